Context: an optimization exercise on an open-source flow, tuned for small area. The choices shown serve that exercise and are no tape-out recipe. Where RTL was checked, it was by simulation tests only, not by an equivalence proof against the original. Order is by start time. A run may have started before the one above it ended, and the first run may already hold edits. Not every run is shown, and edits may drop behaviour that the tests do not exercise. No functional check of the RTL was part of runs 8 and 9. No activity file was given, so power comes from the tool's default toggle rates.

[flow/design.v]
module core_id_pipe #(
  parameter int unsigned XLEN = 32,
  parameter int unsigned NREG = 32
) (
  input  logic            i_clk,
  input  logic            i_rst_n,
  input  logic            i_valid,
  output logic            o_ready,
  input  logic [31:0]     i_instr,
  input  logic [XLEN-1:0] i_pc,
  input  logic            i_flush,
  input  logic            i_ex_valid,
  input  logic            i_ex_mem_read,
  input  logic [4:0]      i_ex_rd,
  input  logic            i_wb_reg_write,
  input  logic [4:0]      i_wb_rd,
  input  logic [XLEN-1:0] i_rd_din,
  output logic            o_valid,
  input  logic            i_ready,
  output logic [XLEN-1:0] o_pc,
  output logic [6:0]      o_opcode,
  output logic [2:0]      o_funct3,
  output logic [6:0]      o_funct7,
  output logic [4:0]      o_rd,
  output logic [4:0]      o_rs1,
  output logic [4:0]      o_rs2,
  output logic [XLEN-1:0] o_imm,
  output logic [XLEN-1:0] o_rs1_dout,
  output logic [XLEN-1:0] o_rs2_dout,
  output logic            o_illegal
);
  localparam int unsigned AW = (NREG > 1) ? $clog2(NREG) : 1;
  localparam logic [6:0] OP_LUI    = 7'b0110111;
  localparam logic [6:0] OP_AUIPC  = 7'b0010111;
  localparam logic [6:0] OP_JAL    = 7'b1101111;
  localparam logic [6:0] OP_JALR   = 7'b1100111;
  localparam logic [6:0] OP_BRANCH = 7'b1100011;
  localparam logic [6:0] OP_LOAD   = 7'b0000011;
  localparam logic [6:0] OP_STORE  = 7'b0100011;
  localparam logic [6:0] OP_IMM    = 7'b0010011;
  localparam logic [6:0] OP_OP     = 7'b0110011;
  localparam logic [6:0] OP_MISC   = 7'b0001111;
  localparam logic [6:0] OP_SYSTEM = 7'b1110011;
  function automatic logic in_range(input logic [4:0] idx);
    in_range = {27'd0, idx} < NREG;
  endfunction
  logic [6:0]        opcode;
  logic [4:0]        rd, rs1, rs2;
  logic              uses_rs1, uses_rs2, writes_rd, known_op;
  logic signed [31:0] imm;
  logic              illegal, hazard, wr_en, load_en;
  logic [XLEN-1:0]   rs1_data, rs2_data;
  logic [XLEN-1:0]   rf [NREG];
  assign opcode = i_instr[6:0];
  assign rd     = i_instr[11:7];
  assign rs1    = i_instr[19:15];
  assign rs2    = i_instr[24:20];
  always_comb begin : decode
    uses_rs1  = 1'b1;
    uses_rs2  = 1'b0;
    writes_rd = 1'b1;
    known_op  = 1'b1;
    imm       = '0;
    case (opcode)
      OP_LUI, OP_AUIPC: begin
        uses_rs1 = 1'b0;
        imm      = {i_instr[31:12], 12'b0};
      end
      OP_JAL: begin
        uses_rs1 = 1'b0;
        imm      = $signed({i_instr[31], i_instr[19:12], i_instr[20], i_instr[30:21], 1'b0});
      end
      OP_JALR, OP_LOAD, OP_IMM, OP_MISC, OP_SYSTEM:
        imm = $signed(i_instr[31:20]);
      OP_STORE: begin
        uses_rs2  = 1'b1;
        writes_rd = 1'b0;
        imm       = $signed({i_instr[31:25], i_instr[11:7]});
      end
      OP_BRANCH: begin
        uses_rs2  = 1'b1;
        writes_rd = 1'b0;
        imm       = $signed({i_instr[31], i_instr[7], i_instr[30:25], i_instr[11:8], 1'b0});
      end
      OP_OP:
        uses_rs2 = 1'b1;
      default: begin
        known_op  = 1'b0;
        writes_rd = 1'b0;
      end
    endcase
  end
  assign illegal = ~known_op
                 | (uses_rs1  & ~in_range(rs1))
                 | (uses_rs2  & ~in_range(rs2))
                 | (writes_rd & ~in_range(rd));
  assign hazard = i_valid & i_ex_valid & i_ex_mem_read & (i_ex_rd != 5'd0)
                & ((uses_rs1 & (rs1 == i_ex_rd)) | (uses_rs2 & (rs2 == i_ex_rd)));
  assign o_ready = i_flush | ((~o_valid | i_ready) & ~hazard);
  assign load_en = ~o_valid | i_ready;
  assign wr_en   = i_wb_reg_write & (i_wb_rd != 5'd0) & in_range(i_wb_rd);
  assign rf[0] = '0;
  for (genvar g = 1; g < NREG; g++) begin : g_rf
    logic [XLEN-1:0] q;
    always_ff @(posedge i_clk or negedge i_rst_n) begin
      if (!i_rst_n)
        q <= '0;
      else if (wr_en && (i_wb_rd == g))
        q <= i_rd_din;
    end
    assign rf[g] = q;
  end
  always_comb begin : rf_read
    rs1_data = in_range(rs1) ? rf[rs1[AW-1:0]] : '0;
    rs2_data = in_range(rs2) ? rf[rs2[AW-1:0]] : '0;
    if (wr_en && (i_wb_rd == rs1)) rs1_data = i_rd_din;
    if (wr_en && (i_wb_rd == rs2)) rs2_data = i_rd_din;
  end
  always_ff @(posedge i_clk or negedge i_rst_n) begin : id_ex
    if (!i_rst_n) begin
      o_valid    <= 1'b0;
      o_pc       <= '0;
      o_opcode   <= '0;
      o_funct3   <= '0;
      o_funct7   <= '0;
      o_rd       <= '0;
      o_rs1      <= '0;
      o_rs2      <= '0;
      o_imm      <= '0;
      o_rs1_dout <= '0;
      o_rs2_dout <= '0;
      o_illegal  <= 1'b0;
    end else if (i_flush) begin
      o_valid <= 1'b0;
    end else if (load_en) begin
      o_valid <= i_valid & ~hazard;
      if (i_valid && !hazard) begin
        o_pc       <= i_pc;
        o_opcode   <= opcode;
        o_funct3   <= i_instr[14:12];
        o_funct7   <= i_instr[31:25];
        o_rd       <= rd;
        o_rs1      <= rs1;
        o_rs2      <= rs2;
        o_imm      <= known_op ? imm : '0;
        o_rs1_dout <= rs1_data;
        o_rs2_dout <= rs2_data;
        o_illegal  <= illegal;
      end
    end else begin
      if (i_wb_reg_write && (i_wb_rd != 5'd0) && (i_wb_rd == o_rs1)) o_rs1_dout <= i_rd_din;
      if (i_wb_reg_write && (i_wb_rd != 5'd0) && (i_wb_rd == o_rs2)) o_rs2_dout <= i_rd_din;
    end
  end
endmodule
[flow/run.sh]
#!/bin/bash
# synth_recipe.tcl (not shown) runs the flow's synth.tcl, then flattens the netlist and writes it again
# the make line also repeats each setting of config.mk as NAME=value (left out here)
make -C /OpenROAD-flow-scripts/flow DESIGN_CONFIG=/design/flow/config.mk WORK_HOME=/design/flow/orfs CLKGATE_MAP_FILE= SYNTH_SCRIPT=/design/flow/synth_recipe.tcl finish
[flow/config.mk]
export PLATFORM = sky130hd
export DESIGN_NAME = core_id_pipe
export DESIGN_NICKNAME = core_id_pipe
export VERILOG_FILES = /design/flow/design.v
export SDC_FILE = /design/flow/constraint.sdc
export NUM_CORES = 8
export LEC_CHECK = 0
export CAP_MARGIN = 20
export CORE_MARGIN = 2
export CORE_UTILIZATION = 40
export SLEW_MARGIN = 20
[flow/constraint.sdc]
create_clock -name core_clock -period 5.0 [get_ports {i_clk}]
set_input_delay 1.0000 -clock core_clock [delete_from_list [all_inputs] [get_ports {i_clk}]]
set_output_delay 1.0000 -clock core_clock [all_outputs]
set_load 0.01 [all_outputs]
==> results of run 1 <==
==> synthesized netlist by cell type, types with 45 or more instances <==
cell type                  instances
sky130_fd_sc_hd__a21oi_1          86
sky130_fd_sc_hd__a221oi_1         63
sky130_fd_sc_hd__a22o_1           94
sky130_fd_sc_hd__a22oi_1         557
sky130_fd_sc_hd__a31oi_1          45
sky130_fd_sc_hd__buf_1            49
sky130_fd_sc_hd__buf_2           105
sky130_fd_sc_hd__clkbuf_1        298
sky130_fd_sc_hd__dfrtp_1        1154
sky130_fd_sc_hd__mux2_2         1050
sky130_fd_sc_hd__mux2i_1         149
sky130_fd_sc_hd__nand2_1         331
sky130_fd_sc_hd__nand3_1          57
sky130_fd_sc_hd__nand4_1          85
sky130_fd_sc_hd__nor2_1          160
sky130_fd_sc_hd__nor3_1           63
sky130_fd_sc_hd__o21ai_0          79
==> worst max-delay path, delay by kind of cell <==
kind            cells  cell delay [ns]
simple gates        3             0.82
compound gates      3             0.57
buf+inv             2             1.08
==> how the worst max path moves through the flow <==
stage,start,end,slack (ns),cells past startpoint
after CTS,i_ex_rd[1],o_ready,0.50,8
after detailed placement,i_ex_rd[1],o_ready,0.49,8
final,i_ex_rd[1],o_ready,0.52,8
after floorplan,i_instr[6],o_ready,1.87,7
after global placement,i_ex_rd[1],o_ready,0.46,8
after global routing,i_ex_rd[1],o_ready,0.43,8
==> power by group <==
group | switching, uW | total [uW] | internal, uW | leakage, uW
Sequential | 1760 | 12900 | 11100 | 0.0147
Clock | 4310 | 10500 | 6180 | 0.00227
Combinational | 2370 | 4740 | 2370 | 0.0129
Total | 8440 | 28100 | 19700 | 0.0299
==> final cells by class <==
type,count,area [um2]
repair buffers,648,6300
inverters,11,41.3
fillers,13000,73600
multi-input cells,3288,27400
clock buffers,197,3950
clock inverters,42,691
well taps,1903,2380
flip-flops and latches,1154,28900
diodes,30,75.1
==> flip-flops by register name (all words and copies together) (netlist names) <==
| register | cells |
|---|---|
| g_rf.q | 992 |
| o_funct3 | 3 |
| o_funct7 | 7 |
| o_illegal | 1 |
| o_imm | 32 |
| o_opcode | 7 |
| o_pc | 32 |
| o_rd | 5 |
| o_rs1 | 5 |
| o_rs1_dout | 32 |
| o_rs2 | 5 |
| o_rs2_dout | 32 |
| o_valid | 1 |
==> stage by stage <==
step	cell area (um2)	instances
finish	69700	7273
global route	69700	7244
CTS	69700	7243
detailed placement	65100	7004
global placement	65100	7002
floorplan	57600	4913
==> layout by cell type (no fill, tap or decap), drive strengths merged, types with 22 or more instances in the layout <==
cell	n
a21oi	86
a221oi	63
a22o	94
a22oi	557
a31oi	45
a32oi	23
buf	407
clkbuf	197
clkdlybuf4s50	241
clkinv	22
dfrtp	1154
diode	30
mux2	1063
mux2i	149
nand2	331
nand3	57
nand4	85
nor2	167
nor2b	26
nor3	63
o21ai	96
o22a	37
o22ai	26
==> cell families after synthesis <==
group / after synthesis / synth area share [%]
multiplexers: 1219 / 23.7
flip-flops: 1154 / 50.1
AND/OR/NAND/NOR: 879 / 7.35
buffers and inverters: 471 / 3.37
XOR/XNOR: 30 / 0.456
AO/OA/AOI/OAI: 1160 / 15.0
==> layer usage <==
metal | share of wire [%] | GRT usage [%] | routed length (um)
met1 | 36 | 53.2 | 115000
met2 | 39 | 58.0 | 126000
met3 | 15 | 18.4 | 47900
met4 | 9.6 | 31.3 | 30500
met5 | 0.036 | 0.0650 | 116
==> run summary, run 1 <==
Floorplanning
The total area inside the core boundary comes to 143000 um2. Measured along the y axis, the die boundary spans 384 um. Row generation in the floorplan step produced 139 rows. In this run the count of I/O pins placed on the die edge is 277. The floorplan step defined a die boundary enclosing 147000 um2. The die outline width is 384 um. For this configuration, the core starts out at a cell density of 40.2%.

STA
The number of hold-slack violations in the final timing report was 0. The hold slack is 0.144 ns. The number of setup violations in the final report is 0.

The final cycle utilization of the critical path is 89.5%. Setup repair after global routing left no endpoint under its margin. The transition time of the tightest slew-check pin is 1.35 ns. Static timing analysis puts the maximum clock frequency at 223 MHz. Counting I/O delays and the setup requirement, the final critical path takes 4.48 ns. In the final timing run, aggregate negative setup slack is 0 ns. The final-report max-slew violation count is 0. The worst path setup slack after routing is 0.523 ns.

In this run the tightest slew margin relative to its limit is 9.46%. The setup skew after layout is 0.0385 ns.

Route
The remaining routing DRC violations is 0. The average wire per standard cell is 43.9 um. The first routing iteration left 8666 violations.

In this run the remaining antenna-violating nets after routing total 0. For this block, the routed nets add up to 319000 um of wire. The total number of vias is 52900. After detailed routing, the number of vias per cell comes to 7.28. The first detailed-routing pass ran for 12 iterations.

Critical path
The slowest stage of the critical path is the sky130_fd_sc_hd__or4_1 cell. The cell seen most often among critical-path stages is sky130_fd_sc_hd__clkdlybuf4s50_1. The type of destination of the critical path is an output port. The startpoint of the worst register-to-register path is o_valid. At the worst endpoint, the arrival time is 3.48 ns. Data on the critical path is required at its endpoint by 4.00 ns. The destination of the worst register-to-register timing path is o_rs2_dout[29]. The setup slack of the most critical reg-to-reg path is 2.23 ns. The maximum single-stage delay on the critical path is 0.59 ns. By startpoint and endpoint, the worst setup path is classified as in -> out. For the worst flop-to-flop path, the logic depth is 6. Walking the worst path, the cells encountered are clkdlybuf4s50_1 -> or4_1 -> o211ai_2 -> nor3_1 -> a21oi_1 -> o21ai_0 -> nand2b_1 -> clkdlybuf4s50_1. The category of the worst setup path launch point is an input port. In this run the worst path has a maximum fanout of 3.

Pwr
The power density relative to cell area is 403 nW/um2. The maximum VDD drop is 0.252 mV. The post-layout total power is 28100 uW. The total leakage power is 0.0299 uW.

Clock tree
Counting along the longest clock path gives a buffer depth of 3. The clock network latency to the later pin of the worst-skew pair is 0.82 ns. CTS placed an instance of sky130_fd_sc_hd__clkbuf_16 at the clock tree root.

Gates resized during post-CTS repair numbered 0. Clock-pin slew was measured on the worst setup and hold paths at 0.06 ns. The total CTS buffers is 135.

The CTS tree is done. CTS saw 1154 sinks. The number of buffers added to fix hold violations after cts is 0. The number of buffers inserted to repair setup after CTS is 0.

CTS built an H-tree with a depth of 4.

Placed design
At the placement stage, the worst setup path has a slack of 0.491 ns. The routability-driven placement congestion ratio is 1.01. The count of buffers added on input and output ports is 276. The HPWL reported at the end of detailed placement is 202000 um.

Cells and area
In the final layout, the share of cells above drive strength 1 is 33.9%. The area growth from synthesis to layout is 21.0%. Cells fill 48.7% of the core in the end. The final net count is 5352.

Synthesis
By area the synthesized netlist is led by sky130_fd_sc_hd__dfrtp_1 50%, sky130_fd_sc_hd__mux2_2 21%, sky130_fd_sc_hd__a22oi_1 7.3%, sky130_fd_sc_hd__mux2i_1 2.6%, sky130_fd_sc_hd__nand2_1 2.2%. The number of different library cells used by synthesis comes to 73. The net count of the mapped netlist is 5027.

The area of the mapped netlist is 57600 um2. For this run, the number of Yosys warnings is 2. The gate count after technology mapping is 4913.

Of the post-synthesis cell area, the dominant cell type holds 50.1%. The largest total area in the synthesized netlist belongs to sky130_fd_sc_hd__dfrtp_1. The number of register bits inferred by synthesis is 1154. Of all flip-flops after synthesis, the portion carrying an async set or reset was 100%. The number of flops mapped to enable cells by yosys is 0.

Sequential cells were found to cover 50.1% of the synthesized design area. The average instance in the mapped netlist occupies 11.7 um2. The predominant post-synthesis flop cell is sky130_fd_sc_hd__dfrtp_1.

Global routing
Entering global routing, the biggest net connects 112 pins. The number of global-route vias before repair is 49900. The number of antenna violations at the first check in global routing was 28. The first-pass GRT wire length is 429000 um.

The total overflow left after global routing is 0. The global-route usage over all layers is 42.5%.

Status
The flow ran to the end and the layout has no timing, DRC or antenna violations.

Job
Max-cap violations in this run came to 0.

Hold path
The min-delay analysis places its worst path in the category in -> async.
==> run 2, diff against run 1 <==
==> flow/design.v (replaced) <==
module core_id_pipe #(
  parameter int unsigned XLEN = 32,
  parameter int unsigned NREG = 32
) (
  input  logic            i_clk,
  input  logic            i_rst_n,
  input  logic            i_valid,
  output logic            o_ready,
  input  logic [31:0]     i_instr,
  input  logic [XLEN-1:0] i_pc,
  input  logic            i_flush,
  input  logic            i_ex_valid,
  input  logic            i_ex_mem_read,
  input  logic [4:0]      i_ex_rd,
  input  logic            i_wb_reg_write,
  input  logic [4:0]      i_wb_rd,
  input  logic [XLEN-1:0] i_rd_din,
  output logic            o_valid,
  input  logic            i_ready,
  output logic [XLEN-1:0] o_pc,
  output logic [6:0]      o_opcode,
  output logic [2:0]      o_funct3,
  output logic [6:0]      o_funct7,
  output logic [4:0]      o_rd,
  output logic [4:0]      o_rs1,
  output logic [4:0]      o_rs2,
  output logic [XLEN-1:0] o_imm,
  output logic [XLEN-1:0] o_rs1_dout,
  output logic [XLEN-1:0] o_rs2_dout,
  output logic            o_illegal
);
  localparam logic [6:0] OP_LUI    = 7'b0110111;
  localparam logic [6:0] OP_AUIPC  = 7'b0010111;
  localparam logic [6:0] OP_JAL    = 7'b1101111;
  localparam logic [6:0] OP_JALR   = 7'b1100111;
  localparam logic [6:0] OP_BRANCH = 7'b1100011;
  localparam logic [6:0] OP_LOAD   = 7'b0000011;
  localparam logic [6:0] OP_STORE  = 7'b0100011;
  localparam logic [6:0] OP_IMM    = 7'b0010011;
  localparam logic [6:0] OP_OP     = 7'b0110011;
  localparam logic [6:0] OP_MISC   = 7'b0001111;
  localparam logic [6:0] OP_SYSTEM = 7'b1110011;
  logic [6:0] opcode;
  logic [4:0] rs1, rs2;
  logic       uses_rs1, uses_rs2, hazard, load_en;
  assign opcode = i_instr[6:0];
  assign rs1    = i_instr[19:15];
  assign rs2    = i_instr[24:20];
  always_comb begin : use_dec
    uses_rs1 = 1'b1;
    uses_rs2 = 1'b0;
    case (opcode)
      OP_LUI, OP_AUIPC, OP_JAL:     uses_rs1 = 1'b0;
      OP_STORE, OP_BRANCH, OP_OP:   uses_rs2 = 1'b1;
      default: ;
    endcase
  end
  assign hazard = i_valid & i_ex_valid & i_ex_mem_read & (i_ex_rd != 5'd0)
                & ((uses_rs1 & (rs1 == i_ex_rd)) | (uses_rs2 & (rs2 == i_ex_rd)));
  assign load_en = ~o_valid | i_ready;
  assign o_ready = i_flush | (load_en & ~hazard);
  logic [31:0] ir;
  always_ff @(posedge i_clk or negedge i_rst_n) begin : id_ex_valid
    if (!i_rst_n)
      o_valid <= 1'b0;
    else if (i_flush)
      o_valid <= 1'b0;
    else if (load_en)
      o_valid <= i_valid & ~hazard;
  end
  always_ff @(posedge i_clk) begin : id_ex_payload
    if (load_en) begin
      ir   <= i_instr;
      o_pc <= i_pc;
    end
  end
  assign o_opcode = ir[6:0];
  assign o_rd     = ir[11:7];
  assign o_funct3 = ir[14:12];
  assign o_rs1    = ir[19:15];
  assign o_rs2    = ir[24:20];
  assign o_funct7 = ir[31:25];
  always_comb begin : imm_dec
    o_illegal = 1'b0;
    o_imm     = '0;
    case (ir[6:0])
      OP_LUI, OP_AUIPC:
        o_imm = {ir[31:12], 12'b0};
      OP_JAL:
        o_imm = {{12{ir[31]}}, ir[19:12], ir[20], ir[30:21], 1'b0};
      OP_JALR, OP_LOAD, OP_IMM, OP_MISC, OP_SYSTEM:
        o_imm = {{20{ir[31]}}, ir[31:20]};
      OP_STORE:
        o_imm = {{20{ir[31]}}, ir[31:25], ir[11:7]};
      OP_BRANCH:
        o_imm = {{20{ir[31]}}, ir[7], ir[30:25], ir[11:8], 1'b0};
      OP_OP: ;
      default:
        o_illegal = 1'b1;
    endcase
  end
  logic [NREG-1:0] rv;                
  logic [XLEN-1:0] rf [NREG];
  logic [NREG-1:0] we, sel1, sel2;
  assign rv[0] = 1'b0;
  assign rf[0] = '0;
  for (genvar g = 1; g < NREG; g++) begin : g_rf
    assign we[g] = i_wb_reg_write & (i_wb_rd == g);
    always_ff @(posedge i_clk or negedge i_rst_n) begin
      if (!i_rst_n)
        rv[g] <= 1'b0;
      else if (we[g])
        rv[g] <= 1'b1;
    end
    always_ff @(posedge i_clk) begin
      if (we[g])
        rf[g] <= i_rd_din;
    end
  end
  assign we[0] = 1'b0;
  always_comb begin : rf_read
    o_rs1_dout = '0;
    o_rs2_dout = '0;
    for (int i = 0; i < NREG; i++) begin
      sel1[i] = rv[i] & (o_rs1 == i);
      sel2[i] = rv[i] & (o_rs2 == i);
      o_rs1_dout = o_rs1_dout | (rf[i] & {XLEN{sel1[i]}});
      o_rs2_dout = o_rs2_dout | (rf[i] & {XLEN{sel2[i]}});
    end
  end
endmodule
==> run 2 against run 1 <==
The layout now fails its checks (setup timing); die area down 15%; final cell count down 11%; first-iteration DRC count up 35%; sequential share of layout area up 13 points; wire length up 3.4%; synthesized cell count down 13%; via count down 6.0%; non-clock buffer count up 14; critical path depth up 1.
==> run summary, run 2 <==
Placed design
The routability-driven placement congestion ratio is 1.08 (was 1.01). The cell total after placement is 6199 (was 7004). The HPWL reported at the end of detailed placement came to 211000 um (was 202000 um).

The placement-stage cell area is 55900 um2 (was 65100 um2). The count of port buffers added during placement was 276 (unchanged).

Cells and area
The most common library cell in the layout ignoring fill and taps was sky130_fd_sc_hd__edfxtp_1 (was sky130_fd_sc_hd__dfrtp_1). Commonest cells after routing, fill and taps aside: 1056 x sky130_fd_sc_hd__edfxtp_1, 803 x sky130_fd_sc_hd__nand2_1, 585 x sky130_fd_sc_hd__o22ai_1 (was 1154 x sky130_fd_sc_hd__dfrtp_1, 1050 x sky130_fd_sc_hd__mux2_2, 557 x sky130_fd_sc_hd__a22oi_1). The post-synthesis to final-layout area growth was 23.6% (was 21.0%). The multi-input logic area is 15300 um2 (was 27400 um2). The share of post-route cells with drive strength above 1 is 16.0% (was 33.9%). The largest registers in the layout are rf (992), ir (32), o_pc (32). The count of non-filler cells in the finished layout is 6468 (was 7273). The sequential cell area came to 32600 um2 (was 28900 um2). The flip-flop count of the largest register, all copies and words added is 992 (unchanged). The final net count is 4829 (was 5352). The fill cell total of the finished layout is 11100 (was 13000). The area of all placed cells without fillers is 60200 um2 (was 69700 um2).

The final standard cell utilization of the core is 49.6% (was 48.7%). The register containing the most flip-flops in the final layout is rf (was g_rf.q).

Clock tree
The clock network latency to the later pin of the worst-skew pair came to 0.79 ns (was 0.82 ns). The total CTS buffers is 120 (was 135). The clock-pin slew reported for the worst setup and hold paths after clock tree synthesis was 0.07 ns (was 0.06 ns). The maximum clock insertion buffer count was 3 (unchanged). The count of clock tree sinks came to 1088 (was 1154). The CTS tree is done (unchanged). The clock tree root driver cell is sky130_fd_sc_hd__clkbuf_16 (unchanged). The maximum level of the CTS H-tree is 3 (was 4).

The number of buffers added to fix hold violations after cts is 0 (unchanged).

Route
The remaining routing DRC violations is 0 (unchanged). The average wire per standard cell is 51.0 um (was 43.9 um). The violation count after the first detailed-route iteration is 11700 (was 8666). The overall routed net length was 330000 um (was 319000 um). The total number of vias came to 49800 (was 52900). The average vias per placed instance was 7.70 (was 7.28). The remaining antenna violation count came to 0 (unchanged).

The first-pass detailed-route iteration total is 11 (was 12).

STA
The number of hold-slack violations in the final timing report is 0 (unchanged). Unrepaired setup endpoints after global routing: yes (was no). The hold slack is 0.424 ns (was 0.144 ns). The worst path setup slack after routing came to -0.0998 ns (was 0.523 ns). The achievable clock frequency came to 196 MHz (was 223 MHz). The number of setup violations in the final report is 12 (was 0).

The transition time of the tightest slew-check pin is 1.40 ns (was 1.35 ns). The final cycle utilization of the critical path was 102% (was 89.5%). The worst slew margin relative to its limit is 6.73% (was 9.46%). The post-route minimum period is 5.10 ns (was 4.48 ns).

The final-report max-slew violation count is 0 (unchanged). The setup skew after layout was 0.0312 ns (was 0.0385 ns).

Synthesis
The count of synthesis-stage warnings from yosys is 2 (unchanged). The mean area per synthesized cell was 11.5 um2 (was 11.7 um2). The area of the mapped netlist is 48700 um2 (was 57600 um2). The net count of the mapped netlist came to 4366 (was 5027).

The count of distinct cell types in the synthesized netlist is 55 (was 73). The cell type contributing the most total cell area after synthesis is sky130_fd_sc_hd__edfxtp_1 (was sky130_fd_sc_hd__dfrtp_1). The number of register bits inferred by synthesis came to 1088 (was 1154). The number of flops mapped to enable cells by yosys is 1056 (was 0).

The most common cell in the netlist is sky130_fd_sc_hd__edfxtp_1 (was sky130_fd_sc_hd__dfrtp_1). The gate count after technology mapping came to 4252 (was 4913). The predominant post-synthesis flop cell is sky130_fd_sc_hd__edfxtp_1 (was sky130_fd_sc_hd__dfrtp_1). The sequential fraction of the synthesis area was 66.7% (was 50.1%). Top area cells in the synthesized netlist: sky130_fd_sc_hd__edfxtp_1 65%, sky130_fd_sc_hd__o22ai_1 7.5%, sky130_fd_sc_hd__nand2_1 6.3%, sky130_fd_sc_hd__nand3_1 5.3%, sky130_fd_sc_hd__clkbuf_1 1.7% (was sky130_fd_sc_hd__dfrtp_1 50%, sky130_fd_sc_hd__mux2_2 21%, sky130_fd_sc_hd__a22oi_1 7.3%, sky130_fd_sc_hd__mux2i_1 2.6%, sky130_fd_sc_hd__nand2_1 2.2%). The area fraction of the dominant cell type after synthesis is 65.1% (was 50.1%).

The share of flip-flops with an asynchronous set or reset is 2.94% (was 100%). List of most frequent post-synthesis cells: 1056 x sky130_fd_sc_hd__edfxtp_1, 822 x sky130_fd_sc_hd__nand2_1, 585 x sky130_fd_sc_hd__o22ai_1, 514 x sky130_fd_sc_hd__nand3_1, 227 x sky130_fd_sc_hd__clkbuf_1 (was 1154 x sky130_fd_sc_hd__dfrtp_1, 1050 x sky130_fd_sc_hd__mux2_2, 557 x sky130_fd_sc_hd__a22oi_1, 331 x sky130_fd_sc_hd__nand2_1, 298 x sky130_fd_sc_hd__clkbuf_1).

Pwr
The maximum VDD drop is 0.330 mV (was 0.252 mV). The switching power share of the total came to 32.3% (was 30.0%). The part of the power in registers is 45.0% (was 45.8%). The switching power summed over all nets is 7960 uW (was 8440 uW). The internal power consumption was 16700 uW (was 19700 uW). The power density relative to cell area came to 409 nW/um2 (was 403 nW/um2). The part of the total power dissipated in the clock network is 38.1% (was 37.3%).

The total leakage power is 0.0200 uW (was 0.0299 uW). The portion of total power attributed to combinational logic is 16.8% (was 16.9%).

Critical path
The category of the worst setup path launch point is a flop (was input port). The endpoint arrival time on the critical path is 4.10 ns (was 3.48 ns). The logic depth of the worst register-to-register path is 3 (was 6). The destination of the worst register-to-register timing path is ir[14] (was o_rs2_dout[29]). The startpoint of the worst register-to-register path was o_valid (unchanged). The class of the most critical setup path was reg -> out (was in -> out). The setup slack of the most critical reg-to-reg path came to 3.01 ns (was 2.23 ns). The type of destination of the critical path is an output port (unchanged).

The largest fanout of any net on the critical path was 8 (was 3). The required time reported for the critical path endpoint came to 4.00 ns (about the same).

Floorplanning
The die span in y came to 353 um (was 384 um). The die area is 125000 um2 (was 147000 um2). The starting density of the core came to 40.1% (was 40.2%). The number of primary I/O pins was 277 (unchanged). The core outline area is 121000 um2 (was 143000 um2). The number of cell rows is 128 (was 139). The die outline width was 353 um (was 384 um).

Global routing
The number of antenna violations at the first check in global routing was 31 (was 28). The global-route usage over all layers is 51.3% (was 42.5%). The maximum number of pins on one net before global-route repair is 38 (was 112).

The first-pass GRT wire length is 424000 um (was 429000 um). The global route total overflow is 0 (unchanged). The number of global-route vias before repair is 44800 (was 49900).

Status
Run status: finished with violations (was complete, no violations). In this run the layout check failures are setup timing.

Job
The number of max-capacitance violations reported came to 0 (unchanged).

Hold path
The path type of the worst min-delay path is in -> async (unchanged).
## run 2: logic make-up after synthesis
logic type      count (synthesis)  share of synthesized area, %
simple gates                 1976                          18.9
xor+xnor                       10                         0.180
compound gates                852                          11.5
flops                        1088                          66.7
buf+inv                       326                          2.76
## run 2: area by class of cell
class	count	share of cell area (%)
antenna	26	0.108
clock buffer	148	5.33
clock inverter	76	1.42
inverter	5	0.0312
multi-input combinational	2838	25.3
sequential	1088	54.0
tap	1625	3.37
timing repair buffer	662	10.4
## run 2: per-layer routing
layer,up-vias,part of all wire [%],wire length [um],global-route usage [%]
met2,6236,38,126000,67.9
met1,24200,35,114000,65.3
met5,-,0.041,136,0.792
met4,9,8.8,29100,33.8
met3,1803,18,60200,26.0
li1,17600,-,-,-
## run 2: worst max-delay path, cell delays in order, from the launching register on
cell and delay [ns]:
sky130_fd_sc_hd__edfxtp_1 0.47, sky130_fd_sc_hd__buf_4 0.20, sky130_fd_sc_hd__nand2b_1 0.48, sky130_fd_sc_hd__nor2_2 0.28, sky130_fd_sc_hd__buf_4 0.30, sky130_fd_sc_hd__nand3_1 0.11
sky130_fd_sc_hd__o2111ai_1 0.19, sky130_fd_sc_hd__nor3_1 0.47, sky130_fd_sc_hd__nand4_1 0.25, sky130_fd_sc_hd__clkdlybuf4s50_1 0.57
## run 2: power groups by stage
stage	clock, uW	combinational (uW)	sequential (uW)
6_report	9390	4140	11100
5_1_grt	9660	4000	11000
4_1_cts	9320	3800	11000
3_5_place_dp	0	3750	11200
3_3_place_gp	0	3780	11200
2_1_floorplan	0	1610	10500
## run 2: timing repair
action / 4_1_cts / 5_1_grt
setup buffers: 15 / 4
pin swaps: 0 / 1
endpoints found under the setup margin: 50 / 39
resized for setup: 20 / 16
## run 2: worst max-delay path by stage
stage,startpoint,cells after the start,endpoint,slack [ns]
2_1_floorplan,i_wb_rd[1],3,rf[28][0],1.74
3_3_place_gp,ir[21],9,o_rs2_dout[7],0.43
3_5_place_dp,ir[17],7,o_rs1_dout[22],0.42
4_1_cts,ir[20],8,o_rs2_dout[3],-0.02
5_1_grt,ir[22],9,o_rs2_dout[0],-0.01
6_report,ir[18],9,o_rs1_dout[15],-0.1
## run 2: through the flow
stage / power, uW / setup slack [ns] / TNS (ns)
5_1_grt: 24600 / -0.0113 / -0.0113
2_1_floorplan: 12100 / 1.74 / 0
4_1_cts: 24100 / -0.0156 / -0.0156
3_5_place_dp: 14900 / 0.421 / 0
6_report: 24600 / -0.0998 / -0.557
3_3_place_gp: 15000 / 0.433 / 0
==> run 3, diff against run 2 <==
--- a/flow/design.v
+++ b/flow/design.v
@@ -120,5 +120,3 @@
   assign we[0] = 1'b0;
-  always_comb begin : rf_read
-    o_rs1_dout = '0;
-    o_rs2_dout = '0;
+  always_comb begin : rd_sel
     for (int i = 0; i < NREG; i++) begin
@@ -126,6 +124,29 @@
       sel2[i] = rv[i] & (o_rs2 == i);
-      o_rs1_dout = o_rs1_dout | (rf[i] & {XLEN{sel1[i]}});
-      o_rs2_dout = o_rs2_dout | (rf[i] & {XLEN{sel2[i]}});
     end
   end
+  for (genvar b = 0; b < XLEN; b++) begin : g_rd
+    logic [10:0] n1, n2;
+    for (genvar k = 0; k < 10; k++) begin : g_grp
+      core_id_pipe_aoi222 u_p1 (
+        .a1(sel1[3*k+1]), .a2(rf[3*k+1][b]),
+        .b1(sel1[3*k+2]), .b2(rf[3*k+2][b]),
+        .c1(sel1[3*k+3]), .c2(rf[3*k+3][b]),
+        .y (n1[k]));
+      core_id_pipe_aoi222 u_p2 (
+        .a1(sel2[3*k+1]), .a2(rf[3*k+1][b]),
+        .b1(sel2[3*k+2]), .b2(rf[3*k+2][b]),
+        .c1(sel2[3*k+3]), .c2(rf[3*k+3][b]),
+        .y (n2[k]));
+    end
+    assign n1[10] = ~(sel1[31] & rf[31][b]);
+    assign n2[10] = ~(sel2[31] & rf[31][b]);
+    assign o_rs1_dout[b] = ~&n1;
+    assign o_rs2_dout[b] = ~&n2;
+  end
 endmodule
+module core_id_pipe_aoi222 (
+  input  logic a1, a2, b1, b2, c1, c2,
+  output logic y
+);
+  assign y = ~((a1 & a2) | (b1 & b2) | (c1 & c2));
+endmodule
--- a/flow/config.mk
+++ b/flow/config.mk
@@ -11 +11,2 @@
 export SLEW_MARGIN = 20
+export SYNTH_HIERARCHICAL = 1
==> run 3 against run 2 <==
Still fails the layout checks on setup timing; clock skew fell by 0.025 ns; maximum frequency rose by 1.0%; critical path depth is 1 lower; power fell by 18%; final cell count down 34%; largest cell class unchanged; largest power group unchanged.
==> run summary, run 3 <==
Status
Run status: finished with violations (unchanged). Causes of the layout check failure: setup timing (unchanged).

STA
The transition time of the tightest slew-check pin came to 1.09 ns (was 1.40 ns). Unrepaired setup endpoints after global routing: yes (unchanged). The number of setup violations in the final report was 3 (was 12). The worst path setup slack after routing is -0.0472 ns (was -0.0998 ns). The number of hold-slack violations in the final timing report is 0 (unchanged).

The setup skew after layout is 0.00610 ns (was 0.0312 ns). The final cycle utilization of the critical path is 101% (was 102%). The final-report max-slew violation count is 0 (unchanged). The post-route minimum period is 5.05 ns (was 5.10 ns). The achievable clock frequency was 198 MHz (was 196 MHz).

The worst slew margin relative to its limit was 27.4% (was 6.73%).

Clock tree
The maximum level of the CTS H-tree is 3 (unchanged). The clock-pin slew reported for the worst setup and hold paths after clock tree synthesis was 0.06 ns (was 0.07 ns). The clock tree root driver cell is sky130_fd_sc_hd__clkbuf_16 (unchanged). The clock network latency to the later pin of the worst-skew pair is 0.69 ns (was 0.79 ns).

The count of clock tree sinks is 1088 (unchanged). The maximum clock insertion buffer count is 3 (unchanged). The total CTS buffers is 111 (was 120).

The CTS tree is done (unchanged).

Cells and area
The area of all placed cells without fillers is 52100 um2 (was 60200 um2). The register containing the most flip-flops in the final layout was rf (unchanged). The final net count is 2890 (was 4829).

The post-synthesis to final-layout area growth is 22.3% (was 23.6%). The flip-flop count of the largest register, all copies and words added is 992 (unchanged). The share of post-route cells with drive strength above 1 is 15.4% (was 16.0%). The most common library cell in the layout ignoring fill and taps is sky130_fd_sc_hd__edfxtp_1 (unchanged). Commonest cells after routing, fill and taps aside: 1056 x sky130_fd_sc_hd__edfxtp_1, 640 x sky130_fd_sc_hd__a222oi_1, 258 x sky130_fd_sc_hd__clkdlybuf4s50_1 (was 1056 x sky130_fd_sc_hd__edfxtp_1, 803 x sky130_fd_sc_hd__nand2_1, 585 x sky130_fd_sc_hd__o22ai_1). Largest registers: rf (992), ir (32), o_pc (32) (unchanged). The count of non-filler cells in the finished layout is 4267 (was 6468).

Route
The remaining antenna violation count is 0 (unchanged). The first-pass detailed-route iteration total is 31 (was 11). The average vias per placed instance was 7.50 (was 7.70). The average wire per standard cell is 40.0 um (was 51.0 um). The overall routed net length is 171000 um (was 330000 um). The remaining routing DRC violations was 0 (unchanged). The total number of vias came to 32000 (was 49800).

The violation count after the first detailed-route iteration is 8008 (was 11700).

Synthesis
The sequential fraction of the synthesis area came to 76.3% (was 66.7%). The area fraction of the dominant cell type after synthesis is 74.4% (was 65.1%). The count of distinct cell types in the synthesized netlist came to 52 (was 55). The area of the mapped netlist is 42600 um2 (was 48700 um2). The predominant post-synthesis flop cell is sky130_fd_sc_hd__edfxtp_1 (unchanged).

The cell type contributing the most total cell area after synthesis is sky130_fd_sc_hd__edfxtp_1 (unchanged). The net count of the mapped netlist came to 2404 (was 4366). The share of flip-flops with an asynchronous set or reset is 2.94% (unchanged).

The number of flops mapped to enable cells by yosys is 1056 (unchanged). The most common cell in the netlist is sky130_fd_sc_hd__edfxtp_1 (unchanged). Top area cells in the synthesized netlist: sky130_fd_sc_hd__edfxtp_1 74%, sky130_fd_sc_hd__a222oi_1 15%, sky130_fd_sc_hd__nand4_1 1.9%, sky130_fd_sc_hd__dfrtp_1 1.9%, sky130_fd_sc_hd__a2111o_1 1.7% (was sky130_fd_sc_hd__edfxtp_1 65%, sky130_fd_sc_hd__o22ai_1 7.5%, sky130_fd_sc_hd__nand2_1 6.3%, sky130_fd_sc_hd__nand3_1 5.3%, sky130_fd_sc_hd__clkbuf_1 1.7%). The number of register bits inferred by synthesis is 1088 (unchanged). List of most frequent post-synthesis cells: 1056 x sky130_fd_sc_hd__edfxtp_1, 640 x sky130_fd_sc_hd__a222oi_1, 130 x sky130_fd_sc_hd__nand4_1, 83 x sky130_fd_sc_hd__nand2_1, 64 x sky130_fd_sc_hd__a2111o_1 (was 1056 x sky130_fd_sc_hd__edfxtp_1, 822 x sky130_fd_sc_hd__nand2_1, 585 x sky130_fd_sc_hd__o22ai_1, 514 x sky130_fd_sc_hd__nand3_1, 227 x sky130_fd_sc_hd__clkbuf_1). The gate count after technology mapping is 2290 (was 4252). The count of synthesis-stage warnings from yosys is 9 (was 2).

The mean area per synthesized cell was 18.6 um2 (was 11.5 um2).

Critical path
The logic depth of the worst register-to-register path is 2 (was 3). Worst path cell trace: nor2b_2 -> nor2b_1 -> and3_2 -> buf_4 -> a222oi_1 -> nand4_1 -> a2111o_1 -> dlygate4sd2_1 (was buf_4 -> nand2b_1 -> nor2_2 -> buf_4 -> nand3_1 -> o2111ai_1 -> nor3_1 -> nand4_1 -> clkdlybuf4s50_1). The category of the worst setup path launch point was a flop (unchanged).

The type of destination of the critical path was an output port (unchanged). The startpoint of the worst register-to-register path was o_valid (unchanged). The largest fanout of any net on the critical path came to 11 (was 8). The launch point of the critical path is ir[16] (was ir[18]). The class of the most critical setup path is reg -> out (unchanged). The maximum single-stage delay on the critical path was 0.61 ns (was 0.57 ns). The standard cell with the maximum stage delay on the critical path is sky130_fd_sc_hd__a2111o_1 (was sky130_fd_sc_hd__clkdlybuf4s50_1). The required time reported for the critical path endpoint came to 4.00 ns (about the same). The endpoint arrival time on the critical path is 4.05 ns (was 4.10 ns).

Floorplanning
The core outline area was 105000 um2 (was 121000 um2). The die outline width came to 330 um (was 353 um). The number of cell rows is 119 (was 128).

The die span in y is 330 um (was 353 um). The number of primary I/O pins is 277 (unchanged). The starting density of the core is 40.4% (was 40.1%). The die area is 109000 um2 (was 125000 um2).

Placed design
The routability-driven placement congestion ratio is 0.921 (was 1.08). The HPWL reported at the end of detailed placement is 107000 um (was 211000 um). The cell total after placement came to 4044 (was 6199). The placement-stage cell area came to 48400 um2 (was 55900 um2). The count of port buffers added during placement is 276 (unchanged).

Global routing
The first-pass GRT wire length is 233000 um (was 424000 um). The global route total overflow is 0 (unchanged). The number of global-route vias before repair is 31100 (was 44800).

The maximum number of pins on one net before global-route repair is 49 (was 38). The number of antenna violations at the first check in global routing was 8 (was 31). The global-route usage over all layers is 30.4% (was 51.3%).

Job
The number of max-capacitance violations reported came to 0 (unchanged).

Pwr
The total leakage power is 0.0168 uW (was 0.0200 uW). The switching power share of the total is 23.5% (was 32.3%). The part of the total power dissipated in the clock network is 40.0% (was 38.1%). The portion of total power attributed to combinational logic came to 8.8% (was 16.8%). The maximum VDD drop is 0.300 mV (was 0.330 mV). The post-layout total power is 20300 uW (was 24600 uW). The power density relative to cell area is 389 nW/um2 (was 409 nW/um2).

The internal power consumption is 15500 uW (was 16700 uW). The part of the power in registers is 51.2% (was 45.0%). The switching power summed over all nets was 4750 uW (was 7960 uW).

Hold path
The path type of the worst min-delay path was reg -> reg (was in -> async). Counting instances, the worst hold path has a depth of 1. The start point of the worst min-delay path is rv[8].
## run 3: timing repair
action                     in CTS  in global routing
pin swaps                      10                 16
hold buffers                    0                  0
gates resized for setup        30                 21
setup endpoints to repair      44                 48
setup buffers                   7                  3
cloned                          0                  0
## run 3: kinds of logic (layout without fill, tap and decap cells)
| kind of cell | count (synthesis) | in the layout | synth area share [%] |
|---|---|---|---|
| buffers and inverters | 24 | 602 | 0.458 |
| AO/OA/AOI/OAI | 753 | 753 | 17.5 |
| other | 0 | 8 | 0 |
| XOR/XNOR | 11 | 11 | 0.226 |
| AND/OR/NAND/NOR | 414 | 414 | 5.47 |
| flip-flops | 1088 | 1088 | 76.3 |
## run 3: power by group through the flow
stage / Clock, uW / Sequential, uW / Combinational [uW]
6_report: 8090 / 10400 / 1790
5_1_grt: 8510 / 10400 / 1840
4_1_cts: 8130 / 10400 / 1750
3_5_place_dp: 0 / 10600 / 1730
3_3_place_gp: 0 / 10600 / 1710
2_1_floorplan: 0 / 10500 / 623
## run 3: metrics by stage
step / utilization (%) / TNS, ns / setup WS (ns) / hold slack, ns
6_report: 49.4 / -0.0720 / -0.0472 / 0.508
5_1_grt: 49.4 / -0.0652 / -0.0626 / 0.516
4_1_cts: 49.4 / 0 / 0.000628 / 0.501
3_5_place_dp: 45.9 / 0 / 0.553 / 0.479
3_3_place_gp: 45.9 / 0 / 0.598 / 0.491
2_1_floorplan: - / 0 / 0.774 / 0.445
## run 3: final timing paths
check	end	slack, ns
max reg2reg	o_pc[19]	3.18
min	rv[8]	0.51
max	o_rs1_dout[26]	-0.05
max in group asynchronous	rv[23]	3.92
min in group asynchronous	o_valid	0.74
min reg2reg	rv[8]	0.51
## run 3: area by class of cell
class | count | area, um2
clock inverter | 66 | 568
fill | 8648 | 53300
inverter | 3 | 11.3
sequential | 1088 | 32500
tap | 1391 | 1740
antenna | 8 | 20.0
clock buffer | 139 | 2960
timing repair buffer | 394 | 3920
multi-input combinational | 1178 | 10400
## run 3: per-module statistics from Yosys, one instance, submodules excluded
| module | area [um2] | copies in the design | flip-flops and latches | cells |
|---|---|---|---|---|
| core_id_pipe | 36200 | 1 | 1088 | 1650 |
| core_id_pipe_aoi222 | 10.0 | 640 | 0 | 1 |
## run 3: worst max-delay path: cells and delay by family, from the launching register on
family | cells | cell delay [ns]
flip-flops | 1 | 0.46
buffers and inverters | 2 | 0.53
AO/OA/AOI/OAI | 2 | 1.17
AND/OR/NAND/NOR | 4 | 1.16
## run 3: layer usage
| layer | share of wire [%] | vias to the layer above | wire length, um | global-route usage (%) |
|---|---|---|---|---|
| li1 | - | 12200 | - | - |
| met1 | 35 | 16000 | 59000 | 39.3 |
| met2 | 44 | 3199 | 75200 | 46.4 |
| met3 | 16 | 578 | 27200 | 10.0 |
| met4 | 5.5 | 6 | 9320 | 14.5 |
| met5 | 0.025 | - | 43 | 0 |
==> run 4, diff against run 3 <==
==> flow/flow/run.sh (new file) <==
#!/bin/bash
# Standard ORFS layout with three changes: port buffers use the smallest
# buffer, clock tree synthesis inserts no dummy loads and clusters more
# sinks per leaf buffer. Every make variable below is passed on the
# command line so that it overrides the standard flow's config.mk.
set -euo pipefail
CTS="-sink_clustering_enable -repair_clock_nets -dont_use_dummy_load -sink_clustering_size 25 -sink_clustering_max_diameter 80"
bash standard.sh \
  "BUFFER_PORTS_ARGS=-buffer_cell sky130_fd_sc_hd__buf_1" \
  "CTS_ARGS=$CTS" \
  finish > make_finish.log 2>&1
==> flow/standard.sh (new file) <==
#!/bin/bash
# synth_recipe.tcl (not shown) runs the flow's synth.tcl, then flattens the netlist and writes it again
# the make line also repeats each setting of config.mk as NAME=value (left out here)
make -C /OpenROAD-flow-scripts/flow DESIGN_CONFIG=/design/flow/config.mk WORK_HOME=/design/flow/orfs CLKGATE_MAP_FILE= SYNTH_SCRIPT=/design/flow/synth_recipe.tcl "${@:-finish}"
--- a/flow/config.mk
+++ b/flow/config.mk
@@ -9,3 +9,5 @@
 export CORE_MARGIN = 2
-export CORE_UTILIZATION = 40
+export CORE_UTILIZATION = 50
+export PLACE_DENSITY = 0.65
+export SETUP_SLACK_MARGIN = 0.2
 export SLEW_MARGIN = 20
removed: flow/run.sh
==> run 4 against run 3 <==
Now clean on timing, DRC and antenna; wire length fell by 4.3%; clock skew up 0.051 ns; sequential power hardly changed; critical path depth fell by 1; non-clock buffer count shrank 10; combinational power is about 20% lower; first-iteration DRC count is 5.1% higher; hold slack worse by 0.099 ns; largest power group unchanged.
==> run summary, run 4 <==
Status
Run status: complete, no violations (was finished with violations).

Synthesis
The most common cell in the netlist is sky130_fd_sc_hd__edfxtp_1 (unchanged). The mean area per synthesized cell is 18.6 um2 (unchanged). The gate count after technology mapping is 2290 (unchanged). The count of synthesis-stage warnings from yosys is 9 (unchanged). Top area cells in the synthesized netlist: sky130_fd_sc_hd__edfxtp_1 74%, sky130_fd_sc_hd__a222oi_1 15%, sky130_fd_sc_hd__nand4_1 1.9%, sky130_fd_sc_hd__dfrtp_1 1.9%, sky130_fd_sc_hd__a2111o_1 1.7% (unchanged). The net count of the mapped netlist came to 2404 (unchanged). The count of distinct cell types in the synthesized netlist is 52 (unchanged).

The cell type contributing the most total cell area after synthesis is sky130_fd_sc_hd__edfxtp_1 (unchanged). The sequential fraction of the synthesis area is 76.3% (unchanged). The area of the mapped netlist is 42600 um2 (unchanged). The number of flops mapped to enable cells by yosys is 1056 (unchanged). The predominant post-synthesis flop cell is sky130_fd_sc_hd__edfxtp_1 (unchanged). The number of register bits inferred by synthesis came to 1088 (unchanged). The share of flip-flops with an asynchronous set or reset is 2.94% (unchanged). List of most frequent post-synthesis cells: 1056 x sky130_fd_sc_hd__edfxtp_1, 640 x sky130_fd_sc_hd__a222oi_1, 130 x sky130_fd_sc_hd__nand4_1, 83 x sky130_fd_sc_hd__nand2_1, 64 x sky130_fd_sc_hd__a2111o_1 (unchanged). The area fraction of the dominant cell type after synthesis was 74.4% (unchanged).

Route
The first-pass detailed-route iteration total is 11 (was 31). The remaining antenna violation count was 0 (unchanged). The average vias per placed instance was 8.20 (was 7.50). The average wire per standard cell is 42.3 um (was 40.0 um). The total number of vias is 31700 (was 32000). The violation count after the first detailed-route iteration is 8413 (was 8008). The overall routed net length came to 163000 um (was 171000 um). The remaining routing DRC violations is 0 (unchanged).

Floorplanning
The die area came to 87600 um2 (was 109000 um2). The starting density of the core was 50.3% (was 40.4%). The number of primary I/O pins is 277 (unchanged). The number of cell rows is 107 (was 119).

The die span in y is 296 um (was 330 um). The die outline width was 296 um (was 330 um). The core outline area is 84700 um2 (was 105000 um2).

Critical path
The type of destination of the critical path is an output port (unchanged). The class of the most critical setup path is reg -> out (unchanged). The largest fanout of any net on the critical path is 32 (was 11).

The family with the most delay on the worst path is simple AND/OR/NAND/NOR gates (was compound AO/OA/AOI/OAI gates). Worst path cell trace: nor2b_1 -> and2_1 -> and3_2 -> a222oi_1 -> nand4_1 -> a2111o_1 -> buf_1 (was nor2b_2 -> nor2b_1 -> and3_2 -> buf_4 -> a222oi_1 -> nand4_1 -> a2111o_1 -> dlygate4sd2_1). The maximum single-stage delay on the critical path is 0.61 ns (about the same). The number of buffer and inverter stages on the critical path is 1 (was 2). The endpoint arrival time on the critical path was 3.78 ns (was 4.05 ns). The category of the worst setup path launch point is a flop (unchanged). The required time reported for the critical path endpoint is 4.00 ns (about the same). The standard cell with the maximum stage delay on the critical path is sky130_fd_sc_hd__and3_2 (was sky130_fd_sc_hd__a2111o_1).

Clock tree
The number of buffers added to fix hold violations after cts is 0 (unchanged). The total CTS buffers is 51 (was 111). The count of clock tree sinks came to 1088 (unchanged). The clock-pin slew reported for the worst setup and hold paths after clock tree synthesis is 0.09 ns (was 0.06 ns). The count of cells resized by post-cts repair is 3 (was 30). The maximum level of the CTS H-tree is 2 (was 3). The maximum clock insertion buffer count is 3 (unchanged). The CTS tree was done (unchanged).

The clock network latency to the later pin of the worst-skew pair is 0.67 ns (was 0.69 ns). The clock tree root driver cell is sky130_fd_sc_hd__clkbuf_16 (unchanged). The number of buffers inserted to repair setup after CTS is 0 (was 7).

Hold path
The path type of the worst min-delay path is in -> async (was reg -> reg).

STA
The final-report max-slew violation count came to 0 (unchanged). The hold slack came to 0.409 ns (was 0.508 ns). The post-route minimum period was 4.78 ns (was 5.05 ns). The final cycle utilization of the critical path is 95.5% (was 101%). The transition time of the tightest slew-check pin was 1.26 ns (was 1.09 ns). The total negative setup slack is 0 ns (was -0.0720 ns). The setup skew after layout is 0.0572 ns (was 0.00610 ns). The number of setup violations in the final report came to 0 (was 3). The worst slew margin relative to its limit is 16.1% (was 27.4%).

Unrepaired setup endpoints after global routing: no (was yes). The achievable clock frequency is 209 MHz (was 198 MHz). The number of hold-slack violations in the final timing report was 0 (unchanged).

Cells and area
The count of non-filler cells in the finished layout is 3861 (was 4267). The register containing the most flip-flops in the final layout is rf (unchanged). The share of post-route cells with drive strength above 1 is 11.4% (was 15.4%). The final net count is 2820 (was 2890). The most common library cell in the layout ignoring fill and taps is sky130_fd_sc_hd__edfxtp_1 (unchanged).

The flip-flop count of the largest register, all copies and words added is 992 (unchanged). The fill cell total of the finished layout is 6512 (was 8648). Commonest cells after routing, fill and taps aside: 1056 x sky130_fd_sc_hd__edfxtp_1, 640 x sky130_fd_sc_hd__a222oi_1, 254 x sky130_fd_sc_hd__buf_1 (was 1056 x sky130_fd_sc_hd__edfxtp_1, 640 x sky130_fd_sc_hd__a222oi_1, 258 x sky130_fd_sc_hd__clkdlybuf4s50_1). The final standard cell utilization of the core is 56.0% (was 49.4%). The post-synthesis to final-layout area growth is 11.4% (was 22.3%). Largest registers: rf (992), ir (32), o_pc (32) (unchanged).

The area of all placed cells without fillers is 47500 um2 (was 52100 um2).

Global routing
The number of antenna violations at the first check in global routing is 20 (was 8). The number of global-route vias before repair is 31200 (was 31100). The maximum number of pins on one net before global-route repair is 36 (was 49). The first-pass GRT wire length is 224000 um (was 233000 um).

The global route total overflow came to 0 (unchanged). The global-route usage over all layers is 36.5% (was 30.4%).

Placed design
The routability-driven placement congestion ratio was 0.967 (was 0.921). The cell total after placement came to 3795 (was 4044). The placement-stage cell area is 46100 um2 (was 48400 um2). The HPWL reported at the end of detailed placement is 98800 um (was 107000 um). The count of port buffers added during placement is 276 (unchanged).

Pwr
The switching power share of the total is 23.7% (was 23.5%). The maximum VDD drop is 0.295 mV (was 0.300 mV). The switching power summed over all nets is 3860 uW (was 4750 uW).

The total leakage power was 0.0150 uW (was 0.0168 uW). The power density relative to cell area is 344 nW/um2 (was 389 nW/um2). The part of the power in registers is 63.5% (was 51.2%).

The part of the total power dissipated in the clock network is 27.8% (was 40.0%). The internal power consumption is 12500 uW (was 15500 uW). The portion of total power attributed to combinational logic is 8.7% (was 8.8%).

Job
The number of max-capacitance violations reported is 0 (unchanged).
-- run 4: cell counts after synthesis --
Identical to the previous run, type by type.
-- run 4: power groups by stage --
stage               Combinational (uW)  Sequential [uW]  Clock [uW]
detailed placement                1360            10600           0
global placement                  1350            10500           0
finish                            1430            10400        4530
CTS                               1370            10300        4520
global route                      1470            10400        4830
floorplan                          623            10500           0
-- run 4: kinds of logic after synthesis --
family | share of synthesized area [%]
XOR/XNOR | 0.226
flip-flops | 76.3
AND/OR/NAND/NOR | 5.47
buffers and inverters | 0.458
AO/OA/AOI/OAI | 17.5
-- run 4: final timing paths --
kind                          start              to  slack [ns]  cells past startpoint
setup reg to reg            o_valid          ir[15]        2.98                      2
hold / removal              i_rst_n         o_valid        0.41                      1
min in group core_clock    i_pc[13]        o_pc[13]        0.49                      1
hold reg to reg               rv[7]           rv[7]        0.51                      1
max in group asynchronous   i_rst_n          rv[18]        3.97                      1
setup / recovery             ir[19]  o_rs1_dout[20]        0.22                      7
-- run 4: cell type report --
class	instances	area (um2)	share of cell area (%)
clock buffers	51	1280	2.69
multi-input cells	1178	10200	21.6
repair buffers	384	1970	4.15
inverters	3	11.3	0.0237
well taps	1144	1430	3.02
flip-flops and latches	1088	32500	68.5
diodes	13	32.5	0.0685
-- run 4: metal layers --
| metal | vias up | global-route usage, % | share of wire (%) |
|---|---|---|---|
| li1 | 12000 | - | - |
| met1 | 15600 | 47.6 | 33 |
| met2 | 3432 | 55.1 | 44 |
| met3 | 598 | 11.0 | 17 |
| met4 | 4 | 20.2 | 6.3 |
| met5 | - | 0 | 0.015 |
-- run 4: per-stage QoR --
| step | total power, uW | worst slack (ns) |
|---|---|---|
| after floorplan | 11100 | 0.774 |
| after global placement | 11900 | 0.937 |
| after detailed placement | 11900 | 0.811 |
| after CTS | 16200 | 0.219 |
| after global routing | 16700 | 0.202 |
| final | 16300 | 0.223 |
-- run 4: modules after synthesis (local to each module, per instance) --
module	area, um2	times used
core_id_pipe	36200	1
core_id_pipe_aoi222	10.0	640
-- run 4: worst reg2reg max path, stage by stage, from the launching register on --
cell and delay [ns]:
sky130_fd_sc_hd__dfrtp_1 0.46, sky130_fd_sc_hd__nand2b_2 0.64, sky130_fd_sc_hd__buf_4 0.54
==> run 5, diff against run 4 <==
--- a/flow/config.mk
+++ b/flow/config.mk
@@ -7,8 +7,8 @@
 export LEC_CHECK = 0
-export CAP_MARGIN = 20
+export CAP_MARGIN = 5
 export CORE_MARGIN = 2
-export CORE_UTILIZATION = 50
-export PLACE_DENSITY = 0.65
-export SETUP_SLACK_MARGIN = 0.2
-export SLEW_MARGIN = 20
+export CORE_UTILIZATION = 55
+export PLACE_DENSITY = 0.68
+export SETUP_SLACK_MARGIN = 0.15
+export SLEW_MARGIN = 5
 export SYNTH_HIERARCHICAL = 1
==> run 5 against run 4 <==
Still clean on timing, DRC and antenna; global-route usage up 3.7 points; worst setup slack worse by 0.082 ns; final cell count down 2.7%; critical endpoint is now o_rs2_dout[9]; highest routed layer unchanged.
==> run summary, run 5 <==
Placed design
The HPWL reported at the end of detailed placement is 95100 um (was 98800 um). The worst slack after detailed placement came to 0.817 ns (was 0.811 ns). The count of port buffers added during placement came to 276 (unchanged).

The routability-driven placement congestion ratio is 0.978 (was 0.967).

Cells and area
The fill cell total of the finished layout is 5689 (was 6512). Largest registers: rf (992), ir (32), o_pc (32) (unchanged). The final standard cell utilization of the core is 61.3% (was 56.0%). The share of post-route cells with drive strength above 1 is 10.9% (was 11.4%). The post-synthesis to final-layout area growth was 10.9% (was 11.4%). The most common library cell in the layout ignoring fill and taps is sky130_fd_sc_hd__edfxtp_1 (unchanged). The register containing the most flip-flops in the final layout is rf (unchanged). The final net count is 2823 (was 2820). The flip-flop count of the largest register, all copies and words added came to 992 (unchanged). Commonest cells after routing, fill and taps aside: 1056 x sky130_fd_sc_hd__edfxtp_1, 640 x sky130_fd_sc_hd__a222oi_1, 271 x sky130_fd_sc_hd__buf_1 (was 1056 x sky130_fd_sc_hd__edfxtp_1, 640 x sky130_fd_sc_hd__a222oi_1, 254 x sky130_fd_sc_hd__buf_1).

STA
The worst path setup slack after routing is 0.141 ns (was 0.223 ns). The final cycle utilization of the critical path is 97.2% (was 95.5%). The number of setup violations in the final report is 0 (unchanged). The total negative setup slack came to 0 ns (unchanged). The achievable clock frequency is 206 MHz (was 209 MHz).

The post-route minimum period came to 4.86 ns (was 4.78 ns). The setup skew after layout came to 0.0500 ns (was 0.0572 ns). The number of hold-slack violations in the final timing report came to 0 (unchanged). The final-report max-slew violation count is 0 (unchanged). The transition time of the tightest slew-check pin was 1.45 ns (was 1.26 ns). Unrepaired setup endpoints after global routing: yes (was no). The worst slew margin relative to its limit came to 3.01% (was 16.1%).

Pwr
The maximum VDD drop is 0.332 mV (was 0.295 mV). The total leakage power came to 0.0150 uW (about the same). The power density relative to cell area came to 346 nW/um2 (was 344 nW/um2). The post-layout total power is 16400 uW (was 16300 uW).

Synthesis
The sequential fraction of the synthesis area is 76.3% (unchanged). The most common cell in the netlist is sky130_fd_sc_hd__edfxtp_1 (unchanged). The xor and xnor fraction of the mapped netlist area came to 0.226% (unchanged). The adder-cell share of the synthesized area came to 0% (unchanged). The cell type contributing the most total cell area after synthesis is sky130_fd_sc_hd__edfxtp_1 (unchanged).

The post-synthesis share of cell area spent on and, or, nand and nor gates is 5.47% (unchanged). The gate count after technology mapping is 2290 (unchanged). The area of the mapped netlist was 42600 um2 (unchanged).

The count of synthesis-stage warnings from yosys is 9 (unchanged). The count of distinct cell types in the synthesized netlist came to 52 (unchanged). The predominant post-synthesis flop cell is sky130_fd_sc_hd__edfxtp_1 (unchanged). The dominant combinational cell family by area after synthesis is compound AO/OA/AOI/OAI gates (unchanged).

Top area cells in the synthesized netlist: sky130_fd_sc_hd__edfxtp_1 74%, sky130_fd_sc_hd__a222oi_1 15%, sky130_fd_sc_hd__nand4_1 1.9%, sky130_fd_sc_hd__dfrtp_1 1.9%, sky130_fd_sc_hd__a2111o_1 1.7% (unchanged). The area fraction of the dominant cell type after synthesis is 74.4% (unchanged). The number of register bits inferred by synthesis is 1088 (unchanged). The mean area per synthesized cell is 18.6 um2 (unchanged).

The area fraction in compound gates after synthesis is 17.5% (unchanged). The net count of the mapped netlist is 2404 (unchanged). The share of flip-flops with an asynchronous set or reset is 2.94% (unchanged). The multiplexer area fraction after synthesis is 0% (unchanged). The number of flops mapped to enable cells by yosys was 1056 (unchanged). List of most frequent post-synthesis cells: 1056 x sky130_fd_sc_hd__edfxtp_1, 640 x sky130_fd_sc_hd__a222oi_1, 130 x sky130_fd_sc_hd__nand4_1, 83 x sky130_fd_sc_hd__nand2_1, 64 x sky130_fd_sc_hd__a2111o_1 (unchanged).

Global routing
The number of antenna violations at the first check in global routing came to 9 (was 20). The global-route met3 utilization is 14.2% (was 11.0%). The global-route usage over all layers is 40.3% (was 36.5%). The global routing met1 resource utilization is 52.0% (was 47.6%). The number of global-route vias before repair was 31200 (about the same).

The global route total overflow is 0 (unchanged). The maximum number of pins on one net before global-route repair is 36 (unchanged). The met2 layer usage reported by global route is 58.4% (was 55.1%). The first-pass GRT wire length came to 223000 um (was 224000 um). The global routing's busiest layer is met2 (unchanged).

Critical path
The largest fanout of any net on the critical path was 32 (unchanged). The type of destination of the critical path was an output port (unchanged). The category of the worst setup path launch point is a flop (unchanged). The class of the most critical setup path is reg -> out (unchanged).

The required time reported for the critical path endpoint was 4.00 ns (about the same). The endpoint arrival time on the critical path is 3.86 ns (was 3.78 ns).

Clock tree
The clock tree root driver cell was sky130_fd_sc_hd__clkbuf_16 (unchanged). The CTS tree is done (unchanged). The maximum clock insertion buffer count is 3 (unchanged). The count of clock tree sinks is 1088 (unchanged). The clock network latency to the later pin of the worst-skew pair is 0.66 ns (was 0.67 ns). The number of buffers added to fix hold violations after cts is 0 (unchanged).

The total CTS buffers is 52 (was 51). The clock-pin slew reported for the worst setup and hold paths after clock tree synthesis is 0.10 ns (was 0.09 ns). The maximum level of the CTS H-tree is 2 (unchanged).

Status
Run status: complete, no violations (unchanged).

Route
The remaining antenna violation count is 0 (unchanged). The average vias per placed instance is 8.51 (was 8.20). The total number of vias was 32000 (was 31700).

The remaining routing DRC violations is 0 (unchanged). The violation count after the first detailed-route iteration was 9204 (was 8413). The overall routed net length was 164000 um (was 163000 um). The average wire per standard cell is 43.6 um (was 42.3 um). The first-pass detailed-route iteration total came to 13 (was 11).

Floorplanning
The die span in y is 282 um (was 296 um). The die outline width came to 282 um (was 296 um). The starting density of the core came to 55.3% (was 50.3%).

The number of cell rows is 102 (was 107). The number of primary I/O pins came to 277 (unchanged). The die area is 79700 um2 (was 87600 um2). The core outline area is 77100 um2 (was 84700 um2).

Hold path
The path type of the worst min-delay path was in -> async (unchanged).

Job
The number of max-capacitance violations reported is 0 (unchanged).
[run 5: per-layer routing]
| metal | up-vias | routed length, um |
|---|---|---|
| li1 | 12000 | - |
| met1 | 15600 | 51700 |
| met2 | 3680 | 69100 |
| met3 | 701 | 30800 |
| met4 | 6 | 11900 |
| met5 | - | 103 |
[run 5: area by class of cell]
| class | count | area (um2) | share of cell area, % |
|---|---|---|---|
| Inverter | 3 | 11.3 | 0.0238 |
| Tap cell | 1040 | 1300 | 2.75 |
| Antenna cell | 8 | 20.0 | 0.0424 |
| Clock buffer | 52 | 1300 | 2.75 |
| Timing Repair Buffer | 386 | 1890 | 4.00 |
| Multi-Input combinational cell | 1178 | 10200 | 21.6 |
| Sequential cell | 1088 | 32500 | 68.8 |
[run 5: cell families after synthesis]
kind of cell,after synthesis
flip-flops,1088
AO/OA/AOI/OAI,753
AND/OR/NAND/NOR,414
buffers and inverters,24
XOR/XNOR,11
[run 5: path summary, 6_finish.rpt]
path / from / endpoint / slack [ns] / depth (start not counted)
worst min-delay path: i_rst_n / o_valid / 0.43 / 1
worst min register to register: rv[15] / rv[15] / 0.50 / 1
worst max-delay path: ir[24] / o_rs2_dout[9] / 0.14 / 6
max in group asynchronous: i_rst_n / rv[16] / 3.94 / 1
worst max register to register: o_valid / ir[10] / 2.99 / 2
min in group core_clock: rv[15] / rv[15] / 0.50 / 1
[run 5: timing repair]
item	CTS	global route
setup buffers	0	0
pin swaps	0	0
resized for setup	2	9
gates cloned	0	0
endpoints found under the setup margin	3	23
[run 5: critical path: stages (launching register included)]
cell,delay [ns]
sky130_fd_sc_hd__edfxtp_1,0.51
sky130_fd_sc_hd__nor2_1,0.48
sky130_fd_sc_hd__and3_2,1.23
sky130_fd_sc_hd__a222oi_1,0.21
sky130_fd_sc_hd__nand2_1,0.34
sky130_fd_sc_hd__a2111o_1,0.26
sky130_fd_sc_hd__buf_1,0.19
[run 5: Yosys stat by module (local to each module, per instance)]
module               cell area [um2]  flip-flops and latches  cells inside  copies in the design
core_id_pipe_aoi222             10.0                       0             1                   640
core_id_pipe                   36200                    1088          1650                     1
[run 5: per-stage QoR]
step           hold WS, ns  cells  instance area (um2)
2_1_floorplan        0.445   2290                42600
3_3_place_gp         0.475   3693                45900
3_5_place_dp         0.471   3693                45900
4_1_cts              0.446   3745                47200
5_1_grt              0.482   3753                47200
6_report             0.429   3755                47200
[run 5: power breakdown]
part / internal [uW] / leakage, uW / switching [uW]
logic: 428 / 0.00437 / 1020
clock network: 1860 / 0.000641 / 2710
registers: 10200 / 0.00996 / 146
==> run 6, diff against run 5 <==
--- a/flow/config.mk
+++ b/flow/config.mk
@@ -10,3 +10,3 @@
 export CORE_UTILIZATION = 55
-export PLACE_DENSITY = 0.68
+export PLACE_DENSITY = 0.8
 export SETUP_SLACK_MARGIN = 0.15
==> run 6 against run 5 <==
Synthesized cell count is the same; clock-buffer cell count is the same; worst setup slack gained 0.011 ns; clock power shrank 0.9%; first-iteration DRC count grew 9.2%; area after synthesis is the same; register-to-register slack gained 0.31 ns; critical path type unchanged; largest power group unchanged; highest routed layer unchanged.
==> run summary, run 6 <==
Status
Run status: complete, no violations (unchanged).

Synthesis
The cell type contributing the most total cell area after synthesis was sky130_fd_sc_hd__edfxtp_1 (unchanged). The net count of the mapped netlist was 2404 (unchanged). The area of the mapped netlist came to 42600 um2 (unchanged). The predominant post-synthesis flop cell was sky130_fd_sc_hd__edfxtp_1 (unchanged).

The mean area per synthesized cell is 18.6 um2 (unchanged). The sequential fraction of the synthesis area is 76.3% (unchanged). Top area cells in the synthesized netlist: sky130_fd_sc_hd__edfxtp_1 74%, sky130_fd_sc_hd__a222oi_1 15%, sky130_fd_sc_hd__nand4_1 1.9%, sky130_fd_sc_hd__dfrtp_1 1.9%, sky130_fd_sc_hd__a2111o_1 1.7% (unchanged).

List of most frequent post-synthesis cells: 1056 x sky130_fd_sc_hd__edfxtp_1, 640 x sky130_fd_sc_hd__a222oi_1, 130 x sky130_fd_sc_hd__nand4_1, 83 x sky130_fd_sc_hd__nand2_1, 64 x sky130_fd_sc_hd__a2111o_1 (unchanged). The count of synthesis-stage warnings from yosys was 9 (unchanged). The area fraction of the dominant cell type after synthesis is 74.4% (unchanged).

The count of distinct cell types in the synthesized netlist is 52 (unchanged). The number of flops mapped to enable cells by yosys was 1056 (unchanged). The most common cell in the netlist is sky130_fd_sc_hd__edfxtp_1 (unchanged).

The number of register bits inferred by synthesis came to 1088 (unchanged). The share of flip-flops with an asynchronous set or reset is 2.94% (unchanged). The gate count after technology mapping came to 2290 (unchanged).

Cells and area
Largest registers: rf (992), ir (32), o_pc (32) (unchanged). Commonest cells after routing, fill and taps aside: 1056 x sky130_fd_sc_hd__edfxtp_1, 640 x sky130_fd_sc_hd__a222oi_1, 266 x sky130_fd_sc_hd__buf_1 (was 1056 x sky130_fd_sc_hd__edfxtp_1, 640 x sky130_fd_sc_hd__a222oi_1, 271 x sky130_fd_sc_hd__buf_1). The area of all placed cells without fillers is 47300 um2 (was 47200 um2). The final net count came to 2822 (was 2823). The flip-flop count of the largest register, all copies and words added came to 992 (unchanged). The most common library cell in the layout ignoring fill and taps is sky130_fd_sc_hd__edfxtp_1 (unchanged).

The register containing the most flip-flops in the final layout is rf (unchanged). The share of post-route cells with drive strength above 1 was 9.79% (was 10.9%). The post-synthesis to final-layout area growth is 11.1% (was 10.9%). The fill cell total of the finished layout came to 5513 (was 5689).

Critical path
The class of the most critical setup path is reg -> out (unchanged). The category of the worst setup path launch point was a flop (unchanged). The type of destination of the critical path is an output port (unchanged).

The largest fanout of any net on the critical path is 17 (was 32). The required time reported for the critical path endpoint is 4.00 ns (about the same). The endpoint arrival time on the critical path is 3.85 ns (was 3.86 ns).

Floorplanning
The starting density of the core is 55.3% (unchanged). The number of primary I/O pins is 277 (unchanged). The core outline area is 77100 um2 (unchanged). The die outline width is 282 um (unchanged). The die area was 79700 um2 (unchanged). The number of cell rows is 102 (unchanged). The die span in y is 282 um (unchanged).

Clock tree
The count of clock tree sinks is 1088 (unchanged). The clock tree root driver cell is sky130_fd_sc_hd__clkbuf_16 (unchanged). The CTS tree is done (unchanged). The clock network latency to the later pin of the worst-skew pair is 0.63 ns (was 0.66 ns). The total CTS buffers was 52 (unchanged). The clock-pin slew reported for the worst setup and hold paths after clock tree synthesis is 0.09 ns (was 0.10 ns). The maximum level of the CTS H-tree was 2 (unchanged).

The maximum clock insertion buffer count is 3 (unchanged). The number of buffers added to fix hold violations after cts was 0 (unchanged).

Route
The overall routed net length is 164000 um (about the same). The violation count after the first detailed-route iteration is 10000 (was 9204). The remaining routing DRC violations is 0 (unchanged).

The first-pass detailed-route iteration total is 15 (was 13). The average vias per placed instance came to 8.71 (was 8.51). The total number of vias came to 32800 (was 32000). The remaining antenna violation count was 0 (unchanged). The average wire per standard cell came to 43.5 um (was 43.6 um).

Pwr
The internal power consumption came to 12500 uW (about the same). The switching power share of the total came to 23.6% (was 23.7%). The portion of total power attributed to combinational logic is 8.9% (about the same). The part of the power in registers was 63.3% (was 63.2%). The total leakage power is 0.0150 uW (about the same). The maximum VDD drop is 0.266 mV (was 0.332 mV).

The part of the total power dissipated in the clock network is 27.7% (was 27.9%). The post-layout total power is 16300 uW (was 16400 uW). The switching power summed over all nets is 3860 uW (was 3880 uW). The power density relative to cell area is 345 nW/um2 (was 346 nW/um2).

Placed design
The HPWL reported at the end of detailed placement is 94100 um (was 95100 um). The count of port buffers added during placement came to 276 (unchanged). The routability-driven placement congestion ratio is 0.965 (was 0.978). The placement-stage cell area came to 45900 um2 (about the same).

STA
The setup skew after layout was 0.0335 ns (was 0.0500 ns). The number of hold-slack violations in the final timing report is 0 (unchanged). The total negative setup slack is 0 ns (unchanged). The transition time of the tightest slew-check pin came to 1.42 ns (was 1.45 ns). The post-route minimum period is 4.85 ns (was 4.86 ns). Unrepaired setup endpoints after global routing: no (was yes). The worst slew margin relative to its limit was 5.33% (was 3.01%). The number of setup violations in the final report came to 0 (unchanged). The final-report max-slew violation count came to 0 (unchanged). The final cycle utilization of the critical path is 97.0% (was 97.2%). The achievable clock frequency is 206 MHz (about the same).

Global routing
The global route total overflow is 0 (unchanged). The global-route usage over all layers is 40.3% (about the same). The number of global-route vias before repair came to 32100 (was 31200). The number of antenna violations at the first check in global routing is 16 (was 9). The first-pass GRT wire length is 224000 um (was 223000 um). The maximum number of pins on one net before global-route repair is 65 (was 36).

Hold path
The path type of the worst min-delay path is in -> async (unchanged).

Job
The number of max-capacitance violations reported is 0 (unchanged).
-- run 6: cell count changes in the layout (fill, tap and decap cells not counted), sizes merged --
cell	previous run	this run
buf	381	375
clkbuf	57	62
diode	8	15
-- run 6: what timing repair did --
action / CTS / global route
gates resized for setup: 0 / 7
setup buffers: 0 / 0
setup endpoints to repair: 0 / 39
-- run 6: final cells by class --
cell class | count | area (um2) | share of cell area [%]
Tap cell | 1040 | 1300 | 2.75
Clock buffer | 52 | 1300 | 2.75
Sequential cell | 1088 | 32500 | 68.7
Timing Repair Buffer | 385 | 2010 | 4.25
Inverter | 3 | 11.3 | 0.0238
Multi-Input combinational cell | 1178 | 10100 | 21.4
Antenna cell | 15 | 37.5 | 0.0793
-- run 6: power by group through the flow --
stage	registers [uW]	clock network, uW	logic [uW]
6_report	10400	4530	1460
3_3_place_gp	10500	0	1350
3_5_place_dp	10500	0	1370
4_1_cts	10300	4490	1380
5_1_grt	10400	4790	1490
2_1_floorplan	10500	0	623
-- run 6: path summary, 6_finish.rpt --
check                           endpoint  cells after the start  slack, ns  startpoint
setup / recovery           o_rs1_dout[0]                      7       0.15      ir[15]
hold / removal                    rv[12]                      1       0.46     i_rst_n
setup reg to reg                  ir[27]                      2       3.30     o_valid
hold reg to reg                   rv[26]                      1       0.50      rv[26]
max in group asynchronous          rv[4]                      1       3.95     i_rst_n
min in group core_clock           rv[26]                      1       0.50      rv[26]
-- run 6: cells by family (layout without fill, tap and decap cells) --
family,after synthesis,count (layout),share of synthesized area [%]
flip-flops,1088,1088,76.3
AO/OA/AOI/OAI,753,753,17.5
AND/OR/NAND/NOR,414,414,5.47
buffers and inverters,24,440,0.458
XOR/XNOR,11,11,0.226
other,0,15,0
-- run 6: per-module statistics from Yosys (local to each module, per instance) --
module               times used  flops+latches  cells inside  cell area [um2]
core_id_pipe_aoi222         640              0             1             10.0
core_id_pipe                  1           1088          1650            36200
-- run 6: metrics by stage --
stage | hold WS (ns) | worst slack, ns | cells | util (%)
2_1_floorplan | 0.445 | 0.774 | 2290 | -
3_3_place_gp | 0.468 | 0.912 | 3693 | 59.6
3_5_place_dp | 0.476 | 0.852 | 3693 | 59.6
4_1_cts | 0.483 | 0.174 | 3745 | 61.3
5_1_grt | 0.505 | 0.177 | 3753 | 61.4
6_report | 0.460 | 0.152 | 3761 | 61.4
-- run 6: critical path, stage by stage (launching register included) --
cell	delay (ns)
sky130_fd_sc_hd__edfxtp_1	0.54
sky130_fd_sc_hd__and3_4	0.27
sky130_fd_sc_hd__and3_1	0.57
sky130_fd_sc_hd__buf_4	0.44
sky130_fd_sc_hd__a222oi_1	0.43
sky130_fd_sc_hd__nand4_1	0.21
sky130_fd_sc_hd__a2111o_1	0.55
sky130_fd_sc_hd__buf_1	0.19
-- run 6: metal layers --
layer | part of all wire [%] | GRT usage, %
met1 | 29 | 48.3
met2 | 42 | 58.0
met3 | 21 | 20.1
met4 | 7.7 | 25.3
met5 | 0.063 | 0.794
==> run 7, diff against run 6 <==
--- a/flow/flow/run.sh
+++ b/flow/flow/run.sh
@@ -3,3 +3,4 @@
 # buffer, clock tree synthesis inserts no dummy loads and clusters more
-# sinks per leaf buffer. Every make variable below is passed on the
+# sinks per leaf buffer; after global routing, gates off the critical
+# paths are downsized. Every make variable below is passed on the
 # command line so that it overrides the standard flow's config.mk.
@@ -10,2 +11,3 @@
   "CTS_ARGS=$CTS" \
+  "RECOVER_POWER=100" \
   finish > make_finish.log 2>&1
--- a/flow/config.mk
+++ b/flow/config.mk
@@ -10,3 +10,3 @@
 export CORE_UTILIZATION = 55
-export PLACE_DENSITY = 0.8
+export PLACE_DENSITY = 0.68
 export SETUP_SLACK_MARGIN = 0.15
==> run 7 against run 6 <==
The layout now fails its checks (capacitance limit, slew limit); sequential share of layout area up 0.70 points; area after synthesis unchanged; maximum frequency down 0.32%; sequential power about the same; final area down 1.0%.
==> run summary, run 7 <==
Floorplanning
The number of primary I/O pins was 277 (unchanged). The die area is 79700 um2 (unchanged). The starting density of the core is 55.3% (unchanged). The die span in y was 282 um (unchanged). The number of cell rows is 102 (unchanged). The core outline area is 77100 um2 (unchanged). The die outline width came to 282 um (unchanged).

Clock tree
The total CTS buffers was 52 (unchanged). The clock tree root driver cell is sky130_fd_sc_hd__clkbuf_16 (unchanged). The CTS tree is done (unchanged).

The clock network latency to the later pin of the worst-skew pair was 0.66 ns (was 0.63 ns). The number of buffers added to fix hold violations after cts is 0 (unchanged). The number of buffers inserted to repair setup after CTS came to 0 (unchanged). The maximum clock insertion buffer count is 3 (unchanged). The maximum level of the CTS H-tree is 2 (unchanged). The clock-pin slew reported for the worst setup and hold paths after clock tree synthesis is 0.10 ns (was 0.09 ns).

The count of clock tree sinks was 1088 (unchanged).

Cells and area
The share of post-route cells with drive strength above 1 came to 7.98% (was 9.79%). The count of non-filler cells in the finished layout is 3754 (was 3761). The final net count is 2823 (was 2822). The post-synthesis to final-layout area growth came to 9.96% (was 11.1%). The area of all placed cells without fillers is 46800 um2 (was 47300 um2).

The most common library cell in the layout ignoring fill and taps is sky130_fd_sc_hd__edfxtp_1 (unchanged). The fill cell total of the finished layout is 5782 (was 5513). Commonest cells after routing, fill and taps aside: 1056 x sky130_fd_sc_hd__edfxtp_1, 640 x sky130_fd_sc_hd__a222oi_1, 250 x sky130_fd_sc_hd__buf_1 (was 1056 x sky130_fd_sc_hd__edfxtp_1, 640 x sky130_fd_sc_hd__a222oi_1, 266 x sky130_fd_sc_hd__buf_1). Largest registers: rf (992), ir (32), o_pc (32) (unchanged). The flip-flop count of the largest register, all copies and words added is 992 (unchanged). The register containing the most flip-flops in the final layout is rf (unchanged).

STA
The setup skew after layout came to 0.0482 ns (was 0.0335 ns). Unrepaired setup endpoints after global routing: yes (was no). The hold slack is 0.504 ns (was 0.460 ns). The number of hold-slack violations in the final timing report is 0 (unchanged). The total negative setup slack is 0 ns (unchanged). The post-route minimum period is 4.86 ns (was 4.85 ns). The final cycle utilization of the critical path was 97.3% (was 97.0%). The number of setup violations in the final report is 0 (unchanged). The final-report max-slew violation count is 1045 (was 0). The worst slew margin relative to its limit is -166% (was 5.33%).

The transition time of the tightest slew-check pin is 3.98 ns (was 1.42 ns). The achievable clock frequency is 206 MHz (about the same).

Synthesis
The number of flops mapped to enable cells by yosys is 1056 (unchanged). The area fraction of the dominant cell type after synthesis is 74.4% (unchanged). The count of synthesis-stage warnings from yosys is 9 (unchanged). The dominant combinational cell family by area after synthesis is compound AO/OA/AOI/OAI gates (unchanged). The count of distinct cell types in the synthesized netlist is 52 (unchanged). The gate count after technology mapping was 2290 (unchanged). The multiplexer area fraction after synthesis is 0% (unchanged). The mean area per synthesized cell is 18.6 um2 (unchanged).

The adder-cell share of the synthesized area came to 0% (unchanged). The cell type contributing the most total cell area after synthesis is sky130_fd_sc_hd__edfxtp_1 (unchanged). The most common cell in the netlist is sky130_fd_sc_hd__edfxtp_1 (unchanged). The xor and xnor fraction of the mapped netlist area was 0.226% (unchanged).

The predominant post-synthesis flop cell is sky130_fd_sc_hd__edfxtp_1 (unchanged). The number of register bits inferred by synthesis is 1088 (unchanged). The area of the mapped netlist is 42600 um2 (unchanged). The net count of the mapped netlist is 2404 (unchanged). Top area cells in the synthesized netlist: sky130_fd_sc_hd__edfxtp_1 74%, sky130_fd_sc_hd__a222oi_1 15%, sky130_fd_sc_hd__nand4_1 1.9%, sky130_fd_sc_hd__dfrtp_1 1.9%, sky130_fd_sc_hd__a2111o_1 1.7% (unchanged).

The area fraction in compound gates after synthesis is 17.5% (unchanged). List of most frequent post-synthesis cells: 1056 x sky130_fd_sc_hd__edfxtp_1, 640 x sky130_fd_sc_hd__a222oi_1, 130 x sky130_fd_sc_hd__nand4_1, 83 x sky130_fd_sc_hd__nand2_1, 64 x sky130_fd_sc_hd__a2111o_1 (unchanged). The sequential fraction of the synthesis area is 76.3% (unchanged). The share of flip-flops with an asynchronous set or reset is 2.94% (unchanged). The post-synthesis share of cell area spent on and, or, nand and nor gates is 5.47% (unchanged).

Critical path
The launch point of the critical path was i_wb_rd[0] (was ir[15]). The endpoint arrival time on the critical path was 5.15 ns (was 3.85 ns). The setup slack of the most critical reg-to-reg path is 1.62 ns (was 3.30 ns). The logic depth of the worst register-to-register path is 2 (unchanged). The type of destination of the critical path is a flop (was output port). The class of the most critical setup path is in -> reg (was reg -> out). The destination of the worst register-to-register timing path is ir[10] (was ir[27]). The required time reported for the critical path endpoint is 5.29 ns (was 4.00 ns).

The critical path endpoint is rf[30][21] (was o_rs1_dout[0]). The largest fanout of any net on the critical path was 26 (was 17). The startpoint of the worst register-to-register path is o_valid (unchanged). The category of the worst setup path launch point is an input port (was flop).

Placed design
The HPWL reported at the end of detailed placement is 95100 um (was 94100 um). The routability-driven placement congestion ratio came to 0.978 (was 0.965). The placement-stage cell area is 45900 um2 (about the same). The count of port buffers added during placement came to 276 (unchanged). The cell total after placement is 3693 (unchanged).

Route
The average vias per placed instance is 8.55 (was 8.71). The overall routed net length is 164000 um (about the same). The remaining antenna violation count was 0 (unchanged).

The total number of vias is 32100 (was 32800). The violation count after the first detailed-route iteration is 9339 (was 10000). The average wire per standard cell is 43.7 um (was 43.5 um).

The first-pass detailed-route iteration total is 15 (unchanged). The remaining routing DRC violations is 0 (unchanged).

Global routing
The global route total overflow is 0 (unchanged). The first-pass GRT wire length is 223000 um (was 224000 um). The maximum number of pins on one net before global-route repair is 36 (was 65). The global-route usage over all layers is 40.3% (about the same).

The number of global-route vias before repair is 31200 (was 32100). The number of antenna violations at the first check in global routing was 8 (was 16).

Status
A clean result was blocked by capacitance limit, slew limit. Run status: finished with violations (was complete, no violations).

Hold path
The path type of the worst min-delay path is in -> reg (was in -> async).

Job
The number of max-capacitance violations reported is 45 (was 0).

Pwr
The total leakage power came to 0.0147 uW (was 0.0150 uW). The power density relative to cell area was 349 nW/um2 (was 345 nW/um2). The maximum VDD drop was 0.329 mV (was 0.266 mV).
==> run 7: cell counts after synthesis <==
Identical to the previous run, type by type.
==> run 7: critical path, cell delays in order <==
cell and delay, ns:
sky130_fd_sc_hd__buf_1 0.11, sky130_fd_sc_hd__nand2b_1 0.42, sky130_fd_sc_hd__nor2_1 3.02, sky130_fd_sc_hd__clkbuf_1 0.58
==> run 7: worst min path at each step <==
stage	from	end	cells after the start
after detailed placement	rv[28]	rv[28]	1
after floorplan	rv[15]	rv[15]	1
after global placement	rv[30]	rv[30]	1
after global routing	i_pc[16]	o_pc[16]	1
after CTS	i_rst_n	o_valid	1
final	i_pc[19]	o_pc[19]	1
==> run 7: kinds of logic after synthesis <==
logic type | count (synthesis)
xor+xnor | 11
simple gates | 414
flops | 1088
compound gates | 753
buf+inv | 24
==> run 7: power breakdown <==
group,switching (uW),internal (uW)
Clock,2710,1860
Sequential,147,10200
Combinational,1010,416
Total,3870,12500
==> run 7: through the flow <==
step	total power (uW)	utilization [%]	setup slack (ns)
2_1_floorplan	11100	-	0.774
3_3_place_gp	11900	59.5	0.883
3_5_place_dp	11900	59.5	0.817
4_1_cts	16300	61.2	0.176
5_1_grt	16700	60.8	0.0725
6_report	16300	60.8	0.137
==> run 7: modules after synthesis, one instance, submodules excluded <==
module,times used,cells
core_id_pipe_aoi222,640,1
core_id_pipe,1,1650
==> run 7: timing repair <==
item | CTS | global route
cloned | 0 | 0
hold endpoints to repair | 0 | 0
resized for setup | 2 | 9
setup endpoints to repair | 3 | 23
==> run 7: final cells by class <==
type / count / area, um2 / share of cell area, %
sequential: 1088 / 32500 / 69.4
multi-input combinational: 1178 / 10000 / 21.4
antenna: 7 / 17.5 / 0.0374
tap: 1040 / 1300 / 2.78
timing repair buffer: 386 / 1680 / 3.58
inverter: 3 / 11.3 / 0.0240
clock buffer: 52 / 1300 / 2.78
==> run 7: metal layers <==
metal	vias up	GRT usage, %	wire length (um)
li1	12000	-	-
met5	-	0.611	145
met1	15600	52.0	52200
met4	6	25.0	12400
met3	750	14.2	30400
met2	3788	58.4	68900
==> run 8, diff against run 7 <==
--- a/flow/design.v
+++ b/flow/design.v
@@ -101,25 +101,19 @@
   end
-  logic [NREG-1:0] rv;                
   logic [XLEN-1:0] rf [NREG];
   logic [NREG-1:0] we, sel1, sel2;
-  assign rv[0] = 1'b0;
+  logic [XLEN-1:0] wdata;
   assign rf[0] = '0;
+  assign we[0] = 1'b0;
+  assign wdata = i_rd_din & {XLEN{i_rst_n}};
   for (genvar g = 1; g < NREG; g++) begin : g_rf
-    assign we[g] = i_wb_reg_write & (i_wb_rd == g);
-    always_ff @(posedge i_clk or negedge i_rst_n) begin
-      if (!i_rst_n)
-        rv[g] <= 1'b0;
-      else if (we[g])
-        rv[g] <= 1'b1;
-    end
+    assign we[g] = ~i_rst_n | (i_wb_reg_write & (i_wb_rd == g));
     always_ff @(posedge i_clk) begin
       if (we[g])
-        rf[g] <= i_rd_din;
+        rf[g] <= wdata;
     end
   end
-  assign we[0] = 1'b0;
   always_comb begin : rd_sel
     for (int i = 0; i < NREG; i++) begin
-      sel1[i] = rv[i] & (o_rs1 == i);
-      sel2[i] = rv[i] & (o_rs2 == i);
+      sel1[i] = (i != 0) & (o_rs1 == i);
+      sel2[i] = (i != 0) & (o_rs2 == i);
     end
--- a/flow/flow/run.sh
+++ b/flow/flow/run.sh
@@ -3,4 +3,3 @@
 # buffer, clock tree synthesis inserts no dummy loads and clusters more
-# sinks per leaf buffer; after global routing, gates off the critical
-# paths are downsized. Every make variable below is passed on the
+# sinks per leaf buffer. Every make variable below is passed on the
 # command line so that it overrides the standard flow's config.mk.
@@ -11,3 +10,2 @@
   "CTS_ARGS=$CTS" \
-  "RECOVER_POWER=100" \
   finish > make_finish.log 2>&1
--- a/flow/config.mk
+++ b/flow/config.mk
@@ -7,3 +7,3 @@
 export LEC_CHECK = 0
-export CAP_MARGIN = 5
+export CAP_MARGIN = 10
 export CORE_MARGIN = 2
@@ -12,3 +12,3 @@
 export SETUP_SLACK_MARGIN = 0.15
-export SLEW_MARGIN = 5
+export SLEW_MARGIN = 10
 export SYNTH_HIERARCHICAL = 1
==> run 8 against run 7 <==
Maximum frequency up 0.69%; largest cell class unchanged; sequential share of layout area down 1.6 points; first-iteration DRC count down 6.4%; non-clock buffer count up 2; largest power group unchanged; now clean on timing, DRC and antenna.
==> run summary, run 8 <==
Clock tree
The maximum level of the CTS H-tree is 2 (unchanged). The CTS tree is done (unchanged). The number of buffers inserted to repair setup after CTS is 0 (unchanged).

The clock-pin slew reported for the worst setup and hold paths after clock tree synthesis is 0.10 ns (about the same). The count of cells resized by post-cts repair is 0 (was 2). The total CTS buffers is 51 (was 52). The number of buffers added to fix hold violations after cts is 0 (unchanged).

The clock network latency to the later pin of the worst-skew pair is 0.64 ns (was 0.66 ns). The clock tree root driver cell is sky130_fd_sc_hd__clkbuf_16 (unchanged). The maximum clock insertion buffer count came to 3 (unchanged).

The count of clock tree sinks was 1057 (was 1088).

STA
The final-report max-slew violation count is 0 (was 1045). The setup skew after layout came to 0.0409 ns (was 0.0482 ns). Unrepaired setup endpoints after global routing: yes (unchanged). The worst slew margin relative to its limit came to 11.2% (was -166%). The transition time of the tightest slew-check pin is 1.33 ns (was 3.98 ns). The number of setup violations in the final report is 0 (unchanged). The achievable clock frequency is 207 MHz (was 206 MHz).

The number of hold-slack violations in the final timing report is 0 (unchanged). The total negative setup slack is 0 ns (unchanged). The final cycle utilization of the critical path is 96.6% (was 97.3%). The post-route minimum period was 4.83 ns (was 4.86 ns). The hold slack is 0.520 ns (was 0.504 ns).

Synthesis
Top area cells in the synthesized netlist: sky130_fd_sc_hd__edfxtp_1 76%, sky130_fd_sc_hd__a222oi_1 15%, sky130_fd_sc_hd__nand4_1 1.9%, sky130_fd_sc_hd__a2111o_1 1.7%, sky130_fd_sc_hd__nand2_1 0.77% (was sky130_fd_sc_hd__edfxtp_1 74%, sky130_fd_sc_hd__a222oi_1 15%, sky130_fd_sc_hd__nand4_1 1.9%, sky130_fd_sc_hd__dfrtp_1 1.9%, sky130_fd_sc_hd__a2111o_1 1.7%). The count of distinct cell types in the synthesized netlist was 52 (unchanged). The area fraction of the dominant cell type after synthesis is 76.0% (was 74.4%). The share of flip-flops with an asynchronous set or reset is 0.0946% (was 2.94%). The number of flops mapped to enable cells by yosys is 1056 (unchanged).

The area of the mapped netlist is 41700 um2 (was 42600 um2). The gate count after technology mapping came to 2271 (was 2290). The net count of the mapped netlist is 2385 (was 2404). The most common cell in the netlist is sky130_fd_sc_hd__edfxtp_1 (unchanged). List of most frequent post-synthesis cells: 1056 x sky130_fd_sc_hd__edfxtp_1, 640 x sky130_fd_sc_hd__a222oi_1, 130 x sky130_fd_sc_hd__nand4_1, 86 x sky130_fd_sc_hd__nand2_1, 69 x sky130_fd_sc_hd__nor2_1 (was 1056 x sky130_fd_sc_hd__edfxtp_1, 640 x sky130_fd_sc_hd__a222oi_1, 130 x sky130_fd_sc_hd__nand4_1, 83 x sky130_fd_sc_hd__nand2_1, 64 x sky130_fd_sc_hd__a2111o_1). The sequential fraction of the synthesis area came to 76.1% (was 76.3%).

The count of synthesis-stage warnings from yosys is 9 (unchanged). The predominant post-synthesis flop cell is sky130_fd_sc_hd__edfxtp_1 (unchanged). The number of register bits inferred by synthesis is 1057 (was 1088). The cell type contributing the most total cell area after synthesis is sky130_fd_sc_hd__edfxtp_1 (unchanged). The mean area per synthesized cell is 18.4 um2 (was 18.6 um2).

Cells and area
The fill cell total of the finished layout is 5314 (was 5782). The post-synthesis to final-layout area growth is 12.2% (was 9.96%). The sequential cell area is 31700 um2 (was 32500 um2).

The register containing the most flip-flops in the final layout is rf (unchanged). The flip-flop count of the largest register, all copies and words added came to 992 (unchanged). The share of post-route cells with drive strength above 1 is 10.7% (was 7.98%). The final net count is 2795 (was 2823). The multi-input logic area is 10600 um2 (was 10000 um2). The count of antenna diodes in the layout is 0 (was 7). The most common library cell in the layout ignoring fill and taps was sky130_fd_sc_hd__edfxtp_1 (unchanged).

The area of all placed cells without fillers is 46800 um2 (about the same). The final standard cell utilization of the core was 62.5% (was 60.8%). Commonest cells after routing, fill and taps aside: 1056 x sky130_fd_sc_hd__edfxtp_1, 640 x sky130_fd_sc_hd__a222oi_1, 275 x sky130_fd_sc_hd__buf_1 (was 1056 x sky130_fd_sc_hd__edfxtp_1, 640 x sky130_fd_sc_hd__a222oi_1, 250 x sky130_fd_sc_hd__buf_1). Largest registers: rf (992), ir (32), o_pc (32) (unchanged).

Hold path
The cell count of the worst hold path is 1 (unchanged). The path type of the worst min-delay path is in -> reg (unchanged).

Global routing
The maximum number of pins on one net before global-route repair is 50 (was 36). The global route total overflow is 0 (unchanged). The number of antenna violations at the first check in global routing is 5 (was 8). The number of global-route vias before repair came to 29300 (was 31200). The first-pass GRT wire length is 206000 um (was 223000 um). The global-route usage over all layers is 36.9% (was 40.3%).

Critical path
Counting stages on the worst path, the most repeated cell is sky130_fd_sc_hd__buf_4. The required time reported for the critical path endpoint is 4.00 ns (was 5.29 ns). The number of buffer and inverter stages on the critical path is 3 (was 2).

The family with the most delay on the worst path was simple AND/OR/NAND/NOR gates (unchanged). The maximum single-stage delay on the critical path is 0.56 ns (was 3.02 ns). The endpoint arrival time on the critical path is 3.83 ns (was 5.15 ns).

The category of the worst setup path launch point is a flop (was input port). The standard cell with the maximum stage delay on the critical path was sky130_fd_sc_hd__nand2b_1 (was sky130_fd_sc_hd__nor2_1). The type of destination of the critical path was an output port (was flop). The class of the most critical setup path is reg -> out (was in -> reg). The logic depth of the worst setup path including buffers came to 8 (was 4). The largest fanout of any net on the critical path was 32 (was 26). The logic depth of the worst register-to-register path is 3 (was 2). Worst path cell trace: nand2b_1 -> buf_4 -> nor2_4 -> buf_4 -> a222oi_1 -> nand4_1 -> a2111o_1 -> buf_1 (was buf_1 -> nand2b_1 -> nor2_1 -> clkbuf_1).

Floorplanning
The die area was 78100 um2 (was 79700 um2). The starting density of the core is 55.8% (was 55.3%). The die span in y is 279 um (was 282 um). The core outline area was 74800 um2 (was 77100 um2). The number of cell rows was 100 (was 102). The number of primary I/O pins is 277 (unchanged). The die outline width is 279 um (was 282 um).

Job
The number of max-capacitance violations reported is 0 (was 45).

Pwr
The maximum VDD drop was 0.395 mV (was 0.329 mV). The total leakage power was 0.0149 uW (was 0.0147 uW). The post-layout total power is 17400 uW (was 16300 uW). The power density relative to cell area is 372 nW/um2 (was 349 nW/um2).

Route
The overall routed net length is 148000 um (was 164000 um). The total number of vias is 30700 (was 32100). The first-pass detailed-route iteration total came to 14 (was 15). The remaining antenna violation count came to 0 (unchanged).

The average wire per standard cell is 40.5 um (was 43.7 um). The remaining routing DRC violations is 0 (unchanged). The violation count after the first detailed-route iteration came to 8741 (was 9339). The average vias per placed instance is 8.41 (was 8.55).

Placed design
The placement-stage cell area was 45500 um2 (was 45900 um2). The HPWL reported at the end of detailed placement was 88700 um (was 95100 um). The count of port buffers added during placement is 276 (unchanged).

The routability-driven placement congestion ratio is 1.01 (was 0.978).

Status
Run status: complete, no violations (was finished with violations).
-- run 8: metrics by stage --
step | setup slack [ns] | instances
after floorplan | 0.812 | 2271
after global placement | 0.997 | 3596
after detailed placement | 0.930 | 3596
after CTS | 0.259 | 3647
after global routing | 0.142 | 3648
final | 0.170 | 3648
-- run 8: layout make-up --
cell class / count / area share (%)
Multi-Input combinational cell: 1180 / 22.7
Inverter: 3 / 0.0241
Sequential cell: 1057 / 67.8
Clock buffer: 51 / 2.73
Timing Repair Buffer: 388 / 4.09
Tap cell: 969 / 2.59
-- run 8: final timing paths --
kind / start / endpoint / slack (ns)
worst max register to register: o_valid / o_valid / 3.21
worst min-delay path: i_pc[29] / o_pc[29] / 0.52
worst max-delay path: ir[18] / o_rs1_dout[25] / 0.17
worst min register to register: o_valid / ir[31] / 0.93
max in group asynchronous: i_rst_n / o_valid / 3.94
min in group asynchronous: i_rst_n / o_valid / 0.54
-- run 8: worst register-to-register path: cells and delay by family, from the launching register on --
| family | cells | cell delay (ns) |
|---|---|---|
| buffers and inverters | 1 | 0.63 |
| flip-flops | 1 | 0.39 |
| AND/OR/NAND/NOR | 1 | 0.39 |
| AO/OA/AOI/OAI | 1 | 0.23 |
-- run 8: layer usage --
layer  up-vias  track usage, %  wire length, um
li1      11900               -                -
met1     15200            50.0            50400
met2      3052            55.5            65600
met3       516            12.1            24800
met4         6            15.0             6820
met5         -               0               35
-- run 8: where the power goes --
part / internal, uW / total, uW / switching [uW] / leakage (uW)
logic: 523 / 1950 / 1430 / 0.00399
registers: 10600 / 11000 / 417 / 0.0103
clock network: 1820 / 4450 / 2630 / 0.000628
total: 12900 / 17400 / 4470 / 0.0149
-- run 8: Yosys stat by module, one instance, submodules excluded --
module	cells	flops+latches	area, um2
core_id_pipe	1631	1057	35300
core_id_pipe_aoi222	1	0	10.0
-- run 8: cell families (layout without fill, tap and decap cells) --
group / after synthesis / in the layout / share of synthesized area [%]
AO/OA/AOI/OAI: 784 / 784 / 18.3
XOR/XNOR: 11 / 11 / 0.231
buffers and inverters: 34 / 442 / 0.405
flip-flops: 1057 / 1057 / 76.1
AND/OR/NAND/NOR: 385 / 385 / 4.97
==> run 9, diff against run 8 <==
--- a/flow/config.mk
+++ b/flow/config.mk
@@ -9,4 +9,4 @@
 export CORE_MARGIN = 2
-export CORE_UTILIZATION = 55
-export PLACE_DENSITY = 0.68
+export CORE_UTILIZATION = 60
+export PLACE_DENSITY = 0.72
 export SETUP_SLACK_MARGIN = 0.15
==> run 9 against run 8 <==
Still clean; area after synthesis did not move; highest routed layer unchanged; final cell count fell by 0.99%; via count rose by 0.16%; die area fell by 8.2%; sequential share of layout area rose by 0.24 points.
==> run summary, run 9 <==
Status
Run status: complete, no violations (unchanged).

Cells and area
The multi-input logic area is 10600 um2 (about the same). The register containing the most flip-flops in the final layout is rf (unchanged). The sequential cell area was 31700 um2 (unchanged). The fill cell total of the finished layout was 4578 (was 5314). Commonest cells after routing, fill and taps aside: 1056 x sky130_fd_sc_hd__edfxtp_1, 640 x sky130_fd_sc_hd__a222oi_1, 275 x sky130_fd_sc_hd__buf_1 (unchanged).

Largest registers: rf (992), ir (32), o_pc (32) (unchanged). The flip-flop count of the largest register, all copies and words added is 992 (unchanged). The post-synthesis to final-layout area growth came to 11.8% (was 12.2%). The final net count is 2794 (was 2795). The share of post-route cells with drive strength above 1 is 10.6% (was 10.7%). The most common library cell in the layout ignoring fill and taps is sky130_fd_sc_hd__edfxtp_1 (unchanged).

Pwr
The power density relative to cell area is 371 nW/um2 (was 372 nW/um2). The switching power summed over all nets is 4420 uW (was 4470 uW). The switching power share of the total is 25.5% (was 25.7%). The maximum VDD drop came to 0.278 mV (was 0.395 mV). The total leakage power was 0.0149 uW (about the same).

The post-layout total power came to 17300 uW (was 17400 uW). The portion of total power attributed to combinational logic is 11.2% (about the same). The part of the power in registers came to 63.7% (was 63.3%).

The part of the total power dissipated in the clock network is 25.1% (was 25.5%). The internal power consumption was 12900 uW (about the same).

Global routing
The global route total overflow is 0 (unchanged). The global-route usage over all layers is 39.8% (was 36.9%). The number of global-route vias before repair is 29900 (was 29300).

The maximum number of pins on one net before global-route repair was 42 (was 50). The first-pass GRT wire length is 203000 um (was 206000 um). The number of antenna violations at the first check in global routing was 5 (unchanged).

Route
The remaining routing DRC violations came to 0 (unchanged). The average wire per standard cell is 40.3 um (was 40.5 um). The total number of vias is 30700 (about the same). The violation count after the first detailed-route iteration is 9070 (was 8741). The remaining antenna violation count is 0 (unchanged). The average vias per placed instance is 8.51 (was 8.41). The first-pass detailed-route iteration total is 17 (was 14). The overall routed net length is 145000 um (was 148000 um).

STA
The post-route minimum period is 4.78 ns (was 4.83 ns). The setup skew after layout is 0.0202 ns (was 0.0409 ns). The final cycle utilization of the critical path is 95.7% (was 96.6%). The total negative setup slack is 0 ns (unchanged). The final-report max-slew violation count is 0 (unchanged). Unrepaired setup endpoints after global routing: no (was yes).

The number of setup violations in the final report is 0 (unchanged). The achievable clock frequency is 209 MHz (was 207 MHz). The worst slew margin relative to its limit came to 10.6% (was 11.2%). The worst path setup slack after routing is 0.215 ns (was 0.170 ns). The transition time of the tightest slew-check pin is 1.34 ns (was 1.33 ns). The number of hold-slack violations in the final timing report is 0 (unchanged).

Placed design
The HPWL reported at the end of detailed placement came to 86800 um (was 88700 um). The count of port buffers added during placement is 276 (unchanged). The routability-driven placement congestion ratio is 0.951 (was 1.01). The worst slack after detailed placement is 0.942 ns (was 0.930 ns).

Critical path
The class of the most critical setup path is reg -> out (unchanged). The type of destination of the critical path was an output port (unchanged). The category of the worst setup path launch point was a flop (unchanged).

The largest fanout of any net on the critical path is 32 (unchanged). The required time reported for the critical path endpoint is 4.00 ns (about the same). The endpoint arrival time on the critical path is 3.78 ns (was 3.83 ns).

Clock tree
The count of clock tree sinks is 1057 (unchanged). The maximum level of the CTS H-tree is 2 (unchanged). The clock tree root driver cell was sky130_fd_sc_hd__clkbuf_16 (unchanged). The clock-pin slew reported for the worst setup and hold paths after clock tree synthesis is 0.10 ns (about the same).

The CTS tree was done (unchanged). The maximum clock insertion buffer count is 3 (unchanged). The total CTS buffers is 49 (was 51). The clock network latency to the later pin of the worst-skew pair is 0.63 ns (was 0.64 ns).

Synthesis
The cell type contributing the most total cell area after synthesis is sky130_fd_sc_hd__edfxtp_1 (unchanged). The area fraction of the dominant cell type after synthesis was 76.0% (unchanged). The number of register bits inferred by synthesis is 1057 (unchanged). The predominant post-synthesis flop cell is sky130_fd_sc_hd__edfxtp_1 (unchanged). Top area cells in the synthesized netlist: sky130_fd_sc_hd__edfxtp_1 76%, sky130_fd_sc_hd__a222oi_1 15%, sky130_fd_sc_hd__nand4_1 1.9%, sky130_fd_sc_hd__a2111o_1 1.7%, sky130_fd_sc_hd__nand2_1 0.77% (unchanged). The gate count after technology mapping is 2271 (unchanged). The mean area per synthesized cell is 18.4 um2 (unchanged).

The net count of the mapped netlist is 2385 (unchanged). The count of distinct cell types in the synthesized netlist is 52 (unchanged). The number of flops mapped to enable cells by yosys is 1056 (unchanged). The share of flip-flops with an asynchronous set or reset is 0.0946% (unchanged). The sequential fraction of the synthesis area was 76.1% (unchanged). The most common cell in the netlist is sky130_fd_sc_hd__edfxtp_1 (unchanged). The count of synthesis-stage warnings from yosys is 9 (unchanged). List of most frequent post-synthesis cells: 1056 x sky130_fd_sc_hd__edfxtp_1, 640 x sky130_fd_sc_hd__a222oi_1, 130 x sky130_fd_sc_hd__nand4_1, 86 x sky130_fd_sc_hd__nand2_1, 69 x sky130_fd_sc_hd__nor2_1 (unchanged). The area of the mapped netlist came to 41700 um2 (unchanged).

Hold path
The path type of the worst min-delay path is in -> async (was in -> reg).

Job
The number of max-capacitance violations reported is 0 (unchanged).

Floorplanning
The number of primary I/O pins came to 277 (unchanged). The number of cell rows is 96 (was 100). The starting density of the core is 60.7% (was 55.8%). The die span in y came to 268 um (was 279 um). The die area is 71700 um2 (was 78100 um2). The die outline width is 268 um (was 279 um).

The core outline area is 68700 um2 (was 74800 um2).
[run 9: cell counts after synthesis]
Identical to the previous run, type by type.
[run 9: through the flow]
step           instances  area, um2  hold slack, ns  util (%)
2_1_floorplan       2271      41700           0.704         -
3_3_place_gp        3560      45400            1.06      66.0
3_5_place_dp        3560      45400            1.07      66.0
4_1_cts             3609      46600           0.414      67.8
5_1_grt             3611      46600           0.441      67.9
6_report            3612      46600           0.445      67.9
[run 9: path summary, 6_finish.rpt]
check                                      end        start  depth (start not counted)  slack, ns
worst max-delay path            o_rs2_dout[22]       ir[23]                          7       0.22
worst min-delay path                   o_valid      i_rst_n                          1       0.45
worst max register to register        o_pc[20]      o_valid                          2       3.08
worst min register to register          ir[24]      o_valid                          1       1.22
max in group asynchronous              o_valid      i_rst_n                          1       4.13
min in group core_clock                 ir[31]  i_instr[31]                          1       0.53
[run 9: power groups by stage]
stage | clock (uW) | combinational, uW | sequential, uW
final | 4340 | 1940 | 11000
after global routing | 4590 | 1970 | 11100
after CTS | 4310 | 1850 | 11000
after detailed placement | 0 | 1840 | 11200
after global placement | 0 | 1810 | 11100
after floorplan | 0 | 892 | 11100
[run 9: area by class of cell]
class,count,area share [%]
Multi-Input combinational cell,1180,22.7
Antenna cell,3,0.0161
Clock buffer,49,2.63
Tap cell,931,2.50
Timing Repair Buffer,389,4.08
Sequential cell,1057,68.1
Inverter,3,0.0242
[run 9: cells by family (layout without fill, tap and decap cells)]
| group | Yosys count | count (layout) | share of synthesized area (%) |
|---|---|---|---|
| buffers and inverters | 34 | 441 | 0.405 |
| flip-flops | 1057 | 1057 | 76.1 |
| AO/OA/AOI/OAI | 784 | 784 | 18.3 |
| AND/OR/NAND/NOR | 385 | 385 | 4.97 |
| other | 0 | 3 | 0 |
| XOR/XNOR | 11 | 11 | 0.231 |
[run 9: per-module statistics from Yosys, one instance, submodules excluded]
| module | flip-flops and latches | cells inside |
|---|---|---|
| core_id_pipe | 1057 | 1631 |
| core_id_pipe_aoi222 | 0 | 1 |
[run 9: per-layer routing]
layer | vias up | GRT usage, % | routed length (um)
li1 | 11900 | - | -
met2 | 3194 | 59.9 | 65100
met4 | 2 | 19.1 | 7570
met1 | 15100 | 52.8 | 47400
met3 | 595 | 13.2 | 25400
met5 | - | 0 | 13
[run 9: repair_timing]
| action | 4_1_cts | 5_1_grt |
|---|---|---|
| endpoints found under the setup margin | 0 | 9 |
| hold buffers | 0 | 0 |
| resized for setup | 0 | 2 |
| setup buffers | 0 | 0 |
| hold endpoints to repair | 0 | 0 |
[run 9: worst max-delay path: stages (launching register included)]
cell and delay (ns):
sky130_fd_sc_hd__edfxtp_1 0.47, sky130_fd_sc_hd__nand2b_1 0.66, sky130_fd_sc_hd__nor2_4 0.03, sky130_fd_sc_hd__buf_4 0.35
sky130_fd_sc_hd__a222oi_1 0.49, sky130_fd_sc_hd__nand4_1 0.46, sky130_fd_sc_hd__a2111o_1 0.50, sky130_fd_sc_hd__buf_1 0.15
==> run 10, diff against run 9 <==
--- a/flow/design.v
+++ b/flow/design.v
@@ -107,4 +107,22 @@
   assign wdata = i_rd_din & {XLEN{i_rst_n}};
+  logic [7:0] wh, h1, h2;
+  logic [3:0] wl, l1, l2;
+  always_comb begin : predec
+    for (int j = 0; j < 8; j++) begin
+      wh[j] = ~i_rst_n | (i_wb_rd[4:2] == j);
+      h1[j] = (o_rs1[4:2] == j);
+      h2[j] = (o_rs2[4:2] == j);
+    end
+    for (int k = 0; k < 4; k++) begin
+      wl[k] = ~i_rst_n | (i_wb_reg_write & (i_wb_rd[1:0] == k));
+      l1[k] = (o_rs1[1:0] == k);
+      l2[k] = (o_rs2[1:0] == k);
+    end
+  end
+  assign sel1[0] = 1'b0;
+  assign sel2[0] = 1'b0;
   for (genvar g = 1; g < NREG; g++) begin : g_rf
-    assign we[g] = ~i_rst_n | (i_wb_reg_write & (i_wb_rd == g));
+    core_id_pipe_and2 u_we (.a(wh[g/4]), .b(wl[g%4]), .y(we[g]));
+    core_id_pipe_and2 u_s1 (.a(h1[g/4]), .b(l1[g%4]), .y(sel1[g]));
+    core_id_pipe_and2 u_s2 (.a(h2[g/4]), .b(l2[g%4]), .y(sel2[g]));
     always_ff @(posedge i_clk) begin
@@ -112,8 +130,2 @@
         rf[g] <= wdata;
-    end
-  end
-  always_comb begin : rd_sel
-    for (int i = 0; i < NREG; i++) begin
-      sel1[i] = (i != 0) & (o_rs1 == i);
-      sel2[i] = (i != 0) & (o_rs2 == i);
     end
@@ -146 +158,7 @@
 endmodule
+module core_id_pipe_and2 (
+  input  logic a, b,
+  output logic y
+);
+  assign y = a & b;
+endmodule
--- a/flow/config.mk
+++ b/flow/config.mk
@@ -9,4 +9,4 @@
 export CORE_MARGIN = 2
-export CORE_UTILIZATION = 60
-export PLACE_DENSITY = 0.72
+export CORE_UTILIZATION = 55
+export PLACE_DENSITY = 0.68
 export SETUP_SLACK_MARGIN = 0.15
==> run 10 against run 9 <==
Power increased by 2.4%; maximum frequency grew 0.49%; register-to-register slack better by 0.22 ns; clock power increased by 2%; sequential power about the same; synthesized cell count decreased by 0.35%; global-route usage is 1.7 points lower; sequential share of layout area up 0.95 points; critical path type unchanged.
==> run summary, run 10 <==
Status
Run status: complete, no violations (unchanged).

Pwr
The switching power share of the total is 26.1% (was 25.5%). The post-layout total power was 17700 uW (was 17300 uW). The part of the total power dissipated in the clock network was 24.9% (was 25.1%). The part of the power in registers was 63.0% (was 63.7%). The power density relative to cell area is 385 nW/um2 (was 371 nW/um2).

The maximum VDD drop is 0.312 mV (was 0.278 mV). The portion of total power attributed to combinational logic is 12.1% (was 11.2%). The switching power summed over all nets is 4630 uW (was 4420 uW). The total leakage power came to 0.0142 uW (was 0.0149 uW). The internal power consumption is 13100 uW (was 12900 uW).

Synthesis
The sequential fraction of the synthesis area is 75.8% (was 76.1%). The net count of the mapped netlist is 2377 (was 2385). List of most frequent post-synthesis cells: 1056 x sky130_fd_sc_hd__edfxtp_1, 640 x sky130_fd_sc_hd__a222oi_1, 134 x sky130_fd_sc_hd__and2_1, 129 x sky130_fd_sc_hd__nand4_1, 83 x sky130_fd_sc_hd__nand2_1 (was 1056 x sky130_fd_sc_hd__edfxtp_1, 640 x sky130_fd_sc_hd__a222oi_1, 130 x sky130_fd_sc_hd__nand4_1, 86 x sky130_fd_sc_hd__nand2_1, 69 x sky130_fd_sc_hd__nor2_1). Top area cells in the synthesized netlist: sky130_fd_sc_hd__edfxtp_1 76%, sky130_fd_sc_hd__a222oi_1 15%, sky130_fd_sc_hd__and2_1 2.0%, sky130_fd_sc_hd__nand4_1 1.9%, sky130_fd_sc_hd__a2111o_1 1.7% (was sky130_fd_sc_hd__edfxtp_1 76%, sky130_fd_sc_hd__a222oi_1 15%, sky130_fd_sc_hd__nand4_1 1.9%, sky130_fd_sc_hd__a2111o_1 1.7%, sky130_fd_sc_hd__nand2_1 0.77%). The count of distinct cell types in the synthesized netlist is 54 (was 52). The predominant post-synthesis flop cell is sky130_fd_sc_hd__edfxtp_1 (unchanged). The number of flops mapped to enable cells by yosys was 1056 (unchanged). The area fraction of the dominant cell type after synthesis came to 75.8% (was 76.0%). The gate count after technology mapping is 2263 (was 2271). The area of the mapped netlist is 41900 um2 (was 41700 um2). The most common cell in the netlist is sky130_fd_sc_hd__edfxtp_1 (unchanged). The count of synthesis-stage warnings from yosys was 9 (unchanged). The mean area per synthesized cell is 18.5 um2 (was 18.4 um2).

The share of flip-flops with an asynchronous set or reset is 0.0946% (unchanged). The cell type contributing the most total cell area after synthesis is sky130_fd_sc_hd__edfxtp_1 (unchanged). The number of register bits inferred by synthesis is 1057 (unchanged).

Clock tree
The clock-pin slew reported for the worst setup and hold paths after clock tree synthesis came to 0.09 ns (was 0.10 ns). The clock network latency to the later pin of the worst-skew pair was 0.64 ns (was 0.63 ns). The clock tree root driver cell is sky130_fd_sc_hd__clkbuf_16 (unchanged). The number of buffers added to fix hold violations after cts is 0 (unchanged). The CTS tree is done (unchanged).

The number of buffers inserted to repair setup after CTS was 0 (unchanged). The count of clock tree sinks was 1057 (unchanged). The total CTS buffers is 51 (was 49).

The maximum level of the CTS H-tree came to 2 (unchanged). The count of cells resized by post-cts repair is 0 (unchanged). The maximum clock insertion buffer count came to 3 (unchanged).

Critical path
The logic depth of the worst register-to-register path is 2 (unchanged). The required time reported for the critical path endpoint is 4.00 ns (about the same). The type of destination of the critical path was an output port (unchanged). The category of the worst setup path launch point is a flop (unchanged). The class of the most critical setup path is reg -> out (unchanged). The destination of the worst register-to-register timing path is o_pc[19] (was o_pc[20]).

The largest fanout of any net on the critical path came to 19 (was 32). The startpoint of the worst register-to-register path is o_valid (unchanged). The endpoint arrival time on the critical path is 3.76 ns (was 3.78 ns).

The setup slack of the most critical reg-to-reg path is 3.30 ns (was 3.08 ns).

Global routing
The maximum number of pins on one net before global-route repair is 56 (was 42). The first-pass GRT wire length came to 210000 um (was 203000 um). The number of antenna violations at the first check in global routing is 4 (was 5). The global-route usage over all layers is 38.1% (was 39.8%). The number of global-route vias before repair is 29600 (was 29900). The global route total overflow is 0 (unchanged).

STA
The number of hold-slack violations in the final timing report is 0 (unchanged). The worst path setup slack after routing was 0.238 ns (was 0.215 ns). The final cycle utilization of the critical path was 95.2% (was 95.7%).

The number of setup violations in the final report came to 0 (unchanged). The final-report max-slew violation count is 0 (unchanged). The transition time of the tightest slew-check pin was 1.41 ns (was 1.34 ns). The post-route minimum period is 4.76 ns (was 4.78 ns).

The total negative setup slack was 0 ns (unchanged). Unrepaired setup endpoints after global routing: no (unchanged). The achievable clock frequency is 210 MHz (was 209 MHz). The worst slew margin relative to its limit is 5.78% (was 10.6%). The setup skew after layout is 0.0323 ns (was 0.0202 ns).

Route
The remaining routing DRC violations is 0 (unchanged). The first-pass detailed-route iteration total is 14 (was 17). The violation count after the first detailed-route iteration is 8632 (was 9070). The remaining antenna violation count is 0 (unchanged). The average vias per placed instance is 8.45 (was 8.51). The overall routed net length is 153000 um (was 145000 um). The average wire per standard cell is 42.3 um (was 40.3 um). The total number of vias is 30600 (was 30700).

Floorplanning
The die span in y is 280 um (was 268 um). The number of cell rows is 101 (was 96). The die outline width was 280 um (was 268 um). The number of primary I/O pins is 277 (unchanged).

The starting density of the core is 55.3% (was 60.7%). The die area was 78300 um2 (was 71700 um2). The core outline area is 75700 um2 (was 68700 um2).

Placed design
The cell total after placement is 3562 (was 3560). The routability-driven placement congestion ratio is 1.01 (was 0.951). The count of port buffers added during placement is 276 (unchanged).

The HPWL reported at the end of detailed placement came to 89900 um (was 86800 um). The worst slack after detailed placement was 0.999 ns (was 0.942 ns).

Job
The number of max-capacitance violations reported is 0 (unchanged).

Hold path
Along the worst hold path, the cell count comes to 1. The worst hold path terminates at o_pc[20]. The start point of the worst min-delay path is i_pc[20]. The path type of the worst min-delay path was in -> reg (was in -> async).

Cells and area
The fill cell total of the finished layout is 5509 (was 4578). The share of post-route cells with drive strength above 1 is 8.04% (was 10.6%). The final net count is 2754 (was 2794).

The post-synthesis to final-layout area growth came to 9.85% (was 11.8%). Largest registers: rf (992), ir (32), o_pc (32) (unchanged). The count of non-filler cells in the finished layout is 3617 (was 3612). Commonest cells after routing, fill and taps aside: 1056 x sky130_fd_sc_hd__edfxtp_1, 640 x sky130_fd_sc_hd__a222oi_1, 275 x sky130_fd_sc_hd__buf_1 (unchanged). The most common library cell in the layout ignoring fill and taps is sky130_fd_sc_hd__edfxtp_1 (unchanged).

The flip-flop count of the largest register, all copies and words added is 992 (unchanged). The register containing the most flip-flops in the final layout is rf (unchanged).
-- run 10: cell count changes after synthesis, moves of 4 or more --
cell                       before  now
sky130_fd_sc_hd__and2_1        39  134
sky130_fd_sc_hd__and3b_1        1    5
sky130_fd_sc_hd__buf_2         15    3
sky130_fd_sc_hd__clkbuf_1      13   17
sky130_fd_sc_hd__nand2b_1      11    4
sky130_fd_sc_hd__nand3_1        9    5
sky130_fd_sc_hd__nand3b_1       8    1
sky130_fd_sc_hd__nor2_1        69    6
sky130_fd_sc_hd__nor3b_1        2    8
sky130_fd_sc_hd__o21ai_0       34   12
sky130_fd_sc_hd__or2_2          4    0
-- run 10: cell type report --
cell class	instances	area (um2)	area share [%]
flip-flops and latches	1057	31700	69.0
multi-input cells	1177	10100	21.9
repair buffers	347	1640	3.56
clock buffers	51	1280	2.78
well taps	978	1220	2.66
inverters	6	22.5	0.0490
diodes	1	2.50	0.00544
-- run 10: critical path, stage by stage, from the launching register on --
cell and delay [ns]:
sky130_fd_sc_hd__edfxtp_1 0.52, sky130_fd_sc_hd__nor3b_1 0.42, sky130_fd_sc_hd__and2_1 0.76, sky130_fd_sc_hd__buf_4 0.43
sky130_fd_sc_hd__a222oi_1 0.15, sky130_fd_sc_hd__nand4_1 0.23, sky130_fd_sc_hd__a2111o_1 0.36, sky130_fd_sc_hd__buf_1 0.21
-- run 10: metal layers --
layer  wire (um)  GRT usage [%]
met5          22          0.250
met4       11000           23.2
met2       67300           58.0
met1       47600           48.6
met3       27200           11.3
-- run 10: kinds of logic (layout without fill, tap and decap cells) --
logic type / after synthesis / count (layout) / share of synthesized area [%]
compound gates: 765 / 765 / 18.1
xor+xnor: 11 / 11 / 0.230
buf+inv: 29 / 404 / 0.323
flops: 1057 / 1057 / 75.8
other cells: 0 / 1 / 0
simple gates: 401 / 401 / 5.58
-- run 10: worst max path at each step --
stage | to | slack [ns] | cells after the start | startpoint
4_1_cts | o_rs1_dout[24] | 0.32 | 7 | ir[17]
5_1_grt | o_rs1_dout[24] | 0.19 | 7 | ir[17]
6_report | o_rs1_dout[24] | 0.24 | 7 | ir[17]
3_5_place_dp | o_rs1_dout[24] | 1.0 | 7 | ir[19]
2_1_floorplan | o_ready | 0.81 | 3 | i_ready
3_3_place_gp | o_rs1_dout[9] | 1.04 | 7 | ir[19]
-- run 10: through the flow --
| stage | area, um2 | hold WS [ns] | utilization, % |
|---|---|---|---|
| finish | 46000 | 0.525 | 60.7 |
| global route | 46000 | 0.513 | 60.7 |
| CTS | 45900 | 0.507 | 60.7 |
| detailed placement | 44600 | 0.797 | 59.0 |
| global placement | 44600 | 0.783 | 59.0 |
| floorplan | 41900 | 0.704 | - |
-- run 10: power by group through the flow --
stage | clock network (uW) | logic (uW) | registers, uW
finish | 4420 | 2140 | 11100
global route | 4700 | 2160 | 11200
CTS | 4420 | 2040 | 11100
detailed placement | 0 | 2040 | 11300
global placement | 0 | 2020 | 11200
floorplan | 0 | 985 | 11200
-- run 10: per-module statistics from Yosys (local to each module, per instance) --
module               cells inside  times used  area, um2  flip-flops and latches
core_id_pipe_aoi222             1         640       10.0                       0
core_id_pipe_and2               1          93       6.26                       0
core_id_pipe                 1530           1      34900                    1057
==> run 11, diff against run 10 <==
--- a/flow/flow/run.sh
+++ b/flow/flow/run.sh
@@ -6,3 +6,3 @@
 set -euo pipefail
-CTS="-sink_clustering_enable -repair_clock_nets -dont_use_dummy_load -sink_clustering_size 25 -sink_clustering_max_diameter 80"
+CTS="-sink_clustering_enable -repair_clock_nets -dont_use_dummy_load -sink_clustering_size 30 -sink_clustering_max_diameter 80"
 bash standard.sh \
==> run 11 against run 10 <==
Sequential power hardly changed; critical path depth decreased by 1; non-clock buffer count stayed put; die area stayed put; wire length shrank 0.12%; sequential share of layout area rose by 0.19 points; via count down 0.13%; highest routed layer is now met4.
==> run summary, run 11 <==
Status
Run status: complete, no violations (unchanged).

STA
The number of hold-slack violations in the final timing report is 0 (unchanged). The worst slew margin relative to its limit came to 10.9% (was 5.78%). The final cycle utilization of the critical path is 96.1% (was 95.2%). The total negative setup slack is 0 ns (unchanged).

Unrepaired setup endpoints after global routing: no (unchanged). The achievable clock frequency was 208 MHz (was 210 MHz). The transition time of the tightest slew-check pin is 1.34 ns (was 1.41 ns).

The setup skew after layout is 0.0408 ns (was 0.0323 ns). The number of setup violations in the final report is 0 (unchanged). The post-route minimum period is 4.80 ns (was 4.76 ns). The final-report max-slew violation count is 0 (unchanged).

Pwr
The total leakage power is 0.0141 uW (was 0.0142 uW). The maximum VDD drop was 0.344 mV (was 0.312 mV). The switching power summed over all nets is 4600 uW (was 4630 uW).

The portion of total power attributed to combinational logic is 12.2% (was 12.1%). The switching power share of the total is 26.3% (was 26.1%). The post-layout total power is 17500 uW (was 17700 uW). The internal power consumption came to 12900 uW (was 13100 uW). The part of the power in registers is 63.6% (was 63.0%). The power density relative to cell area is 382 nW/um2 (was 385 nW/um2). The part of the total power dissipated in the clock network was 24.2% (was 24.9%).

Critical path
The category of the worst setup path launch point is a flop (unchanged). The largest fanout of any net on the critical path is 32 (was 19). The destination of the worst register-to-register timing path is o_pc[19] (unchanged). The logic depth of the worst register-to-register path was 2 (unchanged). The required time reported for the critical path endpoint came to 4.00 ns (about the same).

The type of destination of the critical path was an output port (unchanged). The class of the most critical setup path was reg -> out (unchanged). The startpoint of the worst register-to-register path is o_valid (unchanged). The endpoint arrival time on the critical path is 3.80 ns (was 3.76 ns). The setup slack of the most critical reg-to-reg path was 3.33 ns (was 3.30 ns).

Route
The violation count after the first detailed-route iteration is 8576 (was 8632). The average wire per standard cell is 42.3 um (about the same). The remaining antenna violation count is 0 (unchanged). The remaining routing DRC violations was 0 (unchanged). The first-pass detailed-route iteration total is 11 (was 14).

The overall routed net length is 153000 um (about the same). The average vias per placed instance is 8.45 (about the same). The total number of vias is 30500 (was 30600).

Cells and area
The sequential cell area is 31700 um2 (unchanged). The fill cell total of the finished layout is 5516 (was 5509). The flip-flop count of the largest register, all copies and words added came to 992 (unchanged). The multi-input logic area is 10100 um2 (about the same). The post-synthesis to final-layout area growth was 9.55% (was 9.85%). The final standard cell utilization of the core came to 60.6% (was 60.7%).

Commonest cells after routing, fill and taps aside: 1056 x sky130_fd_sc_hd__edfxtp_1, 640 x sky130_fd_sc_hd__a222oi_1, 275 x sky130_fd_sc_hd__buf_1 (unchanged). The share of post-route cells with drive strength above 1 came to 7.79% (was 8.04%). The register containing the most flip-flops in the final layout was rf (unchanged).

The final net count is 2749 (was 2754). The most common library cell in the layout ignoring fill and taps is sky130_fd_sc_hd__edfxtp_1 (unchanged). Largest registers: rf (992), ir (32), o_pc (32) (unchanged).

Synthesis
The sequential fraction of the synthesis area is 75.8% (unchanged). The cell type contributing the most total cell area after synthesis is sky130_fd_sc_hd__edfxtp_1 (unchanged). The number of flops mapped to enable cells by yosys was 1056 (unchanged). Top area cells in the synthesized netlist: sky130_fd_sc_hd__edfxtp_1 76%, sky130_fd_sc_hd__a222oi_1 15%, sky130_fd_sc_hd__and2_1 2.0%, sky130_fd_sc_hd__nand4_1 1.9%, sky130_fd_sc_hd__a2111o_1 1.7% (unchanged). The area fraction of the dominant cell type after synthesis is 75.8% (unchanged). The most common cell in the netlist is sky130_fd_sc_hd__edfxtp_1 (unchanged). The count of synthesis-stage warnings from yosys is 9 (unchanged). The share of flip-flops with an asynchronous set or reset is 0.0946% (unchanged). The mean area per synthesized cell came to 18.5 um2 (unchanged). The area of the mapped netlist came to 41900 um2 (unchanged).

The net count of the mapped netlist is 2377 (unchanged). The count of distinct cell types in the synthesized netlist is 54 (unchanged). The predominant post-synthesis flop cell is sky130_fd_sc_hd__edfxtp_1 (unchanged).

The gate count after technology mapping is 2263 (unchanged). List of most frequent post-synthesis cells: 1056 x sky130_fd_sc_hd__edfxtp_1, 640 x sky130_fd_sc_hd__a222oi_1, 134 x sky130_fd_sc_hd__and2_1, 129 x sky130_fd_sc_hd__nand4_1, 83 x sky130_fd_sc_hd__nand2_1 (unchanged). The number of register bits inferred by synthesis is 1057 (unchanged).

Floorplanning
The die area is 78300 um2 (unchanged). The starting density of the core is 55.3% (unchanged). The number of primary I/O pins was 277 (unchanged). The die outline width was 280 um (unchanged). The number of cell rows is 101 (unchanged). The core outline area is 75700 um2 (unchanged). The die span in y was 280 um (unchanged).

Global routing
The global route total overflow was 0 (unchanged). The first-pass GRT wire length was 210000 um (about the same). The number of global-route vias before repair is 29500 (was 29600). The number of antenna violations at the first check in global routing is 2 (was 4). The maximum number of pins on one net before global-route repair came to 56 (unchanged). The global-route usage over all layers is 38.1% (about the same).

Clock tree
The CTS tree is done (unchanged). The number of buffers added to fix hold violations after cts is 0 (unchanged). The number of buffers inserted to repair setup after CTS was 0 (unchanged). The count of clock tree sinks was 1057 (unchanged). The maximum clock insertion buffer count is 3 (unchanged).

The clock tree root driver cell is sky130_fd_sc_hd__clkbuf_16 (unchanged). The clock-pin slew reported for the worst setup and hold paths after clock tree synthesis is 0.11 ns (was 0.09 ns). The total CTS buffers is 46 (was 51). The clock network latency to the later pin of the worst-skew pair is 0.66 ns (was 0.64 ns). The count of cells resized by post-cts repair is 0 (unchanged). The maximum level of the CTS H-tree is 2 (unchanged).

Placed design
The HPWL reported at the end of detailed placement is 89900 um (unchanged). The routability-driven placement congestion ratio came to 1.01 (unchanged). The count of port buffers added during placement is 276 (unchanged).

Hold path
The start point of the worst min-delay path is i_pc[20] (unchanged). The path type of the worst min-delay path is in -> reg (unchanged). The end point of the most critical hold path is o_pc[20] (unchanged). The cell count of the worst hold path was 1 (unchanged).

Job
The number of max-capacitance violations reported came to 0 (unchanged).
## run 11: changes by cell type in the layout (fill, tap and decap cells not counted)
cell / change
sky130_fd_sc_hd__clkbuf_16: -5
sky130_fd_sc_hd__and2_1: +2
sky130_fd_sc_hd__and2_2: -2
## run 11: Yosys stat by module (local to each module, per instance)
| module | flip-flops and latches | cells |
|---|---|---|
| core_id_pipe_and2 | 0 | 1 |
| core_id_pipe_aoi222 | 0 | 1 |
| core_id_pipe | 1057 | 1530 |
## run 11: how the worst max path moves through the flow
| stage | start | end | slack, ns | depth (start not counted) |
|---|---|---|---|---|
| after floorplan | i_ready | o_ready | 0.81 | 3 |
| after global placement | ir[19] | o_rs1_dout[9] | 1.04 | 7 |
| after detailed placement | ir[19] | o_rs1_dout[24] | 1.0 | 7 |
| after CTS | ir[19] | o_rs1_dout[24] | 0.34 | 7 |
| after global routing | ir[19] | o_rs1_dout[24] | 0.17 | 7 |
| final | ir[23] | o_rs2_dout[2] | 0.20 | 6 |
## run 11: power groups by stage
stage	combinational (uW)	clock, uW	sequential, uW
5_1_grt	2160	4490	11200
2_1_floorplan	985	0	11200
3_3_place_gp	2020	0	11200
3_5_place_dp	2040	0	11300
6_report	2140	4230	11100
4_1_cts	2040	4210	11100
## run 11: layout make-up
class,count,share of cell area (%)
well taps,978,2.67
repair buffers,347,3.57
multi-input cells,1177,22.0
flip-flops and latches,1057,69.2
clock buffers,46,2.51
inverters,6,0.0491
diodes,1,0.00546
## run 11: logic make-up after synthesis
| kind of cell | count (synthesis) | share of synthesized area, % |
|---|---|---|
| flops | 1057 | 75.8 |
| buf+inv | 29 | 0.323 |
| simple gates | 401 | 5.58 |
| compound gates | 765 | 18.1 |
| xor+xnor | 11 | 0.230 |
## run 11: critical path, cell delays in order (launching register included)
cell	delay, ns
sky130_fd_sc_hd__edfxtp_1	0.54
sky130_fd_sc_hd__nor3b_1	0.44
sky130_fd_sc_hd__and2_2	1.10
sky130_fd_sc_hd__a222oi_1	0.30
sky130_fd_sc_hd__nand4_1	0.25
sky130_fd_sc_hd__a2111o_1	0.32
sky130_fd_sc_hd__buf_1	0.21
## run 11: layer usage
layer	track usage [%]	wire length, um	share of wire (%)	vias up
li1	-	-	-	11700
met1	48.9	47900	31	14800
met2	57.9	67000	44	3429
met3	11.4	26700	17	550
met4	22.8	11300	7.4	0
met5	0.250	0	0	-
## run 11: per-stage QoR
step                hold slack (ns)  instances  worst slack (ns)  cell area, um2
floorplan                     0.704       2263             0.812           41900
global placement              0.783       3562              1.04           44600
detailed placement            0.797       3562             0.999           44600
CTS                           0.501       3608             0.339           45800
global route                  0.495       3612             0.165           45900
finish                        0.502       3612             0.197           45900

[afterwards: timing with drivers on the ports]
The flow's constraints put no driver on any port. The routed layouts listed below were extracted and timed again, unchanged, in two steps. Step 1 sets driving cells, clkbuf_16 on the clock port and buf_2 on the other inputs (assumed; they add their load-dependent delay and slew). Step 2, shift: input delay + t, output delay - t, t = (earliest + latest rising clock arrival at the registers) / 2. This alone moves slack from input paths to output paths. Three values: no drivers, after step 1, after step 2; two values: the first two.
run	t, ns	setup slack, ns	worst setup path after step 2	clock arrival spread, ns
run 1	0.884	0.523 / 0.501 / 0.239	input to register	0.046 / 0.046
run 2	0.847	-0.100 / -0.171 / 0.676	register to output	0.042 / 0.042
run 3	0.763	-0.047 / -0.120 / 0.643	register to output	0.025 / 0.024
run 4	0.719	0.223 / 0.152 / 0.871	register to output	0.067 / 0.068
run 5	0.707	0.141 / 0.068 / 0.775	register to output	0.061 / 0.060
run 6	0.709	0.152 / 0.079 / 0.788	register to output	0.082 / 0.082
run 7	0.706	0.137 / 0.067 / -0.520	input to register	0.056 / 0.056
run 8	0.701	0.170 / 0.102 / 0.803	register to output	0.071 / 0.070
run 9	0.697	0.215 / 0.150 / 0.847	register to output	0.058 / 0.058
run 10	0.708	0.238 / 0.169 / 0.876	register to output	0.076 / 0.077
run 11	0.707	0.197 / 0.129 / 0.836	register to output	0.058 / 0.059
The setup slack of run 7, which loses most, moves by -0.070 ns with the drivers and by -0.657 ns with both steps.
